Source: an optimization exercise on an open RTL-to-GDS flow (aim: small area, a short achievable clock period and few clock cycles per item). Production flows keep margins and buffers that such runs may drop. Function was checked by simulation only, so behaviour that the tests miss may differ from the original. Order is by start time. A run may have started before the one above it ended, and the first run may already hold edits. The series may have gaps, and a smaller design here may also do less where the tests do not look.

==> design/flow/design.v <==
`default_nettype none
package kct_pkg;
	localparam logic CMD_ADD    = 1'b0;
	localparam logic CMD_REMOVE = 1'b1;
	localparam logic [2:0] STAT_UPDATED   = 3'd0;
	localparam logic [2:0] STAT_INSERTED  = 3'd1;
	localparam logic [2:0] STAT_FREED     = 3'd2;
	localparam logic [2:0] STAT_BAD_TAG   = 3'd3;
	localparam logic [2:0] STAT_IGNORED   = 3'd4;
	localparam logic [2:0] STAT_NOT_FOUND = 3'd5;
	localparam logic [2:0] STAT_FULL      = 3'd6;
	localparam int unsigned COUNT_W   = 31;
	localparam int unsigned TAG_IN_W  = 16;
	localparam int unsigned AMOUNT_W  = 32;
	localparam logic [COUNT_W-1:0] COUNT_MAX = '1;
	typedef struct packed {
		logic                       cmd;
		logic [TAG_IN_W-1:0]        tag_id;
		logic signed [AMOUNT_W-1:0] amount;
	} req_t;
	typedef struct packed {
		logic [2:0]         status;
		logic [COUNT_W-1:0] count_after;
		logic               saturated;
	} rsp_t;
	typedef enum logic [1:0] {
		S_IDLE,
		S_MATCH,
		S_EXEC
	} state_t;
	typedef struct packed {
		logic load_req;
		logic match_en;
		logic exec_en;
	} ctrl_cmd_t;
	typedef struct packed {
		logic rsp_stall;
	} dp_status_t;
endpackage
`default_nettype wire
`default_nettype none
module kct_ctrl (
	input  wire  clk,
	input  wire  arst_n,
	input  wire  req_valid,
	output logic req_ready,
	input  wire  rsp_ready,
	output logic rsp_valid,
	output logic load_r,
	output logic load_x,
	output logic x_busy,
	output logic exec
);
	logic r_valid_q;
	logic x_valid_q;
	logic rsp_valid_q;
	assign exec      = x_valid_q && (!rsp_valid_q || rsp_ready);
	assign load_x    = !x_valid_q || exec;
	assign req_ready = !r_valid_q || load_x;
	assign load_r    = req_ready;
	assign x_busy    = x_valid_q;
	assign rsp_valid = rsp_valid_q;
	always_ff @(posedge clk or negedge arst_n) begin
		if (!arst_n) begin
			r_valid_q <= 1'b0;
		end else if (req_ready) begin
			r_valid_q <= req_valid;
		end
	end
	always_ff @(posedge clk or negedge arst_n) begin
		if (!arst_n) begin
			x_valid_q <= 1'b0;
		end else if (load_x) begin
			x_valid_q <= r_valid_q;
		end
	end
	always_ff @(posedge clk or negedge arst_n) begin
		if (!arst_n) begin
			rsp_valid_q <= 1'b0;
		end else if (exec) begin
			rsp_valid_q <= 1'b1;
		end else if (rsp_ready) begin
			rsp_valid_q <= 1'b0;
		end
	end
endmodule
`default_nettype wire
`default_nettype none
module kct_dpath #(
	parameter int unsigned TABLE_DEPTH = 64,
	parameter int unsigned TAG_BITS    = 16
) (
	input  wire                 clk,
	input  wire                 arst_n,
	input  kct_pkg::req_t       req,
	input  wire                 load_r,
	input  wire                 load_x,
	input  wire                 x_busy,
	input  wire                 exec,
	output kct_pkg::rsp_t       rsp
);
	localparam int unsigned CW    = kct_pkg::COUNT_W;
	localparam int unsigned IDX_W = $clog2(TABLE_DEPTH);
	logic                r_cmd;
	logic [TAG_BITS-1:0] r_tag;
	logic [CW-1:0]       r_raw;
	logic                r_tz;
	logic                r_ign;
	always_ff @(posedge clk) begin
		if (load_r) begin
			r_cmd <= req.cmd;
			r_tag <= req.tag_id[TAG_BITS-1:0];
			r_raw <= req.amount[CW-1:0];
			r_tz  <= (req.tag_id == '0);
			r_ign <= (req.amount == '0) || req.amount[kct_pkg::AMOUNT_W-1];
		end
	end
	logic [TABLE_DEPTH-1:0] valid_q;
	logic [TAG_BITS-1:0]    tag_arr_q [TABLE_DEPTH];
	logic [CW-1:0]          cnt_arr_q [TABLE_DEPTH];
	logic [TABLE_DEPTH-1:0] m_hit_vec;
	logic                   m_hit;
	logic [IDX_W-1:0]       m_idx;
	logic [CW-1:0]          m_cur;
	always_comb begin
		m_cur = '0;
		m_idx = '0;
		for (int i = 0; i < TABLE_DEPTH; i++) begin
			m_hit_vec[i] = valid_q[i] && (tag_arr_q[i] == r_tag);
			m_cur = m_cur | (cnt_arr_q[i] & {CW{m_hit_vec[i]}});
			m_idx = m_idx | (IDX_W'(i) & {IDX_W{m_hit_vec[i]}});
		end
		m_hit = |m_hit_vec;
	end
	logic                x_cmd;
	logic [TAG_BITS-1:0] x_tag;
	logic [CW-1:0]       x_raw;
	logic                x_tz;
	logic                x_ign;
	logic                hit;
	logic [IDX_W-1:0]    idx;
	logic [CW-1:0]       cur;
	logic                same;
	logic                post_hit;
	logic [IDX_W-1:0]    post_idx;
	kct_pkg::rsp_t       rsp_nxt;
	assign same = x_busy && (x_tag == r_tag);
	always_ff @(posedge clk) begin
		if (load_x) begin
			x_cmd <= r_cmd;
			x_tag <= r_tag;
			x_raw <= r_raw;
			x_tz  <= r_tz;
			x_ign <= r_ign;
			if (same) begin
				hit <= post_hit;
				idx <= post_idx;
				cur <= rsp_nxt.count_after;
			end else begin
				hit <= m_hit;
				idx <= m_idx;
				cur <= m_cur;
			end
		end
	end
	logic [TABLE_DEPTH-1:0] hit_dec;
	logic [TABLE_DEPTH-1:0] free_vec;
	logic [TABLE_DEPTH-1:0] free_first;
	logic                   free_any;
	logic [IDX_W-1:0]       free_idx;
	always_comb begin
		free_vec   = ~valid_q;
		free_first = free_vec & (~free_vec + 1'b1);
		free_any   = |free_vec;
		free_idx   = '0;
		for (int i = 0; i < TABLE_DEPTH; i++) begin
			hit_dec[i] = hit && (idx == IDX_W'(i));
			free_idx   = free_idx | (IDX_W'(i) & {IDX_W{free_first[i]}});
		end
	end
	logic          ok;
	logic [CW:0]   sum;
	logic [CW-1:0] add_val;
	logic [CW-1:0] diff;
	logic          gt;
	logic [CW-1:0] wr_data;
	logic          ins;
	logic          fre;
	assign ok       = !x_tz && !x_ign;
	assign sum      = {1'b0, cur} + {1'b0, x_raw};
	assign add_val  = sum[CW] ? kct_pkg::COUNT_MAX : sum[CW-1:0];
	assign diff     = cur - x_raw;
	assign gt       = cur > x_raw;
	assign wr_data  = !hit ? x_raw : (x_cmd == kct_pkg::CMD_ADD) ? add_val : diff;
	assign ins      = ok && (x_cmd == kct_pkg::CMD_ADD) && !hit && free_any;
	assign fre      = ok && (x_cmd == kct_pkg::CMD_REMOVE) && hit && !gt;
	assign post_hit = hit ? !fre : ins;
	assign post_idx = hit ? idx : free_idx;
	always_ff @(posedge clk) begin
		for (int i = 0; i < TABLE_DEPTH; i++) begin
			if (free_first[i]) begin
				tag_arr_q[i] <= x_tag;
			end
			if (exec && ok && (hit_dec[i] || free_first[i])) begin
				cnt_arr_q[i] <= wr_data;
			end
		end
	end
	always_ff @(posedge clk or negedge arst_n) begin
		if (!arst_n) begin
			valid_q <= '0;
		end else begin
			for (int i = 0; i < TABLE_DEPTH; i++) begin
				if (exec && ins && free_first[i]) valid_q[i] <= 1'b1;
				if (exec && fre && hit_dec[i])    valid_q[i] <= 1'b0;
			end
		end
	end
	kct_pkg::rsp_t rsp_q;
	always_comb begin
		rsp_nxt.status      = kct_pkg::STAT_UPDATED;
		rsp_nxt.count_after = '0;
		rsp_nxt.saturated   = 1'b0;
		if (x_tz) begin
			rsp_nxt.status = kct_pkg::STAT_BAD_TAG;
		end else if (x_ign) begin
			rsp_nxt.status      = kct_pkg::STAT_IGNORED;
			rsp_nxt.count_after = cur;
		end else if (x_cmd == kct_pkg::CMD_ADD) begin
			if (hit) begin
				rsp_nxt.count_after = add_val;
				rsp_nxt.saturated   = sum[CW];
			end else if (free_any) begin
				rsp_nxt.status      = kct_pkg::STAT_INSERTED;
				rsp_nxt.count_after = x_raw;
			end else begin
				rsp_nxt.status = kct_pkg::STAT_FULL;
			end
		end else begin
			if (!hit) begin
				rsp_nxt.status = kct_pkg::STAT_NOT_FOUND;
			end else if (!gt) begin
				rsp_nxt.status = kct_pkg::STAT_FREED;
			end else begin
				rsp_nxt.count_after = diff;
			end
		end
	end
	always_ff @(posedge clk) begin
		if (exec) begin
			rsp_q <= rsp_nxt;
		end
	end
	assign rsp = rsp_q;
endmodule
`default_nettype wire
`default_nettype none
module keyed_count_table #(
	parameter int unsigned TABLE_DEPTH = 64,
	parameter int unsigned TAG_BITS    = 16
) (
	input  wire         clk,
	input  wire         arst_n,
	input  wire         req_valid,
	output logic        req_ready,
	input  wire         req_cmd,
	input  wire  [15:0] req_tag,
	input  wire  [31:0] req_amount,
	output logic        rsp_valid,
	input  wire         rsp_ready,
	output logic [2:0]  rsp_status,
	output logic [30:0] rsp_count,
	output logic        rsp_saturated
);
	kct_pkg::req_t req;
	kct_pkg::rsp_t rsp;
	assign req.cmd        = req_cmd;
	assign req.tag_id     = req_tag;
	assign req.amount     = req_amount;
	assign rsp_status     = rsp.status;
	assign rsp_count      = rsp.count_after;
	assign rsp_saturated  = rsp.saturated;
	logic load_r;
	logic load_x;
	logic x_busy;
	logic exec;
	kct_ctrl u_ctrl (
		.clk       (clk),
		.arst_n    (arst_n),
		.req_valid (req_valid),
		.req_ready (req_ready),
		.rsp_ready (rsp_ready),
		.rsp_valid (rsp_valid),
		.load_r    (load_r),
		.load_x    (load_x),
		.x_busy    (x_busy),
		.exec      (exec)
	);
	kct_dpath #(
		.TABLE_DEPTH (TABLE_DEPTH),
		.TAG_BITS    (TAG_BITS)
	) u_dpath (
		.clk      (clk),
		.arst_n   (arst_n),
		.req      (req),
		.load_r   (load_r),
		.load_x   (load_x),
		.x_busy   (x_busy),
		.exec     (exec),
		.rsp      (rsp)
	);
endmodule
`default_nettype wire
==> design/flow/run.sh <==
#!/bin/bash
# synth_recipe.tcl (not shown) runs the flow's synth.tcl, then flattens the netlist and writes it again
# the make line also repeats each setting of config.mk as NAME=value (left out here)
make -C /OpenROAD-flow-scripts/flow DESIGN_CONFIG=/design/flow/config.mk WORK_HOME=/design/flow/orfs CLKGATE_MAP_FILE= SYNTH_SCRIPT=/design/flow/synth_recipe.tcl finish
==> design/flow/config.mk <==
export PLATFORM = sky130hd
export DESIGN_NAME = keyed_count_table
export DESIGN_NICKNAME = keyed_count_table
export VERILOG_FILES = /design/flow/design.v
export SDC_FILE = /design/flow/constraint.sdc
export NUM_CORES = 4
export LEC_CHECK = 0
export CAP_MARGIN = 20
export CORE_MARGIN = 2
export CORE_UTILIZATION = 40
export CTS_BUF_LIST = sky130_fd_sc_hd__clkbuf_4 sky130_fd_sc_hd__clkbuf_8
export SLEW_MARGIN = 20
==> design/flow/constraint.sdc <==
create_clock -name core_clock -period 7.0 [get_ports {clk}]
set_input_delay 1.4000 -clock core_clock [delete_from_list [all_inputs] [get_ports {clk}]]
set_output_delay 1.4000 -clock core_clock [all_outputs]
set_load 0.01 [all_outputs]
==> results of run 1 <==
[cell type report]
class	instances	area [µm²]
Antenna cell	38	95.09
Fill cell	28650	177000
Clock buffer	745	9096
Multi-Input combinational cell	4903	34910
Inverter	92	347.8
Tap cell	4366	5463
Clock inverter	172	1144
Timing Repair Buffer	607	5539
Sequential cell	3248	97200
[flip-flops by register name (all words and copies together) (netlist names), 6 cells and up]
register / count
u_dpath.valid_q: 64
u_dpath.idx: 6
u_dpath.rsp_q: 35
u_dpath.x_tag: 16
u_dpath.cnt_arr_q: 1984
u_dpath.tag_arr_q: 1024
u_dpath.x_raw: 31
u_dpath.r_raw: 31
u_dpath.cur: 31
u_dpath.r_tag: 16
[worst register-to-register path, delay by kind of cell (launching register included)]
kind / cells / cell delay [ns]
AO/OA/AOI/OAI: 2 / 0.44
XOR/XNOR: 1 / 0.21
buffers and inverters: 3 / 1.34
flip-flops: 1 / 0.93
AND/OR/NAND/NOR: 5 / 2.79
[synthesized netlist by cell type (14+ instances only)]
cell | n | share of area
a22o_1 | 219 | 0.014
dfrtp_1 | 67 | 0.013
a32oi_1 | 14 | 0.00092
a31oi_1 | 56 | 0.0026
clkbuf_1 | 200 | 0.0056
o211ai_1 | 35 | 0.0020
nand3b_1 | 14 | 0.00079
edfxtp_1 | 3181 | 0.72
a22oi_1 | 415 | 0.023
nand4_1 | 518 | 0.024
and4_1 | 37 | 0.0024
ha_1 | 62 | 0.0058
a221oi_1 | 171 | 0.011
a211oi_1 | 22 | 0.0012
buf_4 | 76 | 0.0043
a21oi_1 | 285 | 0.011
buf_1 | 50 | 0.0014
xnor2_1 | 1066 | 0.070
a222oi_1 | 31 | 0.0023
nor3_1 | 165 | 0.0062
nor3b_1 | 15 | 0.00085
or4_1 | 26 | 0.0015
and2_1 | 129 | 0.0061
nor4_1 | 157 | 0.0074
nand3_1 | 543 | 0.020
or3_1 | 26 | 0.0012
and3_1 | 48 | 0.0023
inv_1 | 90 | 0.0025
o21ai_0 | 63 | 0.0024
nand2b_1 | 26 | 0.0012
nand2_1 | 268 | 0.0076
buf_2 | 107 | 0.0040
nor2_1 | 280 | 0.0079
xor2_1 | 16 | 0.0011
[cell families after synthesis]
kind of cell / after synthesis
xor gates and xnor gates: 1082
buffers and inverters: 530
adders and majority gates: 64
muxes: 5
AOI/OAI and AO/OA: 1435
DFF: 3248
and+or+nand+nor: 2317
[placed cells by master, fill, tap and decap left out, types with 20 or more instances in the layout]
| master | Yosys | layout |
|---|---|---|
| edfxtp_1 | 3181 | 3181 |
| xnor2_1 | 1066 | 1066 |
| clkbuf_8 | 0 | 560 |
| nand3_1 | 543 | 543 |
| nand4_1 | 518 | 518 |
| buf_4 | 76 | 459 |
| a22oi_1 | 415 | 415 |
| a21oi_1 | 285 | 280 |
| nand2_1 | 268 | 266 |
| a22o_1 | 219 | 218 |
| nor2_1 | 280 | 208 |
| clkbuf_4 | 0 | 185 |
| a221oi_1 | 171 | 171 |
| nor3_1 | 165 | 141 |
| nor4_1 | 157 | 110 |
| clkinv_1 | 2 | 96 |
| inv_1 | 90 | 89 |
| clkdlybuf4s50_1 | 0 | 88 |
| and2_1 | 129 | 72 |
| dfrtp_1 | 67 | 67 |
| ha_1 | 62 | 62 |
| nor2_4 | 0 | 59 |
| and2_2 | 0 | 55 |
| a31oi_1 | 56 | 53 |
| buf_12 | 0 | 46 |
| and3_1 | 48 | 43 |
| nor4_2 | 3 | 43 |
| o21ai_0 | 63 | 43 |
| diode_2 | 0 | 38 |
| and4_1 | 37 | 37 |
| o211ai_1 | 35 | 35 |
| a222oi_1 | 31 | 31 |
| clkinv_2 | 0 | 29 |
| nor3_2 | 3 | 27 |
| or3_1 | 26 | 26 |
| nand2b_1 | 26 | 26 |
| or4_1 | 26 | 25 |
| a211oi_1 | 22 | 22 |
| o21ai_4 | 0 | 20 |
[worst paths after layout]
kind,end,slack [ns],cells after the start,from
worst max register to register,u_dpath.cur[9],1.21,11,u_dpath.r_tag[3]
worst min register to register,u_dpath.x_raw[22],0.42,0,u_dpath.r_raw[22]
min in group core_clock,u_dpath.x_raw[22],0.42,0,u_dpath.r_raw[22]
worst max-delay path,u_dpath.cur[9],1.21,11,u_dpath.r_tag[3]
max in group asynchronous,u_dpath.valid_q[28],5.63,2,arst_n
worst min-delay path,u_dpath.valid_q[11],0.09,1,arst_n
[per-stage QoR]
step | hold slack [ns] | instances
6_report | 0.08980 | 14170
5_1_grt | 0.1125 | 14140
4_1_cts | 0.04226 | 14130
3_5_place_dp | 0.4054 | 13210
3_3_place_gp | 0.4096 | 13190
2_1_floorplan | 0.4003 | 8681
[routing by layer]
layer	track usage	vias up	part of all wire
met2	0.4980	9120	0.42
met3	0.1153	2042	0.15
met5	0	-	0.00088
met1	0.4434	48070	0.35
met4	0.2199	44	0.077
li1	-	35940	-
==> impl_metrics.yaml, run 1 <==
run_status:
  run_status: "complete, no violations"
timing:
  unrepaired_setup_endpoints_after_global_routing: "false"
  finalSetupViolCount: 0
  worst_slew_pin_slew_ns: 1.312
  timing.final.ws_setup_ns: 1.205
  timing.final.hold_violations: 0
  totalNegativeSetupSlack_ns: 0
  max_clock_freq_mhz: 172.6
  worst_clock_skew_ns: 0.1017
  layout_min_cycle_time_ns: 5.795
  timing.final.max_slew_violations: 0
  finalCritPeriodShare: 0.8278
  slew-limit-headroom: 0.1251
clock_network:
  cts_root_buf: "clkbuf_8"
  numCtsBuffers: 538
  cts.reportedPaths.clkPinSlew_ns: 0.06
  postCtsSetupRepairBufs: 0
  post_cts_hold_buffer_count: 0
  tritoncts: "built"
  clk-insertion-delay-late_ns: 1.27
  numClockSinks: 3248
  post_cts.resized_instances: 0
  clock_tree.htree_level_count: 6
  cts.path.max_buffers: 4
synth:
  total_of_flip_flops_plus_latches_after_synthesis: 3248
  yosysWarningCount: 4
  post_synth_inst_count: 8681
  async_set_or_reset_flop_fraction_in_the_synthesized_netlist: 0.02063
  yosys-mux-area-fraction: 0.0004044
  synth_adder_area_share: 0.006132
  synthSimpleGateAreaFrac: 0.09411
  post_synth_xor_area_fraction: 0.07123
  synth-seq-area-share: 0.7306
  synth_enable_flop_cells: 3181
  synthDistinctLibCells: 85
  synth_comb_area_leader: "simple AND/OR/NAND/NOR gates"
  synth.avg_cell_area_um2: 15.33
  area_fraction_in_compound_gates_after_synthesis: 0.07928
  synth.net_count: 8798
  synth_ff_type: "edfxtp_1"
  cell_area_after_synthesis_um2: 133000
critical_path:
  critical_path_fanouts_max: 16
  critPathArrivalTime_ns: 6.90
  critical_path.slowest_cell: "nor4_1"
  critPathMostFrequentCell: "buf_4"
  worstPathBufferInverterCount: 3
  critical-path-max-stage-delay_ns: 0.95
  cell_chain_critical_path: "buf_4 > xnor2_1 > nand4_1 > nor4_1 > buf_4 > and2_2 > buf_4 > a22oi_1 > nand4_1 > or3_1 > o21a_1"
  setup.worst_path.end_class: "register"
  timing_worst_setup_path_type: "reg -> reg"
  critPathTopFamily: "simple AND/OR/NAND/NOR gates"
  critical_path_launch_point_type: "register"
  crit_required_ns: 8.11
drt:
  viasPerCell: 6.718
  drt_wl_total_um: 599000
  dr_total_vias: 95210
  initialDrtViolationCount: 18520
  drt_pass1_iterations: 12
  route.detailed.wl_per_inst_um: 42.27
  drc_errors: 0
  drt.antenna.violating_nets: 0
global_routing:
  first_global_vias: 87890
  grtUsageTotal: 0.3444
  global_route.overflow_total: 0
  grt_pass1_wl_um: 785500
  grt_max_degree: 67
  initial_antenna_violation_count: 53
die:
  die_height_um: 580.7
  chipWidth_um: 580.7
  starting_utilization_of_the_core_area: 0.4022
  floorplan.die_area_um2: 337200
  number_of_i_o_pins: 90
  row_count: 211
  core_area_um2: 330800
place:
  detailedPlacementHpwl_um: 374700
  routabilityCongestion: 1.045
  port-buffer-count: 89
  post_dp_cell_area_um2: 143300
  pre_cts_slack_ns: 1.598
worst_hold_path:
  holdCritPathClass: "in -> async"
layout:
  layout-drive-gt1-share: 0.1676
  postLayoutCoreUtil: 0.4649
  area_delta_synth_final_pct: 15.60
  final_nets: 9507
  design_area_um2: 153800
run:
  max_cap_violation_count: 0
Testbench counts, summed over its fixed seeds: cycles 12,024, items 12,000.
Power of run 1 is not shown: the default activity estimate is doubtful for this run.
==> run 2, diff against run 1 <==
--- a/design/flow/design.v
+++ b/design/flow/design.v
@@ -46,41 +46,56 @@
 	output logic req_ready,
 	input  wire  rsp_ready,
 	output logic rsp_valid,
-	output logic load_r,
+	output logic load_p,
 	output logic load_x,
 	output logic x_busy,
-	output logic exec
+	output logic exec,
+	output logic wr_ptr,
+	output logic rd_ptr
 );
-	logic r_valid_q;
-	logic x_valid_q;
-	logic rsp_valid_q;
-	assign exec      = x_valid_q && (!rsp_valid_q || rsp_ready);
+	logic       p_valid_q;
+	logic       x_valid_q;
+	logic [1:0] q_valid_q;
+	logic       wr_ptr_q;
+	logic       rd_ptr_q;
+	logic       pop;
+	assign exec      = x_valid_q && !(&q_valid_q);
 	assign load_x    = !x_valid_q || exec;
-	assign req_ready = !r_valid_q || load_x;
-	assign load_r    = req_ready;
+	assign load_p    = !p_valid_q || load_x;
+	assign req_ready = load_p;
 	assign x_busy    = x_valid_q;
-	assign rsp_valid = rsp_valid_q;
+	assign rsp_valid = q_valid_q[rd_ptr_q];
+	assign pop       = rsp_valid && rsp_ready;
+	assign wr_ptr    = wr_ptr_q;
+	assign rd_ptr    = rd_ptr_q;
 	always_ff @(posedge clk or negedge arst_n) begin
 		if (!arst_n) begin
-			r_valid_q <= 1'b0;
-		end else if (req_ready) begin
-			r_valid_q <= req_valid;
+			p_valid_q <= 1'b0;
+		end else if (load_p) begin
+			p_valid_q <= req_valid;
 		end
 	end
 	always_ff @(posedge clk or negedge arst_n) begin
 		if (!arst_n) begin
 			x_valid_q <= 1'b0;
 		end else if (load_x) begin
-			x_valid_q <= r_valid_q;
+			x_valid_q <= p_valid_q;
 		end
 	end
 	always_ff @(posedge clk or negedge arst_n) begin
 		if (!arst_n) begin
-			rsp_valid_q <= 1'b0;
-		end else if (exec) begin
-			rsp_valid_q <= 1'b1;
-		end else if (rsp_ready) begin
-			rsp_valid_q <= 1'b0;
+			q_valid_q <= '0;
+			wr_ptr_q  <= 1'b0;
+			rd_ptr_q  <= 1'b0;
+		end else begin
+			if (pop) begin
+				q_valid_q[rd_ptr_q] <= 1'b0;
+				rd_ptr_q            <= !rd_ptr_q;
+			end
+			if (exec) begin
+				q_valid_q[wr_ptr_q] <= 1'b1;
+				wr_ptr_q            <= !wr_ptr_q;
+			end
 		end
 	end
 endmodule
@@ -93,45 +108,19 @@
 	input  wire                 clk,
 	input  wire                 arst_n,
 	input  kct_pkg::req_t       req,
-	input  wire                 load_r,
+	input  wire                 load_p,
 	input  wire                 load_x,
 	input  wire                 x_busy,
 	input  wire                 exec,
+	input  wire                 wr_ptr,
+	input  wire                 rd_ptr,
 	output kct_pkg::rsp_t       rsp
 );
 	localparam int unsigned CW    = kct_pkg::COUNT_W;
 	localparam int unsigned IDX_W = $clog2(TABLE_DEPTH);
-	logic                r_cmd;
-	logic [TAG_BITS-1:0] r_tag;
-	logic [CW-1:0]       r_raw;
-	logic                r_tz;
-	logic                r_ign;
-	always_ff @(posedge clk) begin
-		if (load_r) begin
-			r_cmd <= req.cmd;
-			r_tag <= req.tag_id[TAG_BITS-1:0];
-			r_raw <= req.amount[CW-1:0];
-			r_tz  <= (req.tag_id == '0);
-			r_ign <= (req.amount == '0) || req.amount[kct_pkg::AMOUNT_W-1];
-		end
-	end
 	logic [TABLE_DEPTH-1:0] valid_q;
 	logic [TAG_BITS-1:0]    tag_arr_q [TABLE_DEPTH];
 	logic [CW-1:0]          cnt_arr_q [TABLE_DEPTH];
-	logic [TABLE_DEPTH-1:0] m_hit_vec;
-	logic                   m_hit;
-	logic [IDX_W-1:0]       m_idx;
-	logic [CW-1:0]          m_cur;
-	always_comb begin
-		m_cur = '0;
-		m_idx = '0;
-		for (int i = 0; i < TABLE_DEPTH; i++) begin
-			m_hit_vec[i] = valid_q[i] && (tag_arr_q[i] == r_tag);
-			m_cur = m_cur | (cnt_arr_q[i] & {CW{m_hit_vec[i]}});
-			m_idx = m_idx | (IDX_W'(i) & {IDX_W{m_hit_vec[i]}});
-		end
-		m_hit = |m_hit_vec;
-	end
 	logic                x_cmd;
 	logic [TAG_BITS-1:0] x_tag;
 	logic [CW-1:0]       x_raw;
@@ -140,26 +129,78 @@
 	logic                hit;
 	logic [IDX_W-1:0]    idx;
 	logic [CW-1:0]       cur;
+	logic [TABLE_DEPTH-1:0] m_hit_vec;
+	always_comb begin
+		for (int i = 0; i < TABLE_DEPTH; i++) begin
+			m_hit_vec[i] = valid_q[i] && (tag_arr_q[i] == req.tag_id[TAG_BITS-1:0]);
+		end
+	end
+	logic                   p_cmd;
+	logic [TAG_BITS-1:0]    p_tag;
+	logic [CW-1:0]          p_raw;
+	logic                   p_tz;
+	logic                   p_ign;
+	logic [TABLE_DEPTH-1:0] p_hit_vec;
+	logic                   p_same;
+	always_ff @(posedge clk) begin
+		if (load_p) begin
+			p_cmd     <= req.cmd;
+			p_tag     <= req.tag_id[TAG_BITS-1:0];
+			p_raw     <= req.amount[CW-1:0];
+			p_tz      <= (req.tag_id == '0);
+			p_ign     <= (req.amount == '0) || req.amount[kct_pkg::AMOUNT_W-1];
+			p_hit_vec <= m_hit_vec;
+			p_same    <= x_busy && (x_tag == req.tag_id[TAG_BITS-1:0]);
+		end
+	end
+	kct_pkg::rsp_t    rsp_q0;
+	kct_pkg::rsp_t    rsp_q1;
+	logic             a_hit_q;
+	logic [IDX_W-1:0] a_idx_q;
+	logic                   p_hit;
+	logic [IDX_W-1:0]       p_idx;
+	logic [CW-1:0]          p_cur;
+	logic [CW-1:0]          p_rd;
+	logic [IDX_W-1:0]       p_enc;
+	kct_pkg::rsp_t          rsp_last;
+	assign rsp_last = wr_ptr ? rsp_q0 : rsp_q1;
+	always_comb begin
+		p_rd  = '0;
+		p_enc = '0;
+		for (int i = 0; i < TABLE_DEPTH; i++) begin
+			p_rd  = p_rd  | (cnt_arr_q[i] & {CW{p_hit_vec[i]}});
+			p_enc = p_enc | (IDX_W'(i) & {IDX_W{p_hit_vec[i]}});
+		end
+		if (p_same) begin
+			p_hit = a_hit_q;
+			p_idx = a_idx_q;
+			p_cur = rsp_last.count_after;
+		end else begin
+			p_hit = |p_hit_vec;
+			p_idx = p_enc;
+			p_cur = p_rd;
+		end
+	end
 	logic                same;
 	logic                post_hit;
 	logic [IDX_W-1:0]    post_idx;
 	kct_pkg::rsp_t       rsp_nxt;
-	assign same = x_busy && (x_tag == r_tag);
+	assign same = x_busy && (x_tag == p_tag);
 	always_ff @(posedge clk) begin
 		if (load_x) begin
-			x_cmd <= r_cmd;
-			x_tag <= r_tag;
-			x_raw <= r_raw;
-			x_tz  <= r_tz;
-			x_ign <= r_ign;
+			x_cmd <= p_cmd;
+			x_tag <= p_tag;
+			x_raw <= p_raw;
+			x_tz  <= p_tz;
+			x_ign <= p_ign;
 			if (same) begin
 				hit <= post_hit;
 				idx <= post_idx;
 				cur <= rsp_nxt.count_after;
 			end else begin
-				hit <= m_hit;
-				idx <= m_idx;
-				cur <= m_cur;
+				hit <= p_hit;
+				idx <= p_idx;
+				cur <= p_cur;
 			end
 		end
 	end
@@ -216,7 +257,6 @@
 			end
 		end
 	end
-	kct_pkg::rsp_t rsp_q;
 	always_comb begin
 		rsp_nxt.status      = kct_pkg::STAT_UPDATED;
 		rsp_nxt.count_after = '0;
@@ -248,10 +288,13 @@
 	end
 	always_ff @(posedge clk) begin
 		if (exec) begin
-			rsp_q <= rsp_nxt;
+			if (wr_ptr) rsp_q1 <= rsp_nxt;
+			else        rsp_q0 <= rsp_nxt;
+			a_hit_q       <= post_hit;
+			a_idx_q       <= post_idx;
 		end
 	end
-	assign rsp = rsp_q;
+	assign rsp = rd_ptr ? rsp_q1 : rsp_q0;
 endmodule
 `default_nettype wire
 `default_nettype none
@@ -280,10 +323,12 @@
 	assign rsp_status     = rsp.status;
 	assign rsp_count      = rsp.count_after;
 	assign rsp_saturated  = rsp.saturated;
-	logic load_r;
+	logic load_p;
 	logic load_x;
 	logic x_busy;
 	logic exec;
+	logic wr_ptr;
+	logic rd_ptr;
 	kct_ctrl u_ctrl (
 		.clk       (clk),
 		.arst_n    (arst_n),
@@ -291,10 +336,12 @@
 		.req_ready (req_ready),
 		.rsp_ready (rsp_ready),
 		.rsp_valid (rsp_valid),
-		.load_r    (load_r),
+		.load_p    (load_p),
 		.load_x    (load_x),
 		.x_busy    (x_busy),
-		.exec      (exec)
+		.exec      (exec),
+		.wr_ptr    (wr_ptr),
+		.rd_ptr    (rd_ptr)
 	);
 	kct_dpath #(
 		.TABLE_DEPTH (TABLE_DEPTH),
@@ -303,10 +350,12 @@
 		.clk      (clk),
 		.arst_n   (arst_n),
 		.req      (req),
-		.load_r   (load_r),
+		.load_p   (load_p),
 		.load_x   (load_x),
 		.x_busy   (x_busy),
 		.exec     (exec),
+		.wr_ptr   (wr_ptr),
+		.rd_ptr   (rd_ptr),
 		.rsp      (rsp)
 	);
 endmodule
--- a/design/flow/config.mk
+++ b/design/flow/config.mk
@@ -9,4 +9,5 @@
 export CORE_MARGIN = 2
 export CORE_UTILIZATION = 40
 export CTS_BUF_LIST = sky130_fd_sc_hd__clkbuf_4 sky130_fd_sc_hd__clkbuf_8
+export SETUP_SLACK_MARGIN = 3.0
 export SLEW_MARGIN = 20
==> run 2 against run 1 <==
Against the previous run: still clean; synthesized cell count fell by 5.9%; first-iteration DRC count fell by 8.8%; maximum frequency increased by 42%; wire length shrank 7.6%; worst setup slack improved by 1.7 ns; final cell count shrank 3.5%; via count fell by 4.9%.
==> impl_metrics.yaml, run 2 <==
run_status:
  run_status: "complete, no violations"
drt:
  dr_total_vias: 90510
  initialDrtViolationCount: 16890
  viasPerCell: 6.616
  route.detailed.wl_per_inst_um: 40.44
  drt_pass1_iterations: 8
  drt.antenna.violating_nets: 0
  drc_errors: 0
  drt_wl_total_um: 553200
critical_path:
  ff2ff_path_depth: 9
  timing_worst_setup_path_type: "reg -> reg"
  critPathArrivalTime_ns: 4.90
  ff2ff_setup_slack_ns: 2.91
  critical_path_launch_point_type: "register"
  rr_endpoint: "u_dpath.cur[16]"
  crit_required_ns: 7.80
  setup.worst_path.end_class: "register"
  critical_path_fanouts_max: 9
  r2r_start: "u_dpath.p_hit_vec[48]"
layout:
  area_delta_synth_final_pct: 15.75
  mostFrequentLayoutCell: "edfxtp_1"
  reg_top3: "u_dpath.cnt_arr_q x1984, u_dpath.tag_arr_q x1024"
  register_with_the_most_flip_flops: "u_dpath.cnt_arr_q"
  layout.cells.most_common_list: "edfxtp_1 (3,288), xnor2_1 (733), clkbuf_8 (567)"
  final_nets: 8990
  final.fill_count: 28670
  layout-drive-gt1-share: 0.1791
  largest_register_ffs: 1984
timing:
  timing.final.hold_violations: 0
  layout_min_cycle_time_ns: 4.093
  totalNegativeSetupSlack_ns: 0
  slew-limit-headroom: 0.1230
  timing.final.max_slew_violations: 0
  finalSetupViolCount: 0
  worst_clock_skew_ns: 0.07924
  unrepaired_setup_endpoints_after_global_routing: "true"
  worst_slew_pin_slew_ns: 1.316
  max_clock_freq_mhz: 244.3
  finalCritPeriodShare: 0.5847
die:
  floorplan.die_area_um2: 338900
  core_area_um2: 333200
  chipWidth_um: 582.2
  number_of_i_o_pins: 90
  die_height_um: 582.2
  starting_utilization_of_the_core_area: 0.4014
  row_count: 212
synth:
  synth_enable_flop_cells: 3288
  synth-seq-area-share: 0.7515
  yosysWarningCount: 4
  synth_top_area_cell: "edfxtp_1"
  synth_largest_type_area_fraction: 0.7384
  async_set_or_reset_flop_fraction_in_the_synthesized_netlist: 0.02085
  synth_ff_type: "edfxtp_1"
  netlist_top_cells_area: "edfxtp_1 (74%), xnor2_1 (4.8%), xor2_1 (2.4%)"
  post_synth_inst_count: 8172
  yosys-top-cells-count: "edfxtp_1 (3,288), xnor2_1 (733), a22oi_1 (374)"
  synth.avg_cell_area_um2: 16.36
  cell_area_after_synthesis_um2: 133700
  synthDistinctLibCells: 86
  synth.net_count: 8289
  synth_most_common_cell: "edfxtp_1"
  total_of_flip_flops_plus_latches_after_synthesis: 3358
clock_network:
  numCtsBuffers: 546
  cts.reportedPaths.clkPinSlew_ns: 0.07
  cts_root_buf: "clkbuf_8"
  clock_tree.htree_level_count: 6
  clk-insertion-delay-late_ns: 1.08
  numClockSinks: 3358
  cts.path.max_buffers: 4
  tritoncts: "built"
global_routing:
  grt_max_degree: 65
  global_route.overflow_total: 0
  use_met2: 0.4635
  first_global_vias: 84400
  grtUsageTotal: 0.3170
  top_usage_layer: "met2"
  grt_util_met3: 0.1032
  met1_usage: 0.4159
  grt_pass1_wl_um: 732800
  initial_antenna_violation_count: 29
place:
  port-buffer-count: 89
  detailedPlacementHpwl_um: 312700
  routabilityCongestion: 0.9507
worst_hold_path:
  holdCritPathClass: "in -> async"
run:
  max_cap_violation_count: 0
==> run 2: cell count changes after synthesis, sizes merged, moves of 65 or more <==
cell    before   now
buf        235   144
nand2      268   203
a22o       219   299
edfxtp    3181  3288
xnor2     1066   733
nand3      544   123
clkbuf     203   306
xor2        16   370
a221oi     171   303
nand4      519   334
nor4       160   233
and2       136    16
==> run 2: cell families after synthesis <==
| group | count (synthesis) | synth area share |
|---|---|---|
| AO/OA/AOI/OAI | 1603 | 0.09085 |
| XOR/XNOR | 1103 | 0.07224 |
| adder cells (fa/ha/maj) | 64 | 0.006101 |
| buffers and inverters | 542 | 0.01554 |
| flip-flops | 3358 | 0.7515 |
| multiplexers | 79 | 0.006335 |
| AND/OR/NAND/NOR | 1423 | 0.05746 |
==> run 2: worst max-delay path by stage <==
stage | startpoint | end | slack [ns]
after floorplan | u_dpath.cur[0] | u_dpath.cnt_arr_q[0][28] | 1.25
after global placement | u_dpath.valid_q[0] | u_dpath.cnt_arr_q[39][16] | 2.00
after detailed placement | u_dpath.valid_q[0] | u_dpath.cnt_arr_q[59][6] | 1.89
after CTS | u_dpath.x_raw[27] | u_dpath.cur[14] | 2.88
after global routing | u_dpath.x_raw[2] | u_dpath.cnt_arr_q[29][30] | 2.87
final | u_dpath.p_hit_vec[48] | u_dpath.cur[16] | 2.91
==> run 2: layout make-up <==
class	instances	area, µm²	area share
clock buffer	734	9045	0.05844
tap	4387	5489	0.03546
multi-input combinational	4276	32770	0.2117
clock inverter	198	1076	0.006952
antenna	36	90.09	0.0005820
sequential	3358	100500	0.6493
timing repair buffer	599	5461	0.03529
inverter	92	356.6	0.002304
==> run 2: repair_timing <==
| action | in CTS | in global routing |
|---|---|---|
| setup endpoints to repair | 3511 | 2587 |
| resized for setup | 140 | 91 |
| pin swaps | 29 | 13 |
| gates cloned | 4 | 3 |
| hold buffers | 0 | 0 |
| setup buffers | 62 | 33 |
==> run 2: metrics by stage <==
stage          std cells  hold WS [ns]  worst slack [ns]  cell area [µm²]  utilization
6_report           13680        0.2282             2.907           154800       0.4646
5_1_grt            13650        0.2026             2.871           154700       0.4643
4_1_cts            13610        0.1621             2.882           154000       0.4623
3_5_place_dp       12610        0.4093             1.887           142700       0.4284
3_3_place_gp       12610        0.4047             2.004           142700       0.4283
2_1_floorplan       8172        0.4003             1.247           134200            -
==> run 2: per-layer routing <==
metal  vias up  wire (µm)
met3      1828      80510
li1      34120          -
met2      8331     236500
met4        26      36880
met1     46210     199100
met5         -        220
==> run 2: critical path: stages (launching register included) <==
cell	delay, ns
edfxtp_1	0.72
buf_4	0.41
a22o_1	0.25
a221oi_1	0.47
nand3_1	0.17
or4_1	0.65
nor4_4	0.72
a21oi_1	0.13
nand2_1	0.20
o31ai_1	0.11
Testbench counts for the RTL of run 2, summed over its fixed seeds: cycles 12,024, items 12,000.
Power of run 2 is not shown: the default activity estimate is doubtful for this run.
==> run 3, diff against run 2 <==
--- a/design/flow/config.mk
+++ b/design/flow/config.mk
@@ -8,6 +8,7 @@
 export CAP_MARGIN = 20
 export CORE_MARGIN = 2
 export CORE_UTILIZATION = 40
-export CTS_BUF_LIST = sky130_fd_sc_hd__clkbuf_4 sky130_fd_sc_hd__clkbuf_8
+export CTS_CLUSTER_DIAMETER = 100
+export CTS_CLUSTER_SIZE = 30
 export SETUP_SLACK_MARGIN = 3.0
 export SLEW_MARGIN = 20
==> run 3 against run 2 <==
Against the previous run: still clean on timing, DRC and antenna; critical path depth stayed put; final cell count fell by 5.5%; sequential share of layout area is 2.7 points higher; clock skew rose by 0.014 ns; global-route usage decreased by 0.58 points; final area down 3.9%; synthesized cell count stayed put; utilization shrank 1.8 points; sequential cell count unchanged; register-to-register slack got worse by 0.06 ns; critical endpoint unchanged; highest routed layer unchanged.
==> impl_metrics.yaml, run 3 <==
clock_network:
  cts.path.max_buffers: 4
  cts_root_buf: "clkbuf_16"
  clk-insertion-delay-late_ns: 0.94
  numClockSinks: 3358
  clock_tree.htree_level_count: 4
  cts.reportedPaths.clkPinSlew_ns: 0.11
  numCtsBuffers: 142
  tritoncts: "built"
  post_cts_hold_buffer_count: 0
timing:
  timing.final.max_slew_violations: 0
  totalNegativeSetupSlack_ns: 0
  unrepaired_setup_endpoints_after_global_routing: "true"
  worst_slew_pin_slew_ns: 1.287
  layout_min_cycle_time_ns: 4.158
  worst_clock_skew_ns: 0.09342
  finalCritPeriodShare: 0.5940
  timing.final.hold_violations: 0
  slew-limit-headroom: 0.1419
  worst_hold_slack_ns: 0.3731
  max_clock_freq_mhz: 240.5
  finalSetupViolCount: 0
  timing.final.ws_setup_ns: 2.842
critical_path:
  worstPathBufferInverterCount: 1
  critPathArrivalTime_ns: 4.81
  critical_path_fanouts_max: 9
  timing_worst_setup_path_type: "reg -> reg"
  critical_path_launch_point_type: "register"
  critical_path.slowest_cell: "edfxtp_1"
  critical-path-max-stage-delay_ns: 0.76
  cell_chain_critical_path: "buf_4 > a22o_1 > a221oi_1 > nand3_1 > or4_1 > nor4_4 > a21oi_1 > nand2_1 > o31ai_1"
  critPathTopFamily: "simple AND/OR/NAND/NOR gates"
  setup.worst_path.end_class: "register"
  crit_required_ns: 7.65
synth:
  yosys-top-cells-count: "edfxtp_1 (3,288), xnor2_1 (733), a22oi_1 (374)"
  netlist_top_cells_area: "edfxtp_1 (74%), xnor2_1 (4.8%), xor2_1 (2.4%)"
  total_of_flip_flops_plus_latches_after_synthesis: 3358
  async_set_or_reset_flop_fraction_in_the_synthesized_netlist: 0.02085
  synthDistinctLibCells: 86
  synth.net_count: 8289
  yosysWarningCount: 4
  synth_ff_type: "edfxtp_1"
  synth_most_common_cell: "edfxtp_1"
  synth_enable_flop_cells: 3288
  post_synth_inst_count: 8172
  synth_top_area_cell: "edfxtp_1"
  cell_area_after_synthesis_um2: 133700
  synth-seq-area-share: 0.7515
  synth_largest_type_area_fraction: 0.7384
  synth.avg_cell_area_um2: 16.36
layout:
  final_nets: 8583
  layout.cells.most_common_list: "edfxtp_1 (3,288), xnor2_1 (733), buf_4 (434)"
  largest_register_ffs: 1984
  instances_no_fill: 12930
  reg_top3: "u_dpath.cnt_arr_q x1984, u_dpath.tag_arr_q x1024"
  mostFrequentLayoutCell: "edfxtp_1"
  layout-drive-gt1-share: 0.1184
  register_with_the_most_flip_flops: "u_dpath.cnt_arr_q"
  final.fill_count: 28930
  area_delta_synth_final_pct: 11.18
global_routing:
  global_route.overflow_total: 0
  grt_pass1_wl_um: 717600
  first_global_vias: 80150
  initial_antenna_violation_count: 32
  grtUsageTotal: 0.3112
  grt_max_degree: 65
drt:
  initialDrtViolationCount: 16890
  drt_pass1_iterations: 8
  drt_wl_total_um: 544500
  viasPerCell: 6.788
  drt.antenna.violating_nets: 0
  drc_errors: 0
  dr_total_vias: 87740
  route.detailed.wl_per_inst_um: 42.13
die:
  number_of_i_o_pins: 90
  floorplan.die_area_um2: 338900
  starting_utilization_of_the_core_area: 0.4014
  row_count: 212
  die_height_um: 582.2
  chipWidth_um: 582.2
  core_area_um2: 333200
place:
  port-buffer-count: 89
  post-place-cells: 12610
  pre_cts_slack_ns: 1.887
  detailedPlacementHpwl_um: 312700
  routabilityCongestion: 0.9507
run:
  max_cap_violation_count: 0
worst_hold_path:
  holdCritPathClass: "reg -> reg"
run_status:
  run_status: "complete, no violations"
-- run 3: cell counts after synthesis --
Identical to the previous run, type by type.
-- run 3: logic make-up after synthesis --
group | after synthesis | synth area share
flip-flops | 3358 | 0.7515
AO/OA/AOI/OAI | 1603 | 0.09085
AND/OR/NAND/NOR | 1423 | 0.05746
XOR/XNOR | 1103 | 0.07224
buffers and inverters | 542 | 0.01554
multiplexers | 79 | 0.006335
adder cells (fa/ha/maj) | 64 | 0.006101
-- run 3: stage by stage --
step / area [µm²] / utilization
CTS: 147900 / 0.4439
global route: 148600 / 0.4460
global placement: 142700 / 0.4283
detailed placement: 142700 / 0.4284
floorplan: 134200 / -
finish: 148700 / 0.4463
-- run 3: what timing repair did --
item                       in CTS  in global routing
setup endpoints to repair    3470               2800
gates cloned                    4                  3
pin swaps                      32                 12
gates resized for setup       122                 80
setup buffers                  63                 28
-- run 3: layer usage --
layer	wire, µm	track usage
met2	234700	0.4615
met1	197400	0.4197
met5	177	0.0007087
met3	76880	0.08536
met4	35390	0.1590
-- run 3: cell type report --
cell class	count	area [µm²]	share of cell area
diodes	35	87.58	0.0005891
clock buffers	161	3689	0.02481
clock inverters	21	250.2	0.001683
inverters	92	356.6	0.002398
multi-input cells	4275	32800	0.2206
flip-flops and latches	3358	100500	0.6759
well taps	4387	5489	0.03692
repair buffers	597	5512	0.03707
-- run 3: final timing paths --
| path | cells past startpoint | slack, ns | start | endpoint |
|---|---|---|---|---|
| worst min register to register | 0 | 0.37 | u_dpath.p_raw[29] | u_dpath.x_raw[29] |
| worst max register to register | 9 | 2.84 | u_dpath.p_hit_vec[48] | u_dpath.cur[16] |
| min in group asynchronous | 1 | 0.38 | arst_n | u_ctrl.q_valid_q[0] |
| worst max-delay path | 9 | 2.84 | u_dpath.p_hit_vec[48] | u_dpath.cur[16] |
| max in group asynchronous | 2 | 5.44 | arst_n | u_dpath.valid_q[19] |
| worst min-delay path | 0 | 0.37 | u_dpath.p_raw[29] | u_dpath.x_raw[29] |
Power of run 3 is not shown: the default activity estimate is doubtful for this run.
==> run 4, diff against run 3 <==
--- a/design/flow/design.v
+++ b/design/flow/design.v
@@ -50,24 +50,27 @@
 	output logic load_x,
 	output logic x_busy,
 	output logic exec,
-	output logic wr_ptr,
-	output logic rd_ptr
+	output logic o_from_s,
+	output logic o_from_x,
+	output logic s_from_x,
+	output logic s_full
 );
-	logic       p_valid_q;
-	logic       x_valid_q;
-	logic [1:0] q_valid_q;
-	logic       wr_ptr_q;
-	logic       rd_ptr_q;
-	logic       pop;
-	assign exec      = x_valid_q && !(&q_valid_q);
+	logic p_valid_q;
+	logic x_valid_q;
+	logic o_valid_q;
+	logic s_valid_q;
+	logic pop;
+	assign exec      = x_valid_q && !s_valid_q;
 	assign load_x    = !x_valid_q || exec;
 	assign load_p    = !p_valid_q || load_x;
 	assign req_ready = load_p;
 	assign x_busy    = x_valid_q;
-	assign rsp_valid = q_valid_q[rd_ptr_q];
-	assign pop       = rsp_valid && rsp_ready;
-	assign wr_ptr    = wr_ptr_q;
-	assign rd_ptr    = rd_ptr_q;
+	assign rsp_valid = o_valid_q;
+	assign pop       = o_valid_q && rsp_ready;
+	assign o_from_s  = s_valid_q && pop;
+	assign o_from_x  = exec && (!o_valid_q || pop);
+	assign s_from_x  = exec && o_valid_q && !pop;
+	assign s_full    = s_valid_q;
 	always_ff @(posedge clk or negedge arst_n) begin
 		if (!arst_n) begin
 			p_valid_q <= 1'b0;
@@ -84,17 +87,17 @@
 	end
 	always_ff @(posedge clk or negedge arst_n) begin
 		if (!arst_n) begin
-			q_valid_q <= '0;
-			wr_ptr_q  <= 1'b0;
-			rd_ptr_q  <= 1'b0;
+			o_valid_q <= 1'b0;
+			s_valid_q <= 1'b0;
 		end else begin
-			if (pop) begin
-				q_valid_q[rd_ptr_q] <= 1'b0;
-				rd_ptr_q            <= !rd_ptr_q;
-			end
-			if (exec) begin
-				q_valid_q[wr_ptr_q] <= 1'b1;
-				wr_ptr_q            <= !wr_ptr_q;
+			if (o_from_s) begin
+				s_valid_q <= 1'b0;
+			end else if (o_from_x) begin
+				o_valid_q <= 1'b1;
+			end else if (s_from_x) begin
+				s_valid_q <= 1'b1;
+			end else if (pop) begin
+				o_valid_q <= 1'b0;
 			end
 		end
 	end
@@ -112,8 +115,10 @@
 	input  wire                 load_x,
 	input  wire                 x_busy,
 	input  wire                 exec,
-	input  wire                 wr_ptr,
-	input  wire                 rd_ptr,
+	input  wire                 o_from_s,
+	input  wire                 o_from_x,
+	input  wire                 s_from_x,
+	input  wire                 s_full,
 	output kct_pkg::rsp_t       rsp
 );
 	localparam int unsigned CW    = kct_pkg::COUNT_W;
@@ -130,13 +135,15 @@
 	logic [IDX_W-1:0]    idx;
 	logic [CW-1:0]       cur;
 	logic [TABLE_DEPTH-1:0] m_hit_vec;
+	logic [TAG_BITS-1:0]    m_tag;
+	logic [TAG_BITS-1:0]    p_tag;
+	assign m_tag = load_p ? req.tag_id[TAG_BITS-1:0] : p_tag;
 	always_comb begin
 		for (int i = 0; i < TABLE_DEPTH; i++) begin
-			m_hit_vec[i] = valid_q[i] && (tag_arr_q[i] == req.tag_id[TAG_BITS-1:0]);
+			m_hit_vec[i] = valid_q[i] && (tag_arr_q[i] == m_tag);
 		end
 	end
 	logic                   p_cmd;
-	logic [TAG_BITS-1:0]    p_tag;
 	logic [CW-1:0]          p_raw;
 	logic                   p_tz;
 	logic                   p_ign;
@@ -149,12 +156,14 @@
 			p_raw     <= req.amount[CW-1:0];
 			p_tz      <= (req.tag_id == '0);
 			p_ign     <= (req.amount == '0) || req.amount[kct_pkg::AMOUNT_W-1];
-			p_hit_vec <= m_hit_vec;
 			p_same    <= x_busy && (x_tag == req.tag_id[TAG_BITS-1:0]);
 		end
 	end
-	kct_pkg::rsp_t    rsp_q0;
-	kct_pkg::rsp_t    rsp_q1;
+	always_ff @(posedge clk) begin
+		p_hit_vec <= m_hit_vec;
+	end
+	kct_pkg::rsp_t    rsp_o;
+	kct_pkg::rsp_t    rsp_s;
 	logic             a_hit_q;
 	logic [IDX_W-1:0] a_idx_q;
 	logic                   p_hit;
@@ -163,7 +172,7 @@
 	logic [CW-1:0]          p_rd;
 	logic [IDX_W-1:0]       p_enc;
 	kct_pkg::rsp_t          rsp_last;
-	assign rsp_last = wr_ptr ? rsp_q0 : rsp_q1;
+	assign rsp_last = s_full ? rsp_s : rsp_o;
 	always_comb begin
 		p_rd  = '0;
 		p_enc = '0;
@@ -288,13 +297,21 @@
 	end
 	always_ff @(posedge clk) begin
 		if (exec) begin
-			if (wr_ptr) rsp_q1 <= rsp_nxt;
-			else        rsp_q0 <= rsp_nxt;
 			a_hit_q       <= post_hit;
 			a_idx_q       <= post_idx;
 		end
 	end
-	assign rsp = rd_ptr ? rsp_q1 : rsp_q0;
+	always_ff @(posedge clk) begin
+		if (o_from_s) begin
+			rsp_o <= rsp_s;
+		end else if (o_from_x) begin
+			rsp_o <= rsp_nxt;
+		end
+		if (s_from_x) begin
+			rsp_s <= rsp_nxt;
+		end
+	end
+	assign rsp = rsp_o;
 endmodule
 `default_nettype wire
 `default_nettype none
@@ -327,8 +344,10 @@
 	logic load_x;
 	logic x_busy;
 	logic exec;
-	logic wr_ptr;
-	logic rd_ptr;
+	logic o_from_s;
+	logic o_from_x;
+	logic s_from_x;
+	logic s_full;
 	kct_ctrl u_ctrl (
 		.clk       (clk),
 		.arst_n    (arst_n),
@@ -340,8 +359,10 @@
 		.load_x    (load_x),
 		.x_busy    (x_busy),
 		.exec      (exec),
-		.wr_ptr    (wr_ptr),
-		.rd_ptr    (rd_ptr)
+		.o_from_s  (o_from_s),
+		.o_from_x  (o_from_x),
+		.s_from_x  (s_from_x),
+		.s_full    (s_full)
 	);
 	kct_dpath #(
 		.TABLE_DEPTH (TABLE_DEPTH),
@@ -354,8 +375,10 @@
 		.load_x   (load_x),
 		.x_busy   (x_busy),
 		.exec     (exec),
-		.wr_ptr   (wr_ptr),
-		.rd_ptr   (rd_ptr),
+		.o_from_s (o_from_s),
+		.o_from_x (o_from_x),
+		.s_from_x (s_from_x),
+		.s_full   (s_full),
 		.rsp      (rsp)
 	);
 endmodule
--- a/design/flow/config.mk
+++ b/design/flow/config.mk
@@ -8,7 +8,7 @@
 export CAP_MARGIN = 20
 export CORE_MARGIN = 2
 export CORE_UTILIZATION = 40
-export CTS_CLUSTER_DIAMETER = 100
-export CTS_CLUSTER_SIZE = 30
+export CTS_CLUSTER_DIAMETER = 60
+export CTS_CLUSTER_SIZE = 20
 export SETUP_SLACK_MARGIN = 3.0
 export SLEW_MARGIN = 20
==> run 4 against run 3 <==
Against the previous run: sequential share of layout area shrank 1.8 points; first-iteration DRC count grew 4.7%; final area increased by 1.9%; count of clock-buffer cells in the layout grew 91; maximum frequency increased by 0.90%; wire length rose by 0.72%; register-to-register slack improved by 0.11 ns; critical endpoint is now req_ready.
==> impl_metrics.yaml, run 4 <==
timing:
  worst_slew_pin_slew_ns: 1.286
  layout_min_cycle_time_ns: 4.121
  finalCritPeriodShare: 0.5887
  max_clock_freq_mhz: 242.7
  slew-limit-headroom: 0.1427
  finalSetupViolCount: 0
  totalNegativeSetupSlack_ns: 0
  timing.final.hold_violations: 0
  unrepaired_setup_endpoints_after_global_routing: "true"
  worst_clock_skew_ns: 0.08463
  timing.final.max_slew_violations: 0
drt:
  dr_total_vias: 87690
  maxUsedRoutingLayer: "met5"
  initialDrtViolationCount: 17680
  drc_errors: 0
  wl_met1_um: 199000
  route.met2.wl_um: 235700
  drt_wl_total_um: 548400
  drt.antenna.violating_nets: 0
  drt_pass1_iterations: 9
  viasPerCell: 6.699
  route.detailed.wl_per_inst_um: 41.89
  detailroute.wirelength.met3_um: 76890
synth:
  synth.avg_cell_area_um2: 16.25
  area_fraction_in_compound_gates_after_synthesis: 0.09129
  synth_ff_type: "edfxtp_1"
  yosys-mux-area-fraction: 0.006720
  synth_top_area_cell: "edfxtp_1"
  synth.net_count: 8299
  synthSimpleGateAreaFrac: 0.05743
  synth_most_common_cell: "edfxtp_1"
  synth-seq-area-share: 0.7495
  netlist_top_cells_area: "edfxtp_1 (72%), xor2_1 (4.3%), xnor2_1 (2.9%)"
  synth_comb_area_leader: "compound AO/OA/AOI/OAI gates"
  synth_enable_flop_cells: 3208
  post_synth_inst_count: 8182
  total_of_flip_flops_plus_latches_after_synthesis: 3356
  yosysWarningCount: 4
  cell_area_after_synthesis_um2: 132900
  async_set_or_reset_flop_fraction_in_the_synthesized_netlist: 0.02026
  post_synth_xor_area_fraction: 0.07221
  synthDistinctLibCells: 99
  yosys-top-cells-count: "edfxtp_1 (3,208), xor2_1 (655), xnor2_1 (441)"
  synth_adder_area_share: 0.006137
  synth_largest_type_area_fraction: 0.7247
layout:
  final_nets: 8705
  mostFrequentLayoutCell: "edfxtp_1"
  layout.cells.most_common_list: "edfxtp_1 (3,208), xor2_1 (655), xnor2_1 (439)"
  final.fill_count: 28440
  instances_no_fill: 13090
  register_with_the_most_flip_flops: "u_dpath.cnt_arr_q"
  largest_register_ffs: 1984
  area_delta_synth_final_pct: 13.95
  reg_top3: "u_dpath.cnt_arr_q x1984, u_dpath.tag_arr_q x1024"
  layout-drive-gt1-share: 0.1419
clock_network:
  numCtsBuffers: 217
  clock_tree.htree_level_count: 4
  numClockSinks: 3356
  cts_root_buf: "clkbuf_16"
  cts.path.max_buffers: 4
  clk-insertion-delay-late_ns: 0.96
  tritoncts: "built"
  cts.reportedPaths.clkPinSlew_ns: 0.09
  post_cts_hold_buffer_count: 0
critical_path:
  timing_worst_setup_path_type: "reg -> out"
  critPathArrivalTime_ns: 2.72
  critical_path_launch_point_type: "register"
  ff2ff_setup_slack_ns: 2.95
  critical_path_fanouts_max: 38
  ff2ff_path_depth: 8
  setup.worst_path.end_class: "output pin"
  crit_required_ns: 5.60
global_routing:
  grtUsageTotal: 0.3146
  grt_pass1_wl_um: 722900
  global_route.overflow_total: 0
  grt_max_degree: 69
  first_global_vias: 81300
  initial_antenna_violation_count: 38
place:
  port-buffer-count: 89
  routabilityCongestion: 0.9391
  post-place-cells: 12610
  detailedPlacementHpwl_um: 311800
die:
  starting_utilization_of_the_core_area: 0.4022
  core_area_um2: 330500
  row_count: 211
  chipWidth_um: 580.5
  floorplan.die_area_um2: 337000
  die_height_um: 580.5
  number_of_i_o_pins: 90
run:
  max_cap_violation_count: 0
worst_hold_path:
  holdCritPathClass: "in -> async"
run_status:
  run_status: "complete, no violations"
-- run 4: cell types whose count changed in the layout (fill, tap and decap cells not counted), sizes merged, moves of 29 or more --
cell	before	now
xnor2	733	441
xor2	370	655
clkbuf	165	256
dfxtp	0	80
edfxtp	3288	3208
inv	99	156
o21ai	73	114
clkdlybuf4s50	51	88
a22oi	374	338
a221oi	303	332
nor2	237	208
-- run 4: critical path, stage by stage (launching register included) --
cell and delay [ns]:
dfrtp_2 0.42, buf_8 0.25, nand3_4 0.17, clkbuf_8 0.32
clkdlybuf4s50_1 0.60
-- run 4: path summary, 6_finish.rpt --
kind,startpoint,to
max reg2reg,u_dpath.valid_q[1],u_dpath.cnt_arr_q[60][25]
min in group core_clock,u_dpath.p_raw[21],u_dpath.x_raw[21]
min reg2reg,u_dpath.p_raw[21],u_dpath.x_raw[21]
min,arst_n,u_ctrl.o_valid_q
max,u_ctrl.s_valid_q,req_ready
max in group asynchronous,arst_n,u_dpath.valid_q[9]
-- run 4: stage by stage --
stage | util | hold slack [ns] | cell area, µm² | setup WS [ns]
after CTS | 0.4557 | 0.4295 | 150600 | 2.696
after detailed placement | 0.4306 | 0.4111 | 142300 | 1.721
after floorplan | - | 0.4003 | 133300 | 2.578
final | 0.4583 | 0.3490 | 151500 | 2.879
after global routing | 0.4581 | 0.3530 | 151400 | 2.794
after global placement | 0.4299 | 0.4082 | 142100 | 1.527
-- run 4: logic make-up (layout without fill, tap and decap cells) --
| kind of cell | after synthesis | after routing |
|---|---|---|
| and+or+nand+nor | 1410 | 1414 |
| adders and majority gates | 64 | 64 |
| DFF | 3356 | 3356 |
| muxes | 85 | 85 |
| xor gates and xnor gates | 1096 | 1096 |
| buffers and inverters | 568 | 1075 |
| other | 0 | 27 |
| AOI/OAI and AO/OA | 1603 | 1608 |
-- run 4: timing repair --
action,in CTS,in global routing
setup endpoints to repair,3632,2277
cloned,12,3
gates resized for setup,170,97
hold endpoints to repair,0,0
pin swaps,43,22
setup buffers,82,26
-- run 4: metal layers --
layer | vias up | global-route usage
li1 | 33250 | -
met1 | 45170 | 0.4206
met2 | 7663 | 0.4658
met3 | 1600 | 0.08476
met4 | 14 | 0.1732
met5 | - | 0
-- run 4: area by class of cell --
cell class                      count  area, µm²  share of cell area
Antenna cell                       27      67.56           0.0004460
Clock buffer                      252       5592             0.03691
Clock inverter                     77      920.9            0.006079
Inverter                          135      530.5            0.003502
Multi-Input combinational cell   4267      33300              0.2198
Sequential cell                  3356      99720              0.6583
Tap cell                         4366       5463             0.03606
Timing Repair Buffer              611       5888             0.03887
Testbench counts for the RTL of run 4, summed over its fixed seeds: cycles 12,024, items 12,000.
Power of run 4 is not shown: the default activity estimate is doubtful for this run.
==> run 5, diff against run 4 <==
--- a/design/flow/config.mk
+++ b/design/flow/config.mk
@@ -9,6 +9,6 @@
 export CORE_MARGIN = 2
 export CORE_UTILIZATION = 40
 export CTS_CLUSTER_DIAMETER = 60
-export CTS_CLUSTER_SIZE = 20
+export CTS_CLUSTER_SIZE = 30
 export SETUP_SLACK_MARGIN = 3.0
 export SLEW_MARGIN = 20
==> run 5 against run 4 <==
Against the previous run: final cell count barely moved; still clean; clock skew fell by 0.013 ns; critical path type unchanged; via count rose by 0.10%; wire length fell by 0.41%; sequential share of layout area fell by 0.19 points; sequential cell count did not move.
==> impl_metrics.yaml, run 5 <==
clock_network:
  cts.path.max_buffers: 4
  cts.reportedPaths.clkPinSlew_ns: 0.09
  tritoncts: "built"
  numCtsBuffers: 194
  cts_root_buf: "clkbuf_16"
  clock_tree.htree_level_count: 4
  numClockSinks: 3356
  clk-insertion-delay-late_ns: 0.95
die:
  number_of_i_o_pins: 90
  row_count: 211
  die_height_um: 580.5
  core_area_um2: 330500
  starting_utilization_of_the_core_area: 0.4022
  floorplan.die_area_um2: 337000
  chipWidth_um: 580.5
global_routing:
  initial_antenna_violation_count: 31
  grtUsageTotal: 0.3135
  first_global_vias: 81180
  grt_max_degree: 69
  grt_pass1_wl_um: 721200
  global_route.overflow_total: 0
synth:
  netlist_top_cells_area: "edfxtp_1 (72%), xor2_1 (4.3%), xnor2_1 (2.9%)"
  synth_most_common_cell: "edfxtp_1"
  synth_largest_type_area_fraction: 0.7247
  synth-seq-area-share: 0.7495
  async_set_or_reset_flop_fraction_in_the_synthesized_netlist: 0.02026
  post_synth_inst_count: 8182
  yosys-top-cells-count: "edfxtp_1 (3,208), xor2_1 (655), xnor2_1 (441)"
  synth_ff_type: "edfxtp_1"
  synth_top_area_cell: "edfxtp_1"
  synth_enable_flop_cells: 3208
  total_of_flip_flops_plus_latches_after_synthesis: 3356
  synth.avg_cell_area_um2: 16.25
  synth.net_count: 8299
  cell_area_after_synthesis_um2: 132900
  synthDistinctLibCells: 99
  yosysWarningCount: 4
worst_hold_path:
  holdCritPathClass: "reg -> reg"
drt:
  initialDrtViolationCount: 17500
  route.detailed.wl_per_inst_um: 41.68
  dr_total_vias: 87790
  viasPerCell: 6.699
  drt_wl_total_um: 546200
  drt_pass1_iterations: 7
  drt.antenna.violating_nets: 0
  drc_errors: 0
critical_path:
  critPathArrivalTime_ns: 2.74
  critical_path_launch_point_type: "register"
  setup.worst_path.end_class: "output pin"
  critical_path_fanouts_max: 38
  timing_worst_setup_path_type: "reg -> out"
  crit_required_ns: 5.60
timing:
  worst_hold_slack_ns: 0.4186
  max_clock_freq_mhz: 241.7
  finalCritPeriodShare: 0.5911
  worst_clock_skew_ns: 0.07198
  timing.final.max_slew_violations: 0
  totalNegativeSetupSlack_ns: 0
  slew-limit-headroom: 0.1385
  unrepaired_setup_endpoints_after_global_routing: "true"
  timing.final.hold_violations: 0
  finalSetupViolCount: 0
  worst_slew_pin_slew_ns: 1.282
  layout_min_cycle_time_ns: 4.138
layout:
  final_nets: 8677
  register_with_the_most_flip_flops: "u_dpath.cnt_arr_q"
  mostFrequentLayoutCell: "edfxtp_1"
  largest_register_ffs: 1984
  area_delta_synth_final_pct: 14.29
  layout-drive-gt1-share: 0.1463
  final.fill_count: 28380
  layout.cells.most_common_list: "edfxtp_1 (3,208), xor2_1 (655), xnor2_1 (439)"
  reg_top3: "u_dpath.cnt_arr_q x1984, u_dpath.tag_arr_q x1024"
place:
  routabilityCongestion: 0.9391
  port-buffer-count: 89
  detailedPlacementHpwl_um: 311800
run:
  max_cap_violation_count: 0
run_status:
  run_status: "complete, no violations"
run 5: final cells by class:
cell class / instances / area (µm²) / area share
sequential: 3356 / 99720 / 0.6564
antenna: 25 / 62.56 / 0.0004118
tap: 4366 / 5463 / 0.03596
timing repair buffer: 608 / 5888 / 0.03876
inverter: 135 / 530.5 / 0.003492
multi-input combinational: 4265 / 33240 / 0.2188
clock buffer: 207 / 5009 / 0.03297
clock inverter: 142 / 2016 / 0.01327
run 5: through the flow:
stage	instances	instance area, µm²	util	setup WS (ns)
floorplan	8182	133300	-	2.578
global placement	12600	142100	0.4299	1.527
detailed placement	12610	142300	0.4306	1.721
CTS	13050	151100	0.4571	2.669
global route	13080	151900	0.4595	2.762
finish	13100	151900	0.4596	2.862
run 5: kinds of logic after synthesis:
family / synth area share
flops: 0.7495
compound gates: 0.09129
simple gates: 0.05743
xor+xnor: 0.07221
buf+inv: 0.01670
mux: 0.006720
fa+ha+maj: 0.006137
run 5: repair_timing:
| action | CTS | global route |
|---|---|---|
| setup buffers | 78 | 27 |
| endpoints found under the setup margin | 3655 | 2335 |
| hold buffers | 0 | 0 |
| pin swaps | 39 | 19 |
| gates resized for setup | 168 | 93 |
| gates cloned | 13 | 2 |
run 5: worst max-delay path: stages, from the launching register on:
cell and delay [ns]:
dfrtp_2 0.42, buf_8 0.26, nand3_4 0.17, buf_6 0.32
clkdlybuf4s50_1 0.61
run 5: path summary, 6_finish.rpt:
kind | slack [ns] | cells past startpoint | end | startpoint
worst min register to register | 0.42 | 0 | u_dpath.x_raw[20] | u_dpath.p_raw[20]
min in group asynchronous | 0.60 | 1 | u_ctrl.p_valid_q | arst_n
worst max-delay path | 2.86 | 4 | req_ready | u_ctrl.s_valid_q
worst max register to register | 2.91 | 7 | u_dpath.cur[5] | u_dpath.p_hit_vec[53]
worst min-delay path | 0.42 | 0 | u_dpath.x_raw[20] | u_dpath.p_raw[20]
max in group asynchronous | 5.57 | 1 | u_dpath.valid_q[1] | arst_n
run 5: routing by layer:
metal  track usage  up-vias  routed length [µm]
met1        0.4201    45180              196600
met5             0        -                 105
met4        0.1772       16               38020
met2        0.4632     7693              234200
li1              -    33250                   -
met3       0.08181     1642               77200
Power of run 5 is not shown: the default activity estimate is doubtful for this run.
==> run 6, diff against run 5 <==
--- a/design/flow/config.mk
+++ b/design/flow/config.mk
@@ -5,6 +5,7 @@
 export SDC_FILE = /design/flow/constraint.sdc
 export NUM_CORES = 4
 export LEC_CHECK = 0
+export ABC_CLOCK_PERIOD_IN_PS = 4000
 export CAP_MARGIN = 20
 export CORE_MARGIN = 2
 export CORE_UTILIZATION = 40
==> run 6 against run 5 <==
Against the previous run: utilization unchanged; final cell count unchanged; die area stayed put; still clean on timing, DRC and antenna; count of clock-buffer cells in the layout unchanged; area after synthesis did not move; clock skew did not move; wire length did not move; sequential share of layout area stayed put; via count did not move; first-iteration DRC count unchanged; largest cell class unchanged; sequential cell count unchanged.
==> impl_metrics.yaml, run 6 <==
run_status:
  run_status: "complete, no violations"
synth:
  synth.net_count: 8299
  synth.avg_cell_area_um2: 16.25
  synth_largest_type_area_fraction: 0.7247
  synth_ff_type: "edfxtp_1"
  cell_area_after_synthesis_um2: 132900
  synth_enable_flop_cells: 3208
  post_synth_inst_count: 8182
  synth-seq-area-share: 0.7495
  synth_most_common_cell: "edfxtp_1"
  yosys-top-cells-count: "edfxtp_1 (3,208), xor2_1 (655), xnor2_1 (441)"
  total_of_flip_flops_plus_latches_after_synthesis: 3356
  synth_top_area_cell: "edfxtp_1"
  yosysWarningCount: 4
  netlist_top_cells_area: "edfxtp_1 (72%), xor2_1 (4.3%), xnor2_1 (2.9%)"
  async_set_or_reset_flop_fraction_in_the_synthesized_netlist: 0.02026
  synthDistinctLibCells: 99
drt:
  dr_total_vias: 87790
  viasPerCell: 6.699
  drt_pass1_iterations: 7
  drt_wl_total_um: 546200
  drc_errors: 0
  initialDrtViolationCount: 17500
  drt.antenna.violating_nets: 0
  route.detailed.wl_per_inst_um: 41.68
die:
  starting_utilization_of_the_core_area: 0.4022
  core_area_um2: 330500
  row_count: 211
  number_of_i_o_pins: 90
  die_height_um: 580.5
  chipWidth_um: 580.5
  floorplan.die_area_um2: 337000
layout:
  final_nets: 8677
  mostFrequentLayoutCell: "edfxtp_1"
  reg_top3: "u_dpath.cnt_arr_q x1984, u_dpath.tag_arr_q x1024"
  area_delta_synth_final_pct: 14.29
  layout-drive-gt1-share: 0.1463
  register_with_the_most_flip_flops: "u_dpath.cnt_arr_q"
  layout.cells.most_common_list: "edfxtp_1 (3,208), xor2_1 (655), xnor2_1 (439)"
  largest_register_ffs: 1984
critical_path:
  critical_path_fanouts_max: 38
  ff2ff_setup_slack_ns: 2.91
  crit_required_ns: 5.60
  rr_endpoint: "u_dpath.cur[5]"
  timing_worst_setup_path_type: "reg -> out"
  critPathArrivalTime_ns: 2.74
  setup.worst_path.end_class: "output pin"
  critical_path_launch_point_type: "register"
  ff2ff_path_depth: 7
  r2r_start: "u_dpath.p_hit_vec[53]"
global_routing:
  global_route.overflow_total: 0
  grt_max_degree: 69
  grt_pass1_wl_um: 721200
  grtUsageTotal: 0.3135
  initial_antenna_violation_count: 31
  first_global_vias: 81180
clock_network:
  numCtsBuffers: 194
  cts_root_buf: "clkbuf_16"
  clock_tree.htree_level_count: 4
  cts.path.max_buffers: 4
  clk-insertion-delay-late_ns: 0.95
  cts.reportedPaths.clkPinSlew_ns: 0.09
  numClockSinks: 3356
  tritoncts: "built"
timing:
  unrepaired_setup_endpoints_after_global_routing: "true"
  timing.final.hold_violations: 0
  totalNegativeSetupSlack_ns: 0
  finalCritPeriodShare: 0.5911
  timing.final.max_slew_violations: 0
  worst_slew_pin_slew_ns: 1.282
  max_clock_freq_mhz: 241.7
  worst_clock_skew_ns: 0.07198
  layout_min_cycle_time_ns: 4.138
  finalSetupViolCount: 0
  slew-limit-headroom: 0.1385
place:
  detailedPlacementHpwl_um: 311800
  routabilityCongestion: 0.9391
  port-buffer-count: 89
run:
  max_cap_violation_count: 0
worst_hold_path:
  min-delay-start: "u_dpath.p_raw[20]"
  min_path_cells: 0
  holdCritPathClass: "reg -> reg"
  min_delay_worst_endpoint: "u_dpath.x_raw[20]"
## run 6: layout make-up
type / count / area, µm²
flip-flops and latches: 3356 / 99720
clock buffers: 207 / 5009
multi-input cells: 4265 / 33240
inverters: 135 / 530.5
diodes: 25 / 62.56
well taps: 4366 / 5463
clock inverters: 142 / 2016
fillers: 28380 / 178600
repair buffers: 608 / 5888
## run 6: kinds of logic (layout without fill, tap and decap cells)
group,after synthesis,in the layout,share of synthesized area
XOR/XNOR,1096,1096,0.07221
other,0,25,0
AND/OR/NAND/NOR,1410,1414,0.05743
adder cells (fa/ha/maj),64,64,0.006137
buffers and inverters,568,1092,0.01670
AO/OA/AOI/OAI,1603,1606,0.09129
multiplexers,85,85,0.006720
flip-flops,3356,3356,0.7495
## run 6: critical path: stages (launching register included)
cell and delay (ns):
dfrtp_2 0.42, buf_8 0.26, nand3_4 0.17, buf_6 0.32
clkdlybuf4s50_1 0.61
## run 6: what timing repair did
action	in CTS	in global routing
hold buffers	0	0
setup buffers	78	27
pin swaps	39	19
setup endpoints to repair	3655	2335
gates cloned	13	2
gates resized for setup	168	93
## run 6: per-stage QoR
stage	setup slack, ns	hold WS, ns	instance area, µm²	instances	util
global route	2.762	0.4260	151900	13080	0.4595
detailed placement	1.721	0.4111	142300	12610	0.4306
floorplan	2.578	0.4003	133300	8182	-
finish	2.862	0.4186	151900	13100	0.4596
CTS	2.669	0.4199	151100	13050	0.4571
global placement	1.527	0.4082	142100	12600	0.4299
## run 6: worst max-delay path by stage
stage,startpoint,to,slack (ns),cells past startpoint
2_1_floorplan,u_dpath.valid_q[10],u_dpath.cnt_arr_q[43][0],2.58,8
3_3_place_gp,u_ctrl.s_valid_q,u_dpath.p_hit_vec[35],1.53,8
3_5_place_dp,u_ctrl.s_valid_q,u_dpath.p_hit_vec[41],1.72,8
4_1_cts,u_ctrl.s_valid_q,req_ready,2.67,4
5_1_grt,u_ctrl.s_valid_q,req_ready,2.76,4
6_report,u_ctrl.s_valid_q,req_ready,2.86,4
## run 6: per-layer routing
metal / track usage / vias to the layer above / routed length (µm)
met1: 0.4201 / 45180 / 196600
met4: 0.1772 / 16 / 38020
li1: - / 33250 / -
met5: 0 / - / 105
met3: 0.08181 / 1642 / 77200
met2: 0.4632 / 7693 / 234200
Power of run 6 is not shown: the default activity estimate is doubtful for this run.
==> run 7, diff against run 6 <==
--- a/design/flow/design.v
+++ b/design/flow/design.v
@@ -49,28 +49,17 @@
 	output logic load_p,
 	output logic load_x,
 	output logic x_busy,
-	output logic exec,
-	output logic o_from_s,
-	output logic o_from_x,
-	output logic s_from_x,
-	output logic s_full
+	output logic exec
 );
 	logic p_valid_q;
 	logic x_valid_q;
 	logic o_valid_q;
-	logic s_valid_q;
-	logic pop;
-	assign exec      = x_valid_q && !s_valid_q;
+	assign exec      = x_valid_q && (!o_valid_q || rsp_ready);
 	assign load_x    = !x_valid_q || exec;
 	assign load_p    = !p_valid_q || load_x;
 	assign req_ready = load_p;
 	assign x_busy    = x_valid_q;
 	assign rsp_valid = o_valid_q;
-	assign pop       = o_valid_q && rsp_ready;
-	assign o_from_s  = s_valid_q && pop;
-	assign o_from_x  = exec && (!o_valid_q || pop);
-	assign s_from_x  = exec && o_valid_q && !pop;
-	assign s_full    = s_valid_q;
 	always_ff @(posedge clk or negedge arst_n) begin
 		if (!arst_n) begin
 			p_valid_q <= 1'b0;
@@ -88,17 +77,10 @@
 	always_ff @(posedge clk or negedge arst_n) begin
 		if (!arst_n) begin
 			o_valid_q <= 1'b0;
-			s_valid_q <= 1'b0;
-		end else begin
-			if (o_from_s) begin
-				s_valid_q <= 1'b0;
-			end else if (o_from_x) begin
-				o_valid_q <= 1'b1;
-			end else if (s_from_x) begin
-				s_valid_q <= 1'b1;
-			end else if (pop) begin
-				o_valid_q <= 1'b0;
-			end
+		end else if (exec) begin
+			o_valid_q <= 1'b1;
+		end else if (rsp_ready) begin
+			o_valid_q <= 1'b0;
 		end
 	end
 endmodule
@@ -115,10 +97,6 @@
 	input  wire                 load_x,
 	input  wire                 x_busy,
 	input  wire                 exec,
-	input  wire                 o_from_s,
-	input  wire                 o_from_x,
-	input  wire                 s_from_x,
-	input  wire                 s_full,
 	output kct_pkg::rsp_t       rsp
 );
 	localparam int unsigned CW    = kct_pkg::COUNT_W;
@@ -163,7 +141,6 @@
 		p_hit_vec <= m_hit_vec;
 	end
 	kct_pkg::rsp_t    rsp_o;
-	kct_pkg::rsp_t    rsp_s;
 	logic             a_hit_q;
 	logic [IDX_W-1:0] a_idx_q;
 	logic                   p_hit;
@@ -172,7 +149,7 @@
 	logic [CW-1:0]          p_rd;
 	logic [IDX_W-1:0]       p_enc;
 	kct_pkg::rsp_t          rsp_last;
-	assign rsp_last = s_full ? rsp_s : rsp_o;
+	assign rsp_last = rsp_o;
 	always_comb begin
 		p_rd  = '0;
 		p_enc = '0;
@@ -302,14 +279,9 @@
 		end
 	end
 	always_ff @(posedge clk) begin
-		if (o_from_s) begin
-			rsp_o <= rsp_s;
-		end else if (o_from_x) begin
+		if (exec) begin
 			rsp_o <= rsp_nxt;
 		end
-		if (s_from_x) begin
-			rsp_s <= rsp_nxt;
-		end
 	end
 	assign rsp = rsp_o;
 endmodule
@@ -344,10 +316,6 @@
 	logic load_x;
 	logic x_busy;
 	logic exec;
-	logic o_from_s;
-	logic o_from_x;
-	logic s_from_x;
-	logic s_full;
 	kct_ctrl u_ctrl (
 		.clk       (clk),
 		.arst_n    (arst_n),
@@ -358,11 +326,7 @@
 		.load_p    (load_p),
 		.load_x    (load_x),
 		.x_busy    (x_busy),
-		.exec      (exec),
-		.o_from_s  (o_from_s),
-		.o_from_x  (o_from_x),
-		.s_from_x  (s_from_x),
-		.s_full    (s_full)
+		.exec      (exec)
 	);
 	kct_dpath #(
 		.TABLE_DEPTH (TABLE_DEPTH),
@@ -375,10 +339,6 @@
 		.load_x   (load_x),
 		.x_busy   (x_busy),
 		.exec     (exec),
-		.o_from_s (o_from_s),
-		.o_from_x (o_from_x),
-		.s_from_x (s_from_x),
-		.s_full   (s_full),
 		.rsp      (rsp)
 	);
 endmodule
==> design/flow/config.mk (replaced) <==
export PLATFORM = sky130hd
export DESIGN_NAME = keyed_count_table
export DESIGN_NICKNAME = keyed_count_table
export VERILOG_FILES = /design/flow/design.v
export SDC_FILE = /design/flow/constraint.sdc
export NUM_CORES = 4
export LEC_CHECK = 0
export CAP_MARGIN = 20
export CORE_MARGIN = 2
export CORE_UTILIZATION = 40
export CTS_CLUSTER_DIAMETER = 80
export CTS_CLUSTER_SIZE = 24
export SETUP_SLACK_MARGIN = 3.0
export SLEW_MARGIN = 20
==> run 7 against run 6 <==
Against the previous run: synthesized cell count decreased by 0.38%; count of clock-buffer cells in the layout up 4; sequential cell count shrank 36; highest routed layer unchanged; final cell count is 0.66% lower; final area fell by 1.9%; hold slack worse by 0.083 ns; now fails the layout checks on max-capacitance violations, max-slew violations; maximum frequency rose by 0.31%; worst setup slack better by 0.013 ns.
==> impl_metrics.yaml, run 7 <==
run_status:
  run_status: "complete, but fails checks"
  check-failures: "max-capacitance violations, max-slew violations"
critical_path:
  timing_worst_setup_path_type: "reg -> reg"
  critical_path_launch_point_type: "register"
  critical_path.slowest_cell: "nand4_1"
  critical_path_fanouts_max: 17
  critPathMostFrequentCell: "nand4_1"
  critPathArrivalTime_ns: 4.80
  critical-path-max-stage-delay_ns: 0.97
  cell_chain_critical_path: "buf_4 > a22o_1 > a221oi_1 > nand4_1 > nor4_1 > nand4_1 > o211ai_1 > o31ai_1"
  setup.worst_path.end_class: "register"
  crit_required_ns: 7.68
clock_network:
  numClockSinks: 3320
  clock_tree.htree_level_count: 4
  clk-insertion-delay-late_ns: 0.94
  tritoncts: "built"
  cts.path.max_buffers: 4
  cts_root_buf: "clkbuf_16"
  numCtsBuffers: 172
  cts.reportedPaths.clkPinSlew_ns: 0.10
synth:
  synth-seq-area-share: 0.7509
  cell_area_after_synthesis_um2: 131300
  synth_most_common_cell: "edfxtp_1"
  yosysWarningCount: 4
  netlist_top_cells_area: "edfxtp_1 (73%), xor2_1 (4.8%), a22oi_1 (2.5%)"
  synth_top_area_cell: "edfxtp_1"
  total_of_flip_flops_plus_latches_after_synthesis: 3320
  synth.net_count: 8268
  synth_enable_flop_cells: 3173
  synth.avg_cell_area_um2: 16.10
  synth_ff_type: "edfxtp_1"
  synthDistinctLibCells: 92
  async_set_or_reset_flop_fraction_in_the_synthesized_netlist: 0.02018
  yosys-top-cells-count: "edfxtp_1 (3,173), xor2_1 (726), a22oi_1 (442)"
  synth_largest_type_area_fraction: 0.7259
  post_synth_inst_count: 8151
global_routing:
  first_global_vias: 80220
  grt_pass1_wl_um: 717400
  grt_max_degree: 65
  global_route.overflow_total: 0
  initial_antenna_violation_count: 33
  grtUsageTotal: 0.3184
drt:
  dr_total_vias: 88030
  route.detailed.wl_per_inst_um: 42.14
  drc_errors: 0
  initialDrtViolationCount: 18470
  viasPerCell: 6.763
  drt.antenna.violating_nets: 0
  drt_pass1_iterations: 9
  drt_wl_total_um: 548600
layout:
  postLayoutCoreUtil: 0.4562
  reg_top3: "u_dpath.cnt_arr_q x1984, u_dpath.tag_arr_q x1024"
  register_with_the_most_flip_flops: "u_dpath.cnt_arr_q"
  final_nets: 8705
  layout-drive-gt1-share: 0.1397
  instances_no_fill: 13020
  area_delta_synth_final_pct: 13.60
  mostFrequentLayoutCell: "edfxtp_1"
  largest_register_ffs: 1984
  layout.cells.most_common_list: "edfxtp_1 (3,173), xor2_1 (726), buf_4 (465)"
worst_hold_path:
  holdCritPathClass: "reg -> reg"
place:
  detailedPlacementHpwl_um: 319400
  routabilityCongestion: 0.9442
  post-place-cells: 12590
  port-buffer-count: 89
die:
  starting_utilization_of_the_core_area: 0.4016
  floorplan.die_area_um2: 332700
  number_of_i_o_pins: 90
  chipWidth_um: 576.8
  row_count: 210
  die_height_um: 576.8
  core_area_um2: 326900
timing:
  worst_slew_pin_slew_ns: 2.046
  finalSetupViolCount: 0
  unrepaired_setup_endpoints_after_global_routing: "true"
  timing.final.max_slew_violations: 4
  finalCritPeriodShare: 0.5893
  totalNegativeSetupSlack_ns: 0
  layout_min_cycle_time_ns: 4.125
  max_clock_freq_mhz: 242.4
  worst_clock_skew_ns: 0.1094
  timing.final.hold_violations: 0
  slew-limit-headroom: -0.3690
run:
  max_cap_violation_count: 1
## run 7: cell types whose count changed in the layout (fill, tap and decap cells not counted), sizes merged, moves of 69 or more
| cell | change |
|---|---|
| a221oi | -78 |
| a22o | -75 |
| a22oi | +104 |
| buf | +78 |
| inv | -99 |
| xnor2 | -69 |
| xor2 | +71 |
## run 7: kinds of logic after synthesis
family                     count (synthesis)  share of synthesized area
buffers and inverters                    532                    0.01580
xor gates and xnor gates                1098                    0.07327
and+or+nand+nor                         1470                    0.05953
adders and majority gates                 64                   0.006215
muxes                                     25                   0.001945
AOI/OAI and AO/OA                       1642                    0.09237
DFF                                     3320                     0.7509
## run 7: path summary, 6_finish.rpt
path / slack, ns / start / depth (start not counted) / to
max: 2.88 / u_dpath.p_hit_vec[58] / 8 / u_dpath.cur[18]
min: 0.34 / u_dpath.p_raw[19] / 0 / u_dpath.x_raw[19]
max reg2reg: 2.88 / u_dpath.p_hit_vec[58] / 8 / u_dpath.cur[18]
min reg2reg: 0.34 / u_dpath.p_raw[19] / 0 / u_dpath.x_raw[19]
max in group asynchronous: 5.30 / arst_n / 2 / u_dpath.valid_q[8]
min in group asynchronous: 0.38 / arst_n / 1 / u_ctrl.p_valid_q
## run 7: cell type report
| class | instances | area [µm²] |
|---|---|---|
| Antenna cell | 22 | 55.05 |
| Clock buffer | 211 | 4534 |
| Clock inverter | 24 | 372.9 |
| Fill cell | 28300 | 177800 |
| Inverter | 102 | 395.4 |
| Multi-Input combinational cell | 4305 | 32890 |
| Sequential cell | 3320 | 98660 |
| Tap cell | 4346 | 5438 |
| Timing Repair Buffer | 687 | 6765 |
## run 7: metal layers
layer  GRT usage  up-vias  wire length, µm
met3      0.1066     1651            85120
met2      0.4652     8013           231000
met4      0.1426       32            32830
met5           0        -              510
li1            -    33080                -
met1      0.4307    45260           199100
## run 7: what timing repair did
item | CTS | global route
cloned | 5 | 6
pin swaps | 35 | 30
hold buffers | 0 | 0
resized for setup | 168 | 101
setup buffers | 91 | 73
setup endpoints to repair | 3205 | 2441
## run 7: stage by stage
| step | cell area [µm²] | worst slack, ns | hold slack (ns) |
|---|---|---|---|
| 3_5_place_dp | 141100 | 1.651 | 0.4045 |
| 4_1_cts | 147800 | 2.441 | 0.3434 |
| 6_report | 149100 | 2.875 | 0.3354 |
| 5_1_grt | 149100 | 2.897 | 0.3504 |
| 3_3_place_gp | 141000 | 1.710 | 0.4017 |
| 2_1_floorplan | 131800 | 2.886 | 0.4003 |
## run 7: worst max-delay path: cells and delay by family (launching register included)
family                 cells  cell delay, ns
and+or+nand+nor            3            1.74
AOI/OAI and AO/OA          4            1.12
DFF                        1            0.53
buffers and inverters      1            0.45
Testbench counts for the RTL of run 7, summed over its fixed seeds: cycles 12,024, items 12,000.
Power of run 7 is not shown: the default activity estimate is doubtful for this run.
==> run 8, diff against run 7 <==
--- a/design/flow/config.mk
+++ b/design/flow/config.mk
@@ -5,10 +5,10 @@
 export SDC_FILE = /design/flow/constraint.sdc
 export NUM_CORES = 4
 export LEC_CHECK = 0
-export CAP_MARGIN = 20
+export CAP_MARGIN = 35
 export CORE_MARGIN = 2
 export CORE_UTILIZATION = 40
 export CTS_CLUSTER_DIAMETER = 80
 export CTS_CLUSTER_SIZE = 24
 export SETUP_SLACK_MARGIN = 3.0
-export SLEW_MARGIN = 20
+export SLEW_MARGIN = 35
==> run 8 against run 7 <==
Against the previous run: now clean on timing, DRC and antenna; global-route usage fell by 0.10 points; die area is the same; utilization is 0.051 points lower; wire length is 0.63% lower; register-to-register slack gained 0.02 ns; via count fell by 0.42%; hold slack improved by 0.0019 ns; sequential cell count unchanged; clock skew up 0.0025 ns.
==> impl_metrics.yaml, run 8 <==
run_status:
  run_status: "complete, no violations"
global_routing:
  grt_pass1_wl_um: 715800
  grtUsageTotal: 0.3173
  global_route.overflow_total: 0
  grt_max_degree: 65
  first_global_vias: 80680
  initial_antenna_violation_count: 27
synth:
  netlist_top_cells_area: "edfxtp_1 (73%), xor2_1 (4.8%), a22oi_1 (2.5%)"
  total_of_flip_flops_plus_latches_after_synthesis: 3320
  synth_top_area_cell: "edfxtp_1"
  synth_most_common_cell: "edfxtp_1"
  synth_enable_flop_cells: 3173
  cell_area_after_synthesis_um2: 131300
  synth.avg_cell_area_um2: 16.10
  synth_largest_type_area_fraction: 0.7259
  synth.net_count: 8268
  yosys-top-cells-count: "edfxtp_1 (3,173), xor2_1 (726), a22oi_1 (442)"
  yosysWarningCount: 4
  synth-seq-area-share: 0.7509
  post_synth_inst_count: 8151
  synthDistinctLibCells: 92
  synth_ff_type: "edfxtp_1"
  async_set_or_reset_flop_fraction_in_the_synthesized_netlist: 0.02018
layout:
  area_delta_synth_final_pct: 13.47
  largest_register_ffs: 1984
  design_area_um2: 148900
  register_with_the_most_flip_flops: "u_dpath.cnt_arr_q"
  layout-drive-gt1-share: 0.1366
  layout.cells.most_common_list: "edfxtp_1 (3,173), xor2_1 (726), a22oi_1 (442)"
  mostFrequentLayoutCell: "edfxtp_1"
  instances_no_fill: 12970
  reg_top3: "u_dpath.cnt_arr_q x1984, u_dpath.tag_arr_q x1024"
  final_nets: 8657
drt:
  initialDrtViolationCount: 18120
  drc_errors: 0
  route.detailed.wl_per_inst_um: 42.04
  dr_total_vias: 87660
  drt_wl_total_um: 545100
  drt.antenna.violating_nets: 0
  viasPerCell: 6.761
  drt_pass1_iterations: 9
worst_hold_path:
  min-delay-start: "u_dpath.p_raw[19]"
  holdCritPathClass: "reg -> reg"
die:
  core_area_um2: 326900
  row_count: 210
  floorplan.die_area_um2: 332700
  starting_utilization_of_the_core_area: 0.4016
  number_of_i_o_pins: 90
  chipWidth_um: 576.8
  die_height_um: 576.8
critical_path:
  setup.worst_path.end_class: "register"
  critPathArrivalTime_ns: 4.69
  crit_required_ns: 7.58
  timing_worst_setup_path_type: "reg -> reg"
  critical_path.startpoint: "u_dpath.valid_q[13]"
  r2r_start: "u_dpath.valid_q[13]"
  critical_path_launch_point_type: "register"
  critical_path_fanouts_max: 18
place:
  port-buffer-count: 89
  routabilityCongestion: 0.9442
  detailedPlacementHpwl_um: 322400
  post_dp_cell_area_um2: 141900
  post-place-cells: 12610
  pre_cts_slack_ns: 1.601
run:
  max_cap_violation_count: 0
timing:
  unrepaired_setup_endpoints_after_global_routing: "true"
  worst_slew_pin_slew_ns: 1.132
  worst_clock_skew_ns: 0.1119
  finalSetupViolCount: 0
  totalNegativeSetupSlack_ns: 0
  slew-limit-headroom: 0.2424
  timing.final.hold_violations: 0
  finalCritPeriodShare: 0.5869
  timing.final.max_slew_violations: 0
  timing.final.ws_setup_ns: 2.891
  layout_min_cycle_time_ns: 4.109
  max_clock_freq_mhz: 243.4
clock_network:
  cts_root_buf: "clkbuf_16"
  clock_tree.htree_level_count: 4
  tritoncts: "built"
  clk-insertion-delay-late_ns: 0.93
  numClockSinks: 3320
  numCtsBuffers: 172
  cts.reportedPaths.clkPinSlew_ns: 0.10
  cts.path.max_buffers: 4
-- run 8: cell counts after synthesis --
Identical to the previous run, type by type.
-- run 8: metrics by stage --
stage          hold WS, ns  utilization
2_1_floorplan       0.4003            -
3_3_place_gp        0.4017       0.4313
3_5_place_dp        0.4045       0.4340
4_1_cts             0.3338       0.4524
5_1_grt             0.3527       0.4555
6_report            0.3373       0.4557
-- run 8: final cells by class --
cell class                 instances  area (µm²)
clock buffer                     213        4553
multi-input combinational       4304       32980
clock inverter                    22       342.8
tap                             4346        5438
antenna                           19       47.55
sequential                      3320       98670
timing repair buffer             640        6523
inverter                         102       395.4
fill                           28380      177900
-- run 8: final timing paths --
check / end / slack (ns) / depth (start not counted)
setup / recovery: u_dpath.cnt_arr_q[56][27] / 2.89 / 8
hold / removal: u_dpath.x_raw[19] / 0.34 / 0
setup reg to reg: u_dpath.cnt_arr_q[56][27] / 2.89 / 8
hold reg to reg: u_dpath.x_raw[19] / 0.34 / 0
max in group asynchronous: u_dpath.valid_q[2] / 5.60 / 2
min in group asynchronous: u_ctrl.p_valid_q / 0.39 / 1
-- run 8: kinds of logic (layout without fill, tap and decap cells) --
kind of cell | Yosys count | in the layout | synth area share
DFF | 3320 | 3320 | 0.7509
AOI/OAI and AO/OA | 1642 | 1646 | 0.09237
muxes | 25 | 25 | 0.001945
other | 0 | 19 | 0
adders and majority gates | 64 | 64 | 0.006215
buffers and inverters | 532 | 977 | 0.01580
xor gates and xnor gates | 1098 | 1098 | 0.07327
and+or+nand+nor | 1470 | 1471 | 0.05953
-- run 8: worst max-delay path, cell delays in order, from the launching register on --
cell     delay, ns
dfrtp_1       0.63
nand2_1       0.24
nor4_4        0.51
nand4_2       0.20
or4_4         0.71
nor3_2        0.36
a21oi_1       0.15
nor2_4        0.55
buf_12        0.36
-- run 8: layer usage --
layer	up-vias	share of wire	track usage
met5	-	0.00050	0
met4	19	0.060	0.1460
met3	1669	0.15	0.1011
met2	7976	0.42	0.4648
met1	45030	0.36	0.4301
li1	32970	-	-
-- run 8: what timing repair did --
| action | CTS | global route |
|---|---|---|
| hold buffers | 0 | 0 |
| resized for setup | 155 | 97 |
| cloned | 4 | 2 |
| endpoints found under the setup margin | 2940 | 2128 |
| setup buffers | 44 | 45 |
| pin swaps | 25 | 28 |
Power of run 8 is not shown: the default activity estimate is doubtful for this run.
==> run 9, diff against run 8 <==
==> design/flow/design.v: back to that of run 4 <==
--- a/design/flow/config.mk
+++ b/design/flow/config.mk
@@ -5,10 +5,10 @@
 export SDC_FILE = /design/flow/constraint.sdc
 export NUM_CORES = 4
 export LEC_CHECK = 0
-export CAP_MARGIN = 35
+export CAP_MARGIN = 20
 export CORE_MARGIN = 2
 export CORE_UTILIZATION = 40
 export CTS_CLUSTER_DIAMETER = 80
 export CTS_CLUSTER_SIZE = 24
 export SETUP_SLACK_MARGIN = 3.0
-export SLEW_MARGIN = 35
+export SLEW_MARGIN = 20
==> run 9 against run 8 <==
Against the previous run: synthesized cell count grew 0.38%; critical path depth stayed put; first-iteration DRC count is 2.7% lower; worst setup slack better by 0.037 ns; non-clock buffer count down 20; register-to-register slack better by 0.04 ns; highest routed layer unchanged; global-route usage fell by 0.41 points; maximum frequency is 0.91% higher; hold slack better by 0.073 ns; wire length increased by 0.23%; via count is 0.48% lower.
==> impl_metrics.yaml, run 9 <==
place:
  detailedPlacementHpwl_um: 311800
  routabilityCongestion: 0.9391
  port-buffer-count: 89
critical_path:
  rr_endpoint: "u_dpath.cnt_arr_q[41][25]"
  ff2ff_setup_slack_ns: 2.93
  critical_path_fanouts_max: 31
  crit_required_ns: 7.52
  critPathArrivalTime_ns: 4.59
  r2r_start: "u_dpath.valid_q[2]"
  setup.worst_path.end_class: "register"
  timing_worst_setup_path_type: "reg -> reg"
  critical_path_launch_point_type: "register"
  ff2ff_path_depth: 8
timing:
  timing.final.hold_violations: 0
  layout_min_cycle_time_ns: 4.072
  worst_slew_pin_slew_ns: 1.349
  totalNegativeSetupSlack_ns: 0
  finalCritPeriodShare: 0.5817
  timing.final.max_slew_violations: 0
  finalSetupViolCount: 0
  slew-limit-headroom: 0.1009
  unrepaired_setup_endpoints_after_global_routing: "true"
  worst_clock_skew_ns: 0.09276
  worst_hold_slack_ns: 0.4107
  max_clock_freq_mhz: 245.6
synth:
  yosysWarningCount: 4
  synth.net_count: 8299
  post_synth_inst_count: 8182
  synthDistinctLibCells: 99
  synth.avg_cell_area_um2: 16.25
  synth_top_area_cell: "edfxtp_1"
  synth_most_common_cell: "edfxtp_1"
  synth_largest_type_area_fraction: 0.7247
  synth-seq-area-share: 0.7495
  synth_enable_flop_cells: 3208
  synth_ff_type: "edfxtp_1"
  netlist_top_cells_area: "edfxtp_1 (72%), xor2_1 (4.3%), xnor2_1 (2.9%)"
  async_set_or_reset_flop_fraction_in_the_synthesized_netlist: 0.02026
  cell_area_after_synthesis_um2: 132900
  total_of_flip_flops_plus_latches_after_synthesis: 3356
  yosys-top-cells-count: "edfxtp_1 (3,208), xor2_1 (655), xnor2_1 (441)"
clock_network:
  cts.reportedPaths.clkPinSlew_ns: 0.10
  cts_root_buf: "clkbuf_16"
  cts.path.max_buffers: 4
  numCtsBuffers: 175
  post_cts_hold_buffer_count: 0
  tritoncts: "built"
  clk-insertion-delay-late_ns: 0.96
  clock_tree.htree_level_count: 4
  numClockSinks: 3356
drt:
  drt.antenna.violating_nets: 0
  initialDrtViolationCount: 17630
  maxUsedRoutingLayer: "met5"
  drt_wl_total_um: 546400
  drc_errors: 0
  dr_total_vias: 87240
  viasPerCell: 6.699
  wl_met1_um: 198800
  route.detailed.wl_per_inst_um: 41.95
  route.met2.wl_um: 234700
  detailroute.wirelength.met3_um: 75420
  drt_pass1_iterations: 9
die:
  core_area_um2: 330500
  floorplan.die_area_um2: 337000
  row_count: 211
  die_height_um: 580.5
  starting_utilization_of_the_core_area: 0.4022
  chipWidth_um: 580.5
  number_of_i_o_pins: 90
layout:
  register_with_the_most_flip_flops: "u_dpath.cnt_arr_q"
  layout-drive-gt1-share: 0.1343
  area_delta_synth_final_pct: 12.92
  layout.cells.most_common_list: "edfxtp_1 (3,208), xor2_1 (655), xnor2_1 (439)"
  mostFrequentLayoutCell: "edfxtp_1"
  postLayoutCoreUtil: 0.4541
  largest_register_ffs: 1984
  final_nets: 8670
  reg_top3: "u_dpath.cnt_arr_q x1984, u_dpath.tag_arr_q x1024"
global_routing:
  global_route.overflow_total: 0
  first_global_vias: 80690
  grtUsageTotal: 0.3132
  initial_antenna_violation_count: 30
  grt_max_degree: 69
  grt_pass1_wl_um: 720200
worst_hold_path:
  min_path_cells: 0
  min-delay-start: "u_dpath.p_raw[8]"
  holdCritPathClass: "reg -> reg"
  min_delay_worst_endpoint: "u_dpath.x_raw[8]"
run:
  max_cap_violation_count: 0
run_status:
  run_status: "complete, no violations"
==> run 9: stage by stage <==
stage	setup slack, ns	area, µm²	cells
final	2.928	150100	13020
after global routing	2.909	150000	12990
after CTS	2.710	149100	12950
after detailed placement	1.721	142300	12610
after global placement	1.527	142100	12600
after floorplan	2.578	133300	8182
==> run 9: layout make-up <==
class	count	area, µm²
Tap cell	4366	5463
Fill cell	28580	180400
Clock buffer	218	4603
Timing Repair Buffer	620	6100
Antenna cell	33	82.58
Inverter	135	530.5
Clock inverter	31	387.9
Multi-Input combinational cell	4265	33220
Sequential cell	3356	99720
==> run 9: kinds of logic after synthesis <==
logic type                 after synthesis  share of synthesized area
and+or+nand+nor                       1410                    0.05743
buffers and inverters                  568                    0.01670
adders and majority gates               64                   0.006137
muxes                                   85                   0.006720
DFF                                   3356                     0.7495
AOI/OAI and AO/OA                     1603                    0.09129
xor gates and xnor gates              1096                    0.07221
==> run 9: worst max path at each step <==
stage,endpoint,startpoint,slack [ns],depth (start not counted)
2_1_floorplan,u_dpath.cnt_arr_q[43][0],u_dpath.valid_q[10],2.58,8
3_3_place_gp,u_dpath.p_hit_vec[35],u_ctrl.s_valid_q,1.53,8
3_5_place_dp,u_dpath.p_hit_vec[41],u_ctrl.s_valid_q,1.72,8
4_1_cts,req_ready,u_ctrl.s_valid_q,2.71,4
5_1_grt,u_dpath.cnt_arr_q[13][30],u_dpath.cur[0],2.91,20
6_report,u_dpath.cnt_arr_q[41][25],u_dpath.valid_q[2],2.93,8
==> run 9: what timing repair did <==
item                       4_1_cts  5_1_grt
cloned                          12        5
resized for setup              176       87
setup endpoints to repair     3654     2308
setup buffers                   77       37
pin swaps                       39       23
==> run 9: critical path, stage by stage (launching register included) <==
cell and delay (ns):
dfrtp_1 0.49, nand3_2 0.19, or3_4 0.53, nor4_4 0.30, buf_4 0.29, nand2_1 0.17, or3_1 0.58, a21oi_4 0.18
buf_4 0.84
==> run 9: layer usage <==
| metal | vias up | global-route usage |
|---|---|---|
| li1 | 33120 | - |
| met1 | 45120 | 0.4183 |
| met2 | 7455 | 0.4635 |
| met3 | 1549 | 0.08499 |
| met4 | 8 | 0.1734 |
| met5 | - | 0 |
Testbench counts for the RTL of run 9, summed over its fixed seeds: cycles 12,024, items 12,000.
Power of run 9 is not shown: the default activity estimate is doubtful for this run.

re-timing with driven ports:
The results above use ideal ports. As a check the final layouts listed here were re-extracted and re-timed, cells and wires unchanged.
Step 1 (the two cells are an assumption about what drives the block):
set clk [get_ports {clk}]
set_driving_cell -lib_cell sky130_fd_sc_hd__clkbuf_16 $clk
set_driving_cell -lib_cell sky130_fd_sc_hd__buf_2 [delete_from_list [all_inputs] $clk]
Step 2, shift: input delay + t, output delay - t, t = (earliest + latest rising clock arrival at the registers) / 2. This alone moves slack from input paths to output paths.
Three values: ideal ports, drivers, drivers and shift; two values: the first two.
run	t, ns	slack for setup (ns)	hold slack, ns	worst register clock-pin slew, ns
run 1	1.320	1.205 / 1.205 / 1.205	0.090 / 0.079 / 0.418	0.07 / 0.07
run 2	1.136	2.907 / 2.907 / 2.648	0.228 / 0.161 / 0.411	0.07 / 0.07
run 3	0.985	2.842 / 2.842 / 2.652	0.373 / 0.318 / 0.373	0.12 / 0.12
run 4	1.012	2.879 / 2.780 / 2.309	0.349 / 0.311 / 0.429	0.09 / 0.09
run 5	1.010	2.862 / 2.763 / 2.357	0.419 / 0.419 / 0.419	0.12 / 0.12
run 6	1.010	2.862 / 2.763 / 2.357	0.419 / 0.419 / 0.419	0.12 / 0.12
run 7	0.986	2.875 / 2.875 / 1.916	0.335 / 0.296 / 0.335	0.11 / 0.11
run 8	0.973	2.891 / 2.891 / 1.920	0.337 / 0.316 / 0.337	0.10 / 0.10
run 9	1.014	2.928 / 2.928 / 2.311	0.411 / 0.411 / 0.411	0.11 / 0.11
For run 8, which loses most, drivers alone change the setup slack by 0.000 ns; drivers and shift together by -0.971 ns.
